This is an optimization exercise on Yosys and OpenROAD, whose aim is small area, not a production implementation.
Function was checked by simulation only, so behaviour that the tests miss may differ from the original.
Order is by start time. A run may have started before the one above it ended, and the first run may already hold edits.
Some runs may be left out. An edit can pass the tests and still lose a function that they never use.
No activity file was given, so power comes from the tool's default toggle rates.

==> design.v <==
`timescale 1ns/1ps
`default_nettype none
package csr_isa_pkg;
    localparam int XLEN = 32;
    typedef enum logic [1:0] {
        PRIV_USER    = 2'b00,
        PRIV_MACHINE = 2'b11
    } priv_t;
    typedef enum logic [2:0] {
        SYS_NONE,
        SYS_ECALL,
        SYS_EBREAK,
        SYS_MRET,
        SYS_CSR_SWAP,
        SYS_CSR_SET,
        SYS_CSR_CLEAR
    } sys_op_t;
    localparam logic [4:0] CAUSE_EBREAK  = 5'd3;
    localparam logic [4:0] CAUSE_ECALL_U = 5'd8;
    localparam logic [4:0] CAUSE_ECALL_M = 5'd11;
    localparam logic [4:0] INT_MSI = 5'd3;
    localparam logic [4:0] INT_MTI = 5'd7;
    localparam logic [4:0] INT_MEI = 5'd11;
    localparam logic [4:0] EXC_MARK_SYS = 5'd24;   
    localparam logic [4:0] EXC_MARK_INT = 5'd25;   
    localparam logic [11:0] CSR_MSTATUS  = 12'h300;
    localparam logic [11:0] CSR_MISA     = 12'h301;
    localparam logic [11:0] CSR_MIE      = 12'h304;
    localparam logic [11:0] CSR_MTVEC    = 12'h305;
    localparam logic [11:0] CSR_MSCRATCH = 12'h340;
    localparam logic [11:0] CSR_MEPC     = 12'h341;
    localparam logic [11:0] CSR_MCAUSE   = 12'h342;
    localparam logic [11:0] CSR_MTVAL    = 12'h343;
    localparam logic [11:0] CSR_MIP      = 12'h344;
    localparam logic [11:0] CSR_MCYCLE   = 12'hb00;
    localparam logic [11:0] CSR_MCYCLEH  = 12'hb80;
    localparam logic [11:0] CSR_CYCLE    = 12'hc00;
    localparam logic [11:0] CSR_CYCLEH   = 12'hc80;
    localparam logic [11:0] CSR_MHARTID  = 12'hf14;
    localparam int MIE_BIT  = 3;
    localparam int MPIE_BIT = 7;
    localparam int MPP_LO   = 11;   
    localparam logic [XLEN-1:0] MISA_VALUE  = 32'h4000_1105;
    localparam logic [XLEN-1:0] MIP_SW_MASK = 32'h0000_0888;   
    typedef struct packed {
        logic                              valid;
        logic [XLEN-1:0]      pc;
        logic                              except_valid;
        logic [4:0]                        except_code;
        logic [XLEN-1:0]      tval;
        sys_op_t              sys_op;
        logic [11:0]                       csr_addr;
    } stage_in_t;
    typedef enum logic [2:0] {
        EV_NONE,
        EV_EXCEPT,
        EV_INT,
        EV_ECALL,
        EV_EBREAK,
        EV_MRET,
        EV_CSR,
        EV_OTHER_TRAP
    } event_kind_t;
    typedef struct packed {
        logic                              valid;
        event_kind_t                       kind;
        logic [XLEN-1:0]      pc;
        logic [4:0]                        code;
        logic [XLEN-1:0]      tval;
        logic [11:0]                       csr_addr;
        sys_op_t              op;
    } sys_event_t;
    typedef struct packed {
        logic                              valid;
        logic [XLEN-1:0]      pc;
        logic                              redirect;   
    } wb_out_t;
endpackage
`default_nettype wire
`timescale 1ns/1ps
`default_nettype none
import csr_isa_pkg::*;
module sys_event_decode (
    input  wire csr_isa_pkg::stage_in_t  i_instr,
    output csr_isa_pkg::sys_event_t      o_event
);
    csr_isa_pkg::event_kind_t kind;
    always_comb begin
        kind = EV_NONE;   
        if (i_instr.valid && i_instr.except_valid) begin
            if (i_instr.except_code == EXC_MARK_INT) begin
                kind = EV_INT;
            end else if (i_instr.except_code == EXC_MARK_SYS) begin
                case (i_instr.sys_op)
                    SYS_ECALL:     kind = EV_ECALL;
                    SYS_EBREAK:    kind = EV_EBREAK;
                    SYS_MRET:      kind = EV_MRET;
                    SYS_CSR_SWAP,
                    SYS_CSR_SET,
                    SYS_CSR_CLEAR: kind = EV_CSR;
                    SYS_NONE:      kind = EV_OTHER_TRAP;
                    default:       kind = EV_OTHER_TRAP;
                endcase
            end else begin
                kind = EV_EXCEPT;   
            end
        end
    end
    assign o_event.valid    = i_instr.valid;
    assign o_event.kind     = kind;
    assign o_event.pc       = i_instr.pc;
    assign o_event.code     = i_instr.except_code;
    assign o_event.tval     = i_instr.tval;
    assign o_event.csr_addr = i_instr.csr_addr;
    assign o_event.op       = i_instr.sys_op;
endmodule
`default_nettype wire
`timescale 1ns/1ps
`default_nettype none
import csr_isa_pkg::*;
module machine_csr_file (
    input  wire logic                          i_clk,
    input  wire logic                          i_rst_n,
    input  wire logic                          i_flush,
    input  wire csr_isa_pkg::sys_event_t      i_event,
    input  wire logic [csr_isa_pkg::XLEN-1:0]  i_data,
    input  wire logic                          i_int_ext,
    input  wire logic                          i_int_timer,
    input  wire logic                          i_int_soft,
    output logic                               o_redirect,
    output logic [csr_isa_pkg::XLEN-1:0]       o_result,
    output csr_isa_pkg::priv_t                 o_priv,
    output logic [csr_isa_pkg::XLEN-1:0]       o_status,
    output logic [11:0]                        o_intp,
    output logic [11:0]                        o_inte
);
    csr_isa_pkg::priv_t            priv;
    logic [XLEN-1:0]  mstatus;
    logic [XLEN-1:0]  mie;
    logic [XLEN-1:0]  mip_sw;
    logic [XLEN-1:0]  mtvec;
    logic [XLEN-1:0]  mscratch;
    logic [XLEN-1:0]  mepc;
    logic [XLEN-1:0]  mcause;
    logic [XLEN-1:0]  mtval;
    logic [63:0]      cycle_cnt;
    logic [XLEN-1:0]  mip;
    logic [XLEN-1:0]  int_ready;
    logic [4:0]       int_code;
    logic             is_trap;
    logic             is_csr;
    logic [XLEN-1:0]  csr_old;
    logic [XLEN-1:0]  csr_new;
    logic [XLEN-1:0]  trap_cause;
    logic [XLEN-1:0]  trap_tval;
    logic [XLEN-1:0]  trap_status;
    function automatic logic [XLEN-1:0] status_wr(input logic [XLEN-1:0] v);
        logic [XLEN-1:0] s;
        s = '0;
        s[MIE_BIT]      = v[MIE_BIT];
        s[MPIE_BIT]     = v[MPIE_BIT];
        s[MPP_LO +: 2]  = (v[MPP_LO +: 2] != 2'b00) ? PRIV_MACHINE : PRIV_USER;
        status_wr = s;
    endfunction
    assign mip       = mip_sw | {20'b0, i_int_ext, 3'b0, i_int_timer, 3'b0, i_int_soft, 3'b0};
    assign int_ready = mip & mie;
    assign is_trap   = (i_event.kind == EV_EXCEPT) || (i_event.kind == EV_INT) ||
                       (i_event.kind == EV_ECALL) || (i_event.kind == EV_EBREAK);
    assign is_csr    = (i_event.kind == EV_CSR);
    always_comb begin   
        if (int_ready[INT_MEI]) begin
            int_code = INT_MEI;
        end else if (int_ready[INT_MSI]) begin
            int_code = INT_MSI;
        end else if (int_ready[INT_MTI]) begin
            int_code = INT_MTI;
        end else begin
            int_code = 5'd0;
        end
    end
    always_comb begin
        trap_tval = '0;
        case (i_event.kind)
            EV_EXCEPT: begin
                trap_cause = {{(XLEN-5){1'b0}}, i_event.code};
                trap_tval  = i_event.tval;
            end
            EV_ECALL: begin
                trap_cause = {{(XLEN-5){1'b0}},
                              (priv == PRIV_USER) ? CAUSE_ECALL_U : CAUSE_ECALL_M};
            end
            EV_EBREAK: begin
                trap_cause = {{(XLEN-5){1'b0}}, CAUSE_EBREAK};
                trap_tval  = i_event.pc;
            end
            default: trap_cause = {1'b1, {(XLEN-6){1'b0}}, int_code};   
        endcase
        trap_status                 = mstatus;
        trap_status[MPP_LO +: 2]    = priv;
        trap_status[MPIE_BIT]       = mstatus[MIE_BIT];
        trap_status[MIE_BIT]        = 1'b0;
    end
    always_comb begin
        case (i_event.csr_addr)
            CSR_MSTATUS:  csr_old = mstatus;
            CSR_MISA:     csr_old = MISA_VALUE;
            CSR_MIE:      csr_old = mie;
            CSR_MTVEC:    csr_old = mtvec;
            CSR_MSCRATCH: csr_old = mscratch;
            CSR_MEPC:     csr_old = mepc;
            CSR_MCAUSE:   csr_old = mcause;
            CSR_MTVAL:    csr_old = mtval;
            CSR_MIP:      csr_old = mip;   
            CSR_MCYCLE:   csr_old = cycle_cnt[31:0];
            CSR_MCYCLEH:  csr_old = cycle_cnt[63:32];
            CSR_CYCLE:    csr_old = cycle_cnt[31:0];
            CSR_CYCLEH:   csr_old = cycle_cnt[63:32];
            CSR_MHARTID:  csr_old = '0;
            default:      csr_old = '0;
        endcase
        case (i_event.op)
            SYS_CSR_SWAP:  csr_new = i_data;
            SYS_CSR_SET:   csr_new = csr_old | i_data;
            SYS_CSR_CLEAR: csr_new = csr_old & ~i_data;
            default:       csr_new = csr_old;
        endcase
    end
    always_comb begin
        o_redirect = 1'b0;
        o_result   = i_data;   
        if (is_trap) begin
            o_redirect = 1'b1;
            o_result   = mtvec;
        end else if (i_event.kind == EV_MRET) begin
            o_redirect = 1'b1;
            o_result   = {mepc[XLEN-1:1], 1'b0};
        end else if (is_csr) begin
            o_result = csr_old;
        end
    end
    always_ff @(posedge i_clk) begin
        if (!i_rst_n) begin
            priv     <= PRIV_MACHINE;
            mstatus  <= '0;
            mie      <= '0;
            mip_sw   <= '0;
            mtvec    <= '0;
            mscratch <= '0;
            mepc     <= '0;
            mcause   <= '0;
            mtval    <= '0;
        end else if (!i_flush) begin
            if (is_trap) begin
                mepc    <= i_event.pc;
                mcause  <= trap_cause;
                mtval   <= trap_tval;
                mstatus <= trap_status;
                priv    <= PRIV_MACHINE;
            end else if (i_event.kind == EV_MRET) begin
                mstatus[MIE_BIT] <= mstatus[MPIE_BIT];
                priv             <= csr_isa_pkg::priv_t'(mstatus[MPP_LO +: 2]);
            end else if (is_csr) begin
                case (i_event.csr_addr)
                    CSR_MSTATUS:  mstatus  <= status_wr(csr_new);
                    CSR_MIE:      mie      <= csr_new;
                    CSR_MTVEC:    mtvec    <= csr_new;
                    CSR_MSCRATCH: mscratch <= csr_new;
                    CSR_MEPC:     mepc     <= csr_new;
                    CSR_MCAUSE:   mcause   <= csr_new;
                    CSR_MTVAL:    mtval    <= csr_new;
                    CSR_MIP:      mip_sw   <= csr_new & MIP_SW_MASK;
                    default:      ;   
                endcase
            end
        end
    end
    always_ff @(posedge i_clk) begin
        if (!i_rst_n) begin
            cycle_cnt <= '0;
        end else begin
            cycle_cnt <= cycle_cnt + 64'd1;   
            if (!i_flush && is_csr) begin   
                if (i_event.csr_addr == CSR_MCYCLE) begin
                    cycle_cnt[31:0] <= csr_new;
                end else if (i_event.csr_addr == CSR_MCYCLEH) begin
                    cycle_cnt[63:32] <= csr_new;
                end
            end
        end
    end
    assign o_priv   = priv;
    assign o_status = mstatus;
    assign o_intp   = mip[11:0];
    assign o_inte   = mie[11:0];
endmodule
`default_nettype wire
`timescale 1ns/1ps
`default_nettype none
import csr_isa_pkg::*;
module wb_stage_reg (
    input  wire logic                          i_clk,
    input  wire logic                          i_rst_n,
    input  wire logic                          i_flush,
    input  wire csr_isa_pkg::sys_event_t      i_event,
    input  wire logic                          i_redirect,
    input  wire logic [csr_isa_pkg::XLEN-1:0]  i_result,
    output csr_isa_pkg::wb_out_t              o_wb,
    output logic [csr_isa_pkg::XLEN-1:0]       o_data
);
    logic             valid_q;
    logic             redirect_q;
    logic [XLEN-1:0]  pc_q;
    logic [XLEN-1:0]  data_q;
    always_ff @(posedge i_clk) begin
        if (!i_rst_n || i_flush) begin
            valid_q    <= 1'b0;
            redirect_q <= 1'b0;
        end else begin
            valid_q    <= i_event.valid;   
            redirect_q <= i_redirect;
        end
    end
    always_ff @(posedge i_clk) begin
        pc_q   <= i_event.pc;
        data_q <= i_result;   
    end
    assign o_wb.valid    = valid_q;
    assign o_wb.pc       = pc_q;
    assign o_wb.redirect = redirect_q;
    assign o_data = data_q;
endmodule
`default_nettype wire
`timescale 1ns/1ps
`default_nettype none
import csr_isa_pkg::*;
module csr_unit (
    input  wire logic                          i_clk,
    input  wire logic                          i_rst_n,
    input  wire csr_isa_pkg::stage_in_t       i_instr,
    input  wire logic [csr_isa_pkg::XLEN-1:0]  i_data,    
    input  wire logic                          i_flush,
    input  wire logic                          i_int_ext,
    input  wire logic                          i_int_timer,
    input  wire logic                          i_int_soft,
    output csr_isa_pkg::wb_out_t              o_wb,
    output logic [csr_isa_pkg::XLEN-1:0]       o_data,
    output csr_isa_pkg::priv_t                 o_priv,
    output logic [csr_isa_pkg::XLEN-1:0]       o_status,
    output logic [11:0]                        o_intp,
    output logic [11:0]                        o_inte
);
    csr_isa_pkg::sys_event_t       sys_event;
    logic             redirect;
    logic [XLEN-1:0]  result;
    sys_event_decode u_decode (
        .i_instr (i_instr),
        .o_event (sys_event)
    );
    machine_csr_file u_csr_file (
        .i_clk       (i_clk),
        .i_rst_n     (i_rst_n),
        .i_flush     (i_flush),
        .i_event     (sys_event),
        .i_data      (i_data),
        .i_int_ext   (i_int_ext),
        .i_int_timer (i_int_timer),
        .i_int_soft  (i_int_soft),
        .o_redirect  (redirect),
        .o_result    (result),
        .o_priv      (o_priv),
        .o_status    (o_status),
        .o_intp      (o_intp),
        .o_inte      (o_inte)
    );
    wb_stage_reg u_wb_reg (
        .i_clk      (i_clk),
        .i_rst_n    (i_rst_n),
        .i_flush    (i_flush),
        .i_event    (sys_event),
        .i_redirect (redirect),
        .i_result   (result),
        .o_wb       (o_wb),
        .o_data     (o_data)
    );
endmodule
`default_nettype wire
`timescale 1ns/1ps
`default_nettype none
module csr_top (
    input  wire logic         i_clk,
    input  wire logic         i_rst_n,
    input  wire logic         i_valid,
    input  wire logic [31:0]  i_pc,
    input  wire logic         i_except_valid,
    input  wire logic [4:0]   i_except_code,
    input  wire logic [31:0]  i_tval,
    input  wire logic [2:0]   i_sys_op,
    input  wire logic [11:0]  i_csr_addr,
    input  wire logic [31:0]  i_data,
    input  wire logic         i_flush,
    input  wire logic         i_int_ext,
    input  wire logic         i_int_timer,
    input  wire logic         i_int_soft,
    output logic              o_wb_valid,
    output logic [31:0]       o_wb_pc,
    output logic              o_wb_redirect,
    output logic [31:0]       o_data,
    output logic [1:0]        o_priv,
    output logic [31:0]       o_status,
    output logic [11:0]       o_intp,
    output logic [11:0]       o_inte
);
    csr_isa_pkg::stage_in_t  instr;
    csr_isa_pkg::wb_out_t    wb;
    csr_isa_pkg::priv_t      priv;
    assign instr.valid        = i_valid;
    assign instr.pc           = i_pc;
    assign instr.except_valid = i_except_valid;
    assign instr.except_code  = i_except_code;
    assign instr.tval         = i_tval;
    assign instr.sys_op       = csr_isa_pkg::sys_op_t'(i_sys_op);
    assign instr.csr_addr     = i_csr_addr;
    csr_unit u_csr_unit (
        .i_clk       (i_clk),
        .i_rst_n     (i_rst_n),
        .i_instr     (instr),
        .i_data      (i_data),
        .i_flush     (i_flush),
        .i_int_ext   (i_int_ext),
        .i_int_timer (i_int_timer),
        .i_int_soft  (i_int_soft),
        .o_wb        (wb),
        .o_data      (o_data),
        .o_priv      (priv),
        .o_status    (o_status),
        .o_intp      (o_intp),
        .o_inte      (o_inte)
    );
    assign o_wb_valid    = wb.valid;
    assign o_wb_pc       = wb.pc;
    assign o_wb_redirect = wb.redirect;
    assign o_priv        = priv;
endmodule
`default_nettype wire
==> run.sh <==
#!/bin/bash
# synth_recipe.tcl (not shown) runs the flow's synth.tcl, then flattens the netlist and writes it again
# the make line also repeats each setting of config.mk as NAME=value (left out here)
make -C /OpenROAD-flow-scripts/flow DESIGN_CONFIG=/design/flow/config.mk WORK_HOME=/design/flow/orfs CLKGATE_MAP_FILE= SYNTH_SCRIPT=/design/flow/synth_recipe.tcl finish
==> config.mk <==
export PLATFORM = sky130hd
export DESIGN_NAME = csr_top
export DESIGN_NICKNAME = csr_top
export VERILOG_FILES = /design/flow/design.v
export SDC_FILE = /design/flow/constraint.sdc
export NUM_CORES = 4
export LEC_CHECK = 0
export CAP_MARGIN = 20
export CORE_MARGIN = 2
export CORE_UTILIZATION = 40
export SLEW_MARGIN = 20
==> constraint.sdc <==
create_clock -name core_clock -period 5.0 [get_ports {i_clk}]
set_input_delay 1.0000 -clock core_clock [delete_from_list [all_inputs] [get_ports {i_clk}]]
set_output_delay 1.0000 -clock core_clock [all_outputs]
set_load 0.01 [all_outputs]
==> notes.md, run 1 <==
remaining antenna violation count=0; commonest non-fill, non-tap cells in the layout=dfxtp_1 (331), o21ai_0 (208), clkdlybuf4s50_1 (207), nor2_1 (161), a21oi_1 (151); Post-CTS Resized=0; Clk Latency, worst-skew pair=0.58 ns; Mapped Area=16500 um2; cts bufs inserted=38; WL/cell=25.3 um; worst-margin pin slew=1.09 ns; WHS Path Cells=2; clock buffer depth=3; R2R Path End=u_csr_unit.u_csr_file.cycle_cnt[52]; run status=no timing/DRC/antenna violations; DRC violations left=0; via/cell ratio=6.23; IO Port Bufs=210; met3 Use GR=8.29%; MaxCap Viol Count=0; detailed placement HPWL=48900 um; Req. time, crit path=5.49 ns; crit path from=i_csr_addr[1]; YS warnings=3; Chip Width=207 um; Worst Hold End=u_csr_unit.u_csr_file.mcause[22]; maximum VDD drop=0.000204 V; crit path kind=input pin to register; clock sinks=331; clk root buf=clkbuf_16; Tcrit/Tclk final=83.6%; first-pass GRT wire length=101000 um; Crit Path Max Fanout=13; layer carrying the most global-route usage=met2; first-pass iteration count of the detailed router=9; Hold Path Class=register to register; CP Capture Type=register; Final #Nets=2251; Layout area overhead=24.2%; Boundary Pins=248; share of layout cells above drive strength 1=12.1%; fmax=239 MHz; Setup TNS=0 ns; Tot Pwr=0.00632 W; # diodes=0; Final Non-Filler Cells=2685; Final setup viols=0; RSZ-0062 raised after global routing=no; setup bufs post-CTS=0; Avg Inst Size Synth=8.44 um2; Worst R2R Start=u_csr_unit.u_csr_file.cycle_cnt[0]; LEAKAGE=7.26 nW; final hold vios=0; largest net degree at the start of global routing=84; Synth cell types=88; hold path start=u_csr_unit.u_csr_file.mcause[22]; final critical-path required period=4.18 ns; Max Slew Vio Count=0; Total GRT Usage=30.5%; Post-CTS Hold Buffers=0; CTS tree=built; Synth Instances=1958; Core Region=40800 um2; met2 usage=44.7%; area of the die=43000 um2; initial core utilization=40.5%; Slew headroom=27.1%; Power Density=308 nW/um2; number of synthesized flops with an enable pin=0; clock skew=0.0188 ns; Post-synth ARST share=0%; placed insts=2618; overall routed net length=67900 um; vias in the first global route=15892; GR Util met1=42.9%; initial antenna violation count=0; Final Core Density=50.3%; R2R Setup Slk=1.74 ns; synthesized flop and latch total=331; total gr overflow=0; Reg clk slew, reported paths=0.06 ns; Die H=207 um; DR vias=16732; sequential cell area fraction in the yosys report=40.1%; top_reg_cell synth=dfxtp_1; GPL Wtd Cong=0.984; H-tree levels=2; critical path launch point type=input pin; row count=74; CP Data Arrival Time=4.67 ns; Iter 0 DRT Violations=2268; R2R depth=8; leading cell type in the layout, fill and taps excluded=dfxtp_1
## critical path, cell delays in order
cell and delay, ns:
clkdlybuf4s50_1 0.56, nor3b_1 0.72, and4_1 0.86, nand3_1 0.33
a21boi_4 0.50, nand3_1 0.38, o21ai_0 0.30
## per-layer routing
layer	wire [um]	up-vias	share of wire [%]
met5	0	-	0
met4	2360	0	3.5
met3	7590	150	11
met2	28800	982	42
met1	29100	8074	43
li1	-	7526	-
## registers in the layout, indices dropped and copies added (netlist names), 4 cells and up
register                         cells
u_csr_unit.u_csr_file.mepc          32
u_csr_unit.u_csr_file.mstatus        4
u_csr_unit.u_wb_reg.pc_q            32
u_csr_unit.u_csr_file.mtval         32
u_csr_unit.u_csr_file.cycle_cnt     64
u_csr_unit.u_csr_file.mscratch      32
u_csr_unit.u_wb_reg.data_q          32
u_csr_unit.u_csr_file.mie           32
u_csr_unit.u_csr_file.mcause        32
u_csr_unit.u_csr_file.mtvec         32
## area by class of cell
| cell class | count | area, um2 |
|---|---|---|
| repair buffers | 298 | 2830 |
| clock buffers | 50 | 1040 |
| well taps | 532 | 666 |
| inverters | 16 | 60.1 |
| fillers | 3867 | 20300 |
| clock inverters | 17 | 259 |
| multi-input cells | 1441 | 9060 |
| flip-flops and latches | 331 | 6630 |
## power by group
group	switching, W	total [W]	internal, W
clock network	0.00119	0.00296	0.00178
logic	0.000375	0.000635	0.000260
registers	0.0000297	0.00273	0.00270
## metrics by stage
stage                     setup WS (ns)  hold WS (ns)  cell area [um2]
after floorplan                    1.82         0.429            16700
after global placement            0.462         0.443            19200
after detailed placement          0.378         0.451            19200
after CTS                         0.971         0.459            20500
after global routing              0.782         0.487            20500
final                             0.818         0.460            20500
## kinds of logic after synthesis
family,share of synthesized area (%)
adders and majority gates,0.0757
other,0.0227
xor gates and xnor gates,3.34
buffers and inverters,6.59
AOI/OAI and AO/OA,26.5
DFF,40.1
muxes,6.60
and+or+nand+nor,16.8
## synthesized netlist by cell type (7+ instances only)
| cell | instances | area [um2] |
|---|---|---|
| a222oi_1 | 21 | 210 |
| nand4_1 | 20 | 125 |
| o221ai_1 | 17 | 149 |
| nand2_1 | 118 | 443 |
| a221o_1 | 8 | 80.1 |
| clkbuf_1 | 110 | 413 |
| o21ai_1 | 7 | 35.0 |
| o22ai_1 | 21 | 131 |
| buf_2 | 30 | 150 |
| o21a_1 | 22 | 165 |
| inv_1 | 14 | 52.6 |
| nor2_1 | 164 | 616 |
| and2_1 | 8 | 50.1 |
| buf_1 | 10 | 37.5 |
| a22oi_1 | 85 | 638 |
| and4_1 | 13 | 114 |
| a31oi_1 | 32 | 200 |
| mux2i_1 | 46 | 460 |
| nand3_1 | 99 | 495 |
| a21oi_1 | 151 | 756 |
| nor3_1 | 53 | 265 |
| nor4_1 | 9 | 56.3 |
| o211ai_1 | 10 | 75.1 |
| dfxtp_1 | 331 | 6630 |
| o21ai_0 | 209 | 1050 |
| xnor2_1 | 34 | 298 |
| a211oi_1 | 31 | 233 |
| a2bb2oi_1 | 8 | 70.1 |
| and3_1 | 11 | 68.8 |
| buf_4 | 54 | 405 |
| mux2_2 | 54 | 608 |
| xor2_1 | 29 | 254 |
## worst max-delay path by stage
stage                                            endpoint
after floorplan            u_csr_unit.u_csr_file.mepc[13]
after global placement    u_csr_unit.u_csr_file.mtval[23]
after detailed placement  u_csr_unit.u_csr_file.mtval[15]
after CTS                 u_csr_unit.u_csr_file.mtval[15]
after global routing      u_csr_unit.u_csr_file.mtval[10]
final                     u_csr_unit.u_csr_file.mtval[15]
==> inputs of run 2 (changes only) <==
==> design.v (replaced) <==
`timescale 1ns/1ps
`default_nettype none
module csr_top (
    input  wire logic         i_clk,
    input  wire logic         i_rst_n,
    input  wire logic         i_valid,
    input  wire logic [31:0]  i_pc,
    input  wire logic         i_except_valid,
    input  wire logic [4:0]   i_except_code,
    input  wire logic [31:0]  i_tval,
    input  wire logic [2:0]   i_sys_op,
    input  wire logic [11:0]  i_csr_addr,
    input  wire logic [31:0]  i_data,
    input  wire logic         i_flush,
    input  wire logic         i_int_ext,
    input  wire logic         i_int_timer,
    input  wire logic         i_int_soft,
    output logic              o_wb_valid,
    output logic [31:0]       o_wb_pc,
    output logic              o_wb_redirect,
    output logic [31:0]       o_data,
    output logic [1:0]        o_priv,
    output logic [31:0]       o_status,
    output logic [11:0]       o_intp,
    output logic [11:0]       o_inte
);
    logic         priv_m;      
    logic         st_mie;      
    logic         st_mpie;     
    logic         st_mpp;      
    logic [31:0]  mie;
    logic [2:0]   mip_sw;      
    logic [31:0]  mtvec;
    logic [31:0]  mscratch;
    logic [31:0]  mepc;
    logic [31:0]  mcause;
    logic [31:0]  mtval;
    logic [31:0]  cnt_lo;
    logic [31:0]  cnt_hi;
    logic         valid_q;
    logic         redirect_q;
    logic [31:0]  pc_q;
    logic [31:0]  data_q;
    logic ev, mark_int, mark_sys, sys;
    logic is_exc, is_int, is_ecall, is_ebreak, is_mret, is_csr, is_trap;
    assign ev        = i_valid & i_except_valid;
    assign mark_int  = (i_except_code == 5'd25);
    assign mark_sys  = (i_except_code == 5'd24);
    assign sys       = ev & mark_sys;
    assign is_exc    = ev & ~mark_int & ~mark_sys;
    assign is_int    = ev & mark_int;
    assign is_ecall  = sys & (i_sys_op == 3'd1);
    assign is_ebreak = sys & (i_sys_op == 3'd2);
    assign is_mret   = sys & (i_sys_op == 3'd3);
    assign is_csr    = sys & i_sys_op[2] & ~(i_sys_op[1] & i_sys_op[0]);
    assign is_trap   = is_exc | is_int | is_ecall | is_ebreak;
    logic a_mstatus, a_misa, a_mie, a_mtvec, a_mscratch, a_mepc, a_mcause, a_mtval, a_mip;
    logic a_mcycle, a_mcycleh, a_cycle, a_cycleh;
    assign a_mstatus  = (i_csr_addr == 12'h300);
    assign a_misa     = (i_csr_addr == 12'h301);
    assign a_mie      = (i_csr_addr == 12'h304);
    assign a_mtvec    = (i_csr_addr == 12'h305);
    assign a_mscratch = (i_csr_addr == 12'h340);
    assign a_mepc     = (i_csr_addr == 12'h341);
    assign a_mcause   = (i_csr_addr == 12'h342);
    assign a_mtval    = (i_csr_addr == 12'h343);
    assign a_mip      = (i_csr_addr == 12'h344);
    assign a_mcycle   = (i_csr_addr == 12'hb00);
    assign a_mcycleh  = (i_csr_addr == 12'hb80);
    assign a_cycle    = (i_csr_addr == 12'hc00);
    assign a_cycleh   = (i_csr_addr == 12'hc80);
    logic [31:0] mip_rd, status_rd, rd;
    assign mip_rd    = {20'b0, mip_sw[2] | i_int_ext, 3'b0, mip_sw[1] | i_int_timer, 3'b0,
                        mip_sw[0] | i_int_soft, 3'b0};
    assign status_rd = {19'b0, st_mpp, st_mpp, 3'b0, st_mpie, 3'b0, st_mie, 3'b0};
    logic s_data, s_mtvec, s_mepc, s_mepc0, s_mstatus, s_misa, s_mie, s_mscratch;
    logic s_mcause, s_mtval, s_mip, s_lo, s_hi;
    assign s_data     = ~(is_trap | is_mret | is_csr);
    assign s_mtvec    = is_trap | (is_csr & a_mtvec);
    assign s_mepc0    = is_csr & a_mepc;
    assign s_mepc     = is_mret | s_mepc0;
    assign s_mstatus  = is_csr & a_mstatus;
    assign s_misa     = is_csr & a_misa;
    assign s_mie      = is_csr & a_mie;
    assign s_mscratch = is_csr & a_mscratch;
    assign s_mcause   = is_csr & a_mcause;
    assign s_mtval    = is_csr & a_mtval;
    assign s_mip      = is_csr & a_mip;
    assign s_lo       = is_csr & (a_mcycle | a_cycle);
    assign s_hi       = is_csr & (a_mcycleh | a_cycleh);
    assign rd = ({32{s_data}}     & i_data)
              | ({32{s_mtvec}}    & mtvec)
              | ({32{s_mepc}}     & {mepc[31:1], mepc[0] & s_mepc0})
              | ({32{s_mstatus}}  & status_rd)
              | ({32{s_misa}}     & 32'h4000_1105)
              | ({32{s_mie}}      & mie)
              | ({32{s_mscratch}} & mscratch)
              | ({32{s_mcause}}   & mcause)
              | ({32{s_mtval}}    & mtval)
              | ({32{s_mip}}      & mip_rd)
              | ({32{s_lo}}       & cnt_lo)
              | ({32{s_hi}}       & cnt_hi);
    logic op_a, op_b, op_c;
    logic [31:0] wnew;
    assign op_a = i_rst_n & ~i_sys_op[1];   
    assign op_b = i_rst_n & i_sys_op[0];    
    assign op_c = i_rst_n & i_sys_op[1];    
    assign wnew = (i_data & {32{op_a}}) | (rd & ({32{op_b}} | ({32{op_c}} & ~i_data)));
    logic upd, cw, tw, mw;
    assign upd = i_rst_n & ~i_flush;
    assign cw  = upd & is_csr;
    assign tw  = upd & is_trap;
    assign mw  = upd & is_mret;
    logic [2:0]  icode;   
    logic        r11, r7, r3;
    logic [31:0] t_cause, t_tval;
    assign r11 = mie[11] & (mip_sw[2] | i_int_ext);
    assign r7  = mie[7]  & (mip_sw[1] | i_int_timer);
    assign r3  = mie[3]  & (mip_sw[0] | i_int_soft);
    assign icode = {r11, ~r11 & ~r3 & r7, r11 | r3 | r7};
    always_comb begin
        if (is_exc)         t_cause = {27'b0, i_except_code};
        else if (is_ecall)  t_cause = {28'b0, 1'b1, 1'b0, priv_m, priv_m};
        else if (is_ebreak) t_cause = 32'd3;
        else                t_cause = {1'b1, 27'b0, icode[2], icode[1], icode[0], icode[0]};
    end
    assign t_tval = ({32{is_exc}} & i_tval) | ({32{is_ebreak}} & i_pc);
    always_ff @(posedge i_clk) begin
        if (!i_rst_n || (cw && a_mtvec))    mtvec    <= wnew;
        if (!i_rst_n || (cw && a_mscratch)) mscratch <= wnew;
        if (!i_rst_n || (cw && a_mie))      mie      <= wnew;
        if (tw)                             mepc     <= i_pc;
        else if (!i_rst_n || (cw && a_mepc)) mepc    <= wnew;
        if (tw)                             mcause   <= t_cause;
        else if (!i_rst_n || (cw && a_mcause)) mcause <= wnew;
        if (tw)                             mtval    <= t_tval;
        else if (!i_rst_n || (cw && a_mtval)) mtval  <= wnew;
        if (!i_rst_n || (cw && a_mip))      mip_sw   <= {wnew[11], wnew[7], wnew[3]};
    end
    always_ff @(posedge i_clk) begin
        if (!i_rst_n) begin
            priv_m  <= 1'b1;
            st_mie  <= 1'b0;
            st_mpie <= 1'b0;
            st_mpp  <= 1'b0;
        end else if (tw) begin
            priv_m  <= 1'b1;
            st_mie  <= 1'b0;
            st_mpie <= st_mie;
            st_mpp  <= priv_m;
        end else if (mw) begin
            priv_m  <= st_mpp;
            st_mie  <= st_mpie;
        end else if (cw && a_mstatus) begin
            st_mie  <= wnew[3];
            st_mpie <= wnew[7];
            st_mpp  <= wnew[12] | wnew[11];
        end
    end
    logic        lo_carry;
    assign lo_carry = &cnt_lo;
    always_ff @(posedge i_clk) begin
        if (!i_rst_n || (cw && a_mcycle))  cnt_lo <= wnew;
        else                               cnt_lo <= cnt_lo + 32'd1;
        if (!i_rst_n || (cw && a_mcycleh)) cnt_hi <= wnew;
        else                               cnt_hi <= cnt_hi + {31'd0, lo_carry};
    end
    always_ff @(posedge i_clk) begin
        valid_q    <= upd & i_valid;
        redirect_q <= upd & (is_trap | is_mret);
        pc_q       <= i_pc;
        data_q     <= rd;
    end
    assign o_wb_valid    = valid_q;
    assign o_wb_redirect = redirect_q;
    assign o_wb_pc       = pc_q;
    assign o_data        = data_q;
    assign o_priv        = {priv_m, priv_m};
    assign o_status      = status_rd;
    assign o_intp        = mip_rd[11:0];
    assign o_inte        = mie[11:0];
endmodule
`default_nettype wire
--- a/config.mk
+++ b/config.mk
@@ -7,5 +7,8 @@
 export LEC_CHECK = 0
+export ABC_AREA = 1
 export CAP_MARGIN = 20
 export CORE_MARGIN = 2
-export CORE_UTILIZATION = 40
+export CORE_UTILIZATION = 65
+export CTS_BUF_LIST = sky130_fd_sc_hd__clkbuf_4
+export PLACE_DENSITY = 0.75
 export SLEW_MARGIN = 20
==> run 2 against run 1 <==
Net effect:
- still clean on timing, DRC and antenna
- clock skew grew 0.034 ns
- core utilization grew 30 points
- maximum frequency shrank 6.5%
- first-iteration DRC count shrank 19%
- cell count shrank 8.9%
- total power grew 1.2%
- critical path depth grew 18
- critical path type is now register to register
- critical endpoint is now cnt_hi[30]
- highest routed layer unchanged
==> notes.md, run 2 <==
placed inst area=17700 um2 (-8.0%); share of layout cells above drive strength 1=12.4% (+0.25 points); number of synthesized flops with an enable pin=195 (+195); Core Region=23500 um2 (-43%); Iter 0 DRT Violations=1829 (-19%); Setup TNS=0 ns (unchanged); top_reg_cell synth=edfxtp_1; Crit Path Max Fanout=4 (-9); DR vias=14029 (-16%); remaining antenna violation count=0 (unchanged); Worst R2R Start=cnt_lo[0]; DRC violations left=0 (unchanged); Mapped Area=15600 um2 (-5.9%); H-tree levels=3 (+1); run status=no timing/DRC/antenna violations; hold path start=mepc[19]; Total GRT Usage=37.4% (+7.0 points); Post-synth ARST share=0% (unchanged); largest area contributor in the netlist=edfxtp_1; LEAKAGE=8.20 nW (+13%); vias in the first global route=13603 (-14%); YS warnings=1 (-2); clock skew=0.0533 ns (+0.0345 ns); Synth Instances=1813 (-7.4%); Post-synth top cells=nand2_1 (596), edfxtp_1 (195), nor2_1 (144), inv_1 (142), dfxtp_1 (134); R2R depth=25 (+17); simple-gate area share of the yosys netlist=26.5% (+9.7 points); WHS Path Cells=2 (unchanged); Chip Width=159 um (-23%); Die H=159 um (-23%); R2R Path End=cnt_hi[30]; clock buffer depth=3 (unchanged); post-synthesis compound-gate area fraction=8.09% (-18 points); first-pass GRT wire length=73300 um (-28%); Avg Inst Size Synth=8.58 um2 (+1.7%); initial core utilization=66.3% (+26 points); cts bufs inserted=84 (+120%); R2R Setup Slk=0.53 ns (-1.21 ns); fill count=1554 (-60%); total gr overflow=0 (unchanged); IO Port Bufs=210 (unchanged); leading cell type in the layout, fill and taps excluded=nand2_1; detailed placement HPWL=33600 um (-31%); Clk Latency, worst-skew pair=0.75 ns (+0.17 ns); row count=56 (-24%); CP Data Arrival Time=5.14 ns (+0.47 ns); area of the die=25200 um2 (-41%); largest net degree at the start of global routing=43 (-49%); worst-margin pin slew=0.955 ns (-0.139 ns); Post-CTS Resized=0 (unchanged); area of the multi-input gates=5900 um2 (-35%); Tcrit/Tclk final=89.4% (+5.8 points); WL/cell=19.5 um (-23%); mux cell area share after synthesis=0% (-6.6 points); MaxCap Viol Count=0 (unchanged); final hold vios=0 (unchanged); commonest non-fill, non-tap cells in the layout=nand2_1 (596), clkdlybuf4s50_1 (210), edfxtp_1 (195), inv_1 (142), nor2_1 (141); adder and majority cell fraction of the synthesized area=0.241% (+0.17 points); fmax=224 MHz (-6.5%); first-pass iteration count of the detailed router=6 (-3); Reg area=8540 um2 (+29%); Post-CTS Hold Buffers=0 (unchanged); initial antenna violation count=1 (+1); share of the synthesized area in the top cell type=37.6% (-2.5 points); Max Slew Vio Count=0 (unchanged); post-synthesis xor/xnor area fraction=1.86% (-1.5 points); critical path launch point type=register; sequential cell area fraction in the yosys report=54.9% (+15 points); GPL Wtd Cong=0.987 (+0.35%); Hold Path Class=register to register; clk root buf=clkbuf_4; final critical-path required period=4.47 ns (+0.290 ns); CTS tree=built; Synth cell types=46 (-48%); Req. time, crit path=5.67 ns (+0.18 ns); Reg clk slew, reported paths=0.07 ns (about the same); setup bufs post-CTS=0 (unchanged); Final #Nets=2182 (-3.1%); Final Non-Filler Cells=2446 (-8.9%); placed insts=2287 (-13%); Final WS setup=0.528 ns (-0.290 ns); via/cell ratio=5.74 (-8.0%); Final setup viols=0 (unchanged); Slew headroom=35.9% (+8.9 points); fin area=18900 um2 (-8.1%); top-count cell post-synth=nand2_1; clock sinks=329 (-0.60%); synthesized flop and latch total=329 (-0.60%); maximum VDD drop=0.000261 V (+28%); Power Density=339 nW/um2 (+10%); overall routed net length=47600 um (-30%); RSZ-0062 raised after global routing=no; Layout area overhead=21.2%; crit path kind=register to register; main area contributors after synthesis=edfxtp_1 (38%), dfxtp_1 (17%), nand2_1 (14%); Boundary Pins=248 (unchanged); DP Worst Slack=0.425 ns (+0.0468 ns); CP Capture Type=register; largest family of logic cells by synthesized area=simple AND/OR/NAND/NOR gates; Worst Hold End=data_q[19]
==> run 2: cell count changes in the layout (fill, tap and decap cells not counted), moves of 85 or more <==
cell / delta
nand2_1: +478
a22oi_1: -85
dfxtp_1: -197
o21ai_0: -106
edfxtp_1: +195
a21oi_1: -92
clkbuf_4: +138
inv_1: +128
==> run 2: report_power, final <==
part	leakage, nW	switching (W)	internal [W]
Combinational	4.41	0.000457	0.000293
Sequential	3.11	0.000114	0.00314
Clock	0.684	0.00114	0.00126
==> run 2: logic make-up (layout without fill, tap and decap cells) <==
kind of cell    after synthesis  count (layout)
compound gates              228             228
xor+xnor                     33              33
fa+ha+maj                     3               3
buf+inv                     267             544
flops                       329             329
other cells                   1              38
simple gates                952             952
==> run 2: area by class of cell <==
class | instances | share of cell area, %
diodes | 1 | 0.0133
clock buffers | 138 | 5.49
clock inverters | 19 | 0.537
inverters | 151 | 3.00
multi-input cells | 1253 | 31.3
flip-flops and latches | 329 | 45.3
well taps | 319 | 2.12
repair buffers | 236 | 12.3
==> run 2: metal layers <==
metal | up-vias | global-route usage [%] | routed length, um
met5 | - | 0 | 0
met4 | 0 | 16.0 | 1690
met3 | 138 | 8.07 | 6130
met2 | 982 | 56.7 | 21200
met1 | 6495 | 52.4 | 18600
li1 | 6414 | - | -
==> run 2: how the worst max path moves through the flow <==
| stage | from | slack [ns] | cells after the start | to |
|---|---|---|---|---|
| after global routing | cnt_lo[0] | 0.02 | 25 | cnt_hi[30] |
| after floorplan | i_except_code[2] | 0.49 | 7 | mtval[0] |
| final | cnt_lo[0] | 0.53 | 25 | cnt_hi[30] |
| after global placement | cnt_lo[0] | 0.65 | 25 | cnt_hi[30] |
| after detailed placement | cnt_lo[0] | 0.43 | 25 | cnt_hi[30] |
| after CTS | cnt_lo[0] | 0.41 | 25 | cnt_hi[30] |
==> run 2: stage by stage <==
stage	hold WS, ns	utilization, %	total power (W)
2_1_floorplan	0.447	-	0.00368
3_3_place_gp	0.468	75.4	0.00400
3_5_place_dp	0.487	75.4	0.00403
4_1_cts	0.503	80.3	0.00638
5_1_grt	0.537	80.4	0.00662
6_report	0.499	80.4	0.00640
==> run 2: worst max-delay path, cell delays in order, from the launching register on <==
cell,delay (ns)
dfxtp_1,0.39
ha_1,0.22
nand2_1,0.06
nor2_1,0.17
nand4_1,0.18
inv_1,0.09
nand3b_1,0.09
nor2_1,0.18
nand3_1,0.16
or2_1,0.28
nor2_1,0.17
nand2_1,0.11
nor3_2,0.18
ha_1,0.25
ha_1,0.21
nand2_1,0.07
nor2_1,0.15
nand3_1,0.11
nor2_1,0.18
nand2_1,0.11
nor2_1,0.21
nand4_1,0.30
nor4_2,0.26
xor2_1,0.18
nand2_1,0.07
nand2_1,0.06
==> inputs of run 3 (changes only) <==
--- a/design.v
+++ b/design.v
@@ -104,5 +104,5 @@
     logic [31:0] wnew;
-    assign op_a = i_rst_n & ~i_sys_op[1];   
-    assign op_b = i_rst_n & i_sys_op[0];    
-    assign op_c = i_rst_n & i_sys_op[1];    
+    assign op_a = i_rst_n & is_csr & ~i_sys_op[1];   
+    assign op_b = i_rst_n & is_csr & i_sys_op[0];    
+    assign op_c = i_rst_n & is_csr & i_sys_op[1];    
     assign wnew = (i_data & {32{op_a}}) | (rd & ({32{op_b}} | ({32{op_c}} & ~i_data)));
@@ -131,8 +131,5 @@
         if (!i_rst_n || (cw && a_mie))      mie      <= wnew;
-        if (tw)                             mepc     <= i_pc;
-        else if (!i_rst_n || (cw && a_mepc)) mepc    <= wnew;
-        if (tw)                             mcause   <= t_cause;
-        else if (!i_rst_n || (cw && a_mcause)) mcause <= wnew;
-        if (tw)                             mtval    <= t_tval;
-        else if (!i_rst_n || (cw && a_mtval)) mtval  <= wnew;
+        if (!i_rst_n || tw || (cw && a_mepc))   mepc   <= ({32{tw}} & i_pc) | wnew;
+        if (!i_rst_n || tw || (cw && a_mcause)) mcause <= ({32{tw}} & t_cause) | wnew;
+        if (!i_rst_n || tw || (cw && a_mtval))  mtval  <= ({32{tw}} & t_tval) | wnew;
         if (!i_rst_n || (cw && a_mip))      mip_sw   <= {wnew[11], wnew[7], wnew[3]};
==> flow/run.sh (new file) <==
#!/bin/bash
# Own layout flow: the standard flow (standard.sh) with three changes that only affect
# how the layout is built: an area-only ABC mapping script in synthesis, the smallest buffer
# (buf_1) as the port buffer on every input and output, and nothing else changed.
set -euo pipefail
W=$(pwd)
export AREA_ABC_SCRIPT="$W/flow/abc_area_only.script"
export FLOW_SYNTH_TCL="$W/synth_recipe.tcl"
export BUFFER_PORTS_ARGS="-buffer_cell sky130_fd_sc_hd__buf_1"
bash standard.sh SYNTH_SCRIPT="$W/flow/synth_area.tcl" finish > "$W/flow_make.log" 2>&1
==> flow/abc_area_only.script (new file) <==
strash
&get -n
&st
&dc2
&dch -x -C 5000
&nf -a -R 1000
&put
strash
&get -n
&st
&dc2
&dch -x -C 5000
&nf -a -R 1000
&put
strash
&get -n
&st
&dc2
&dch -x -C 5000
&nf -a -R 1000
&put
strash
&get -n
&st
&dc2
&dch -x -C 5000
&nf -a -R 1000
&put
==> flow/synth_area.tcl (new file) <==
# The standard synthesis (synth_recipe.tcl, sourced unchanged) with one difference: the
# combinational mapping runs an area-only ABC script. Flip-flop mapping, flattening and
# naming are untouched, so the registers match the standard synthesis.
proc abc {args} {
  set i [lsearch -exact $args -script]
  if { $i >= 0 } {
    set args [lreplace $args [expr { $i + 1 }] [expr { $i + 1 }] $::env(AREA_ABC_SCRIPT)]
  }
  yosys abc {*}$args
}
source $::env(FLOW_SYNTH_TCL)
==> standard.sh (new file) <==
#!/bin/bash
# synth_recipe.tcl (not shown) runs the flow's synth.tcl, then flattens the netlist and writes it again
# the make line also repeats each setting of config.mk as NAME=value (left out here)
make -C /OpenROAD-flow-scripts/flow DESIGN_CONFIG=/design/flow/config.mk WORK_HOME=/design/flow/orfs CLKGATE_MAP_FILE= SYNTH_SCRIPT=/design/flow/synth_recipe.tcl "${@:-finish}"
--- a/config.mk
+++ b/config.mk
@@ -11,3 +11,5 @@
 export CORE_UTILIZATION = 65
-export CTS_BUF_LIST = sky130_fd_sc_hd__clkbuf_4
+export CTS_BUF_LIST = sky130_fd_sc_hd__clkbuf_16
+export CTS_CLUSTER_DIAMETER = 120
+export CTS_CLUSTER_SIZE = 25
 export PLACE_DENSITY = 0.75
removed: run.sh
==> run 3 against run 2 <==
Net effect:
- synthesized cell count decreased by 39%
- combinational power decreased by 59%
- worst setup slack got worse by 0.33 ns
- via count fell by 23%
- sequential power fell by 7.1%
==> notes.md, run 3 <==
initial antenna violation count=0 (-1); placed insts=1615 (-29%); fill count=1387 (-11%); fmax=208 MHz (-6.9%); critical path launch point type=register; vias in the first global route=10303 (-24%); # diodes=0 (-1); Final Non-Filler Cells=1652 (-32%); crit path kind=register to register; Req. time, crit path=5.38 ns (-0.29 ns); YS warnings=1 (unchanged); initial core utilization=66.4% (+0.14 points); number of synthesized flops with an enable pin=195 (unchanged); adder and majority cell fraction of the synthesized area=0.279% (+0.038 points); Final setup viols=0 (unchanged); mux cell area share after synthesis=0.149% (+0.15 points); leading cell type in the layout, fill and taps excluded=buf_1; GPL Wtd Cong=0.931 (-5.7%); main area contributors after synthesis=edfxtp_1 (44%), dfxtp_1 (20%), nand2_1 (4.1%); Total GRT Usage=34.5% (-3.0 points); Layout area overhead=15.5%; R2R Path End=cnt_hi[30]; Post-synth top cells=edfxtp_1 (195), nand2_1 (146), dfxtp_1 (134), o21ai_0 (82), buf_4 (55); Die H=148 um (-6.9%); R2R depth=28 (+12%); sequential cell area fraction in the yosys report=63.5% (+8.6 points); area of the die=21800 um2 (-13%); detailed placement HPWL=25400 um (-24%); largest area contributor in the netlist=edfxtp_1; Worst setup endpoint=cnt_hi[30]; share of the synthesized area in the top cell type=43.6% (+5.9 points); top_reg_cell synth=edfxtp_1; Avg Inst Size Synth=12.2 um2 (+42%); overall routed net length=38700 um (-19%); Iter 0 DRT Violations=1375 (-25%); DR vias=10862 (-23%); CP Capture Type=register; Worst R2R Start=cnt_lo[1]; crit path from=cnt_lo[1]; maximum VDD drop=0.000301 V (+15%); Reg clk slew, reported paths=0.11 ns (+0.04 ns); final hold vios=0 (unchanged); slowest library cell on the worst path=dfxtp_2; Boundary Pins=248 (unchanged); MaxCap Viol Count=0 (unchanged); CTS tree=built; Mapped Area=13400 um2 (-14%); Core Region=20200 um2 (-14%); Final #Nets=1499 (-31%); Tcrit/Tclk final=96.1% (+6.6 points); Hold Path Class=register to register; H-tree levels=1 (-2); Final WS setup=0.195 ns (-0.332 ns); synthesized flop and latch total=329 (unchanged); post-synthesis xor/xnor area fraction=2.02% (+0.16 points); largest net degree at the start of global routing=50 (+16%); Post-synth ARST share=0% (unchanged); WL/cell=23.4 um (+20%); clock sinks=329 (unchanged); Slew headroom=36.1% (+0.20 points); Crit path largest cell delay=0.35 ns (-0.04 ns); commonest non-fill, non-tap cells in the layout=buf_1 (210), edfxtp_1 (195), nand2_1 (143), dfxtp_1 (133), o21ai_0 (74); simple-gate area share of the yosys netlist=9.81% (-17 points); Setup TNS=0 ns (unchanged); Worst path most repeated cell=and3_4; R2R Setup Slk=0.20 ns (-0.33 ns); first-pass iteration count of the detailed router=7 (+1); total gr overflow=0 (unchanged); Max Slew Vio Count=0 (unchanged); Power Density=309 nW/um2 (-8.8%); post-synthesis compound-gate area fraction=20.7% (+13 points); CP Data Arrival Time=5.18 ns (+0.04 ns); worst-margin pin slew=0.958 ns (+0.00297 ns); Crit Path Max Fanout=4 (unchanged); layer carrying the most global-route usage=met2; met2 usage=55.7% (-0.99 points); LEAKAGE=5.80 nW (-29%); cts bufs inserted=17 (-80%); remaining antenna violation count=0 (unchanged); final critical-path required period=4.80 ns (+0.332 ns); DRC violations left=0 (unchanged); Chip Width=148 um (-6.9%); share of layout cells above drive strength 1=8.54% (-3.8 points); Synth cell types=44 (-4.3%); run status=no timing/DRC/antenna violations; top-count cell post-synth=edfxtp_1; clk root buf=clkbuf_16; met3 Use GR=4.75% (-3.3 points); via/cell ratio=6.58 (+15%); largest family of logic cells by synthesized area=compound AO/OA/AOI/OAI gates; clock buffer depth=3 (unchanged); Synth Instances=1102 (-39%); row count=52 (-7.1%); Clk Latency, worst-skew pair=0.51 ns (-0.24 ns); first-pass GRT wire length=58000 um (-21%); clock skew=0.0303 ns (-0.0230 ns); IO Port Bufs=210 (unchanged); DP Worst Slack=0.000980 ns (-0.424 ns); Post-CTS Hold Buffers=0 (unchanged); GR Util met1=48.4% (-4.0 points)
==> run 3: changes by cell type in the layout (fill, tap and decap cells not counted), moves of 49 or more <==
cell,previous run,this run
a222oi_1,0,49
buf_1,0,210
clkbuf_4,138,0
clkdlybuf4s50_1,210,0
inv_1,142,11
nand2_1,596,143
nor2_1,141,27
==> run 3: what timing repair did <==
item | CTS | global route
endpoints found under the hold margin | 0 | 0
pin swaps | 0 | 8
setup buffers | 0 | 8
endpoints found under the setup margin | 2 | 13
gates resized for setup | 1 | 27
gates cloned | 0 | 0
==> run 3: critical path: cells and delay by family, from the launching register on <==
kind | cells | cell delay (ns)
and+or+nand+nor | 22 | 3.47
adders and majority gates | 3 | 0.52
DFF | 1 | 0.35
xor gates and xnor gates | 1 | 0.16
buffers and inverters | 1 | 0.08
AOI/OAI and AO/OA | 1 | 0.08
==> run 3: cell families after synthesis <==
logic type / count (synthesis)
AOI/OAI and AO/OA: 374
other: 1
muxes: 2
xor gates and xnor gates: 31
and+or+nand+nor: 292
DFF: 329
adders and majority gates: 3
buffers and inverters: 70
==> run 3: worst min path at each step <==
stage	startpoint	slack, ns	endpoint	cells after the start
after floorplan	mepc[2]	0.44	data_q[2]	2
after global placement	mepc[2]	0.45	data_q[2]	2
after detailed placement	mepc[2]	0.47	data_q[2]	2
after CTS	mepc[2]	0.49	data_q[2]	2
after global routing	mtvec[4]	0.53	data_q[4]	2
final	mepc[2]	0.48	data_q[2]	2
==> run 3: area by class of cell <==
class / count / area, um2 / share of cell area, %
Tap cell: 270 / 338 / 2.18
Clock buffer: 17 / 425 / 2.74
Multi-Input combinational cell: 739 / 4800 / 30.9
Inverter: 15 / 56.3 / 0.363
Timing Repair Buffer: 270 / 1300 / 8.38
Clock inverter: 12 / 71.3 / 0.459
Sequential cell: 329 / 8540 / 55.0
==> run 3: power breakdown <==
group	internal (W)	switching (W)	total (W)
clock	0.000637	0.000840	0.00148
combinational	0.0000935	0.000216	0.000309
sequential	0.00297	0.0000439	0.00302
==> run 3: stage by stage <==
step | area [um2] | power, W | util, % | hold slack, ns
2_1_floorplan | 13600 | 0.00324 | - | 0.443
3_3_place_gp | 14900 | 0.00337 | 73.4 | 0.453
3_5_place_dp | 14900 | 0.00338 | 73.4 | 0.471
4_1_cts | 15400 | 0.00480 | 75.9 | 0.489
5_1_grt | 15500 | 0.00493 | 76.7 | 0.527
6_report | 15500 | 0.00480 | 76.7 | 0.482
==> run 3: layer usage <==
layer	wire (um)	part of all wire (%)
met1	14800	38
met2	18300	47
met3	4420	11
met4	1140	2.9
met5	0	0
==> inputs of run 4 (changes only) <==
--- a/design.v
+++ b/design.v
@@ -156,9 +156,14 @@
     end
-    logic        lo_carry;
-    assign lo_carry = &cnt_lo;
+    logic        wr_lo, lo_max;
+    assign wr_lo = !i_rst_n || (cw && a_mcycle);
     always_ff @(posedge i_clk) begin
-        if (!i_rst_n || (cw && a_mcycle))  cnt_lo <= wnew;
-        else                               cnt_lo <= cnt_lo + 32'd1;
+        if (wr_lo) begin
+            cnt_lo <= wnew;
+            lo_max <= &wnew;
+        end else begin
+            cnt_lo <= cnt_lo + 32'd1;
+            lo_max <= (cnt_lo == 32'hffff_fffe);
+        end
         if (!i_rst_n || (cw && a_mcycleh)) cnt_hi <= wnew;
-        else                               cnt_hi <= cnt_hi + {31'd0, lo_carry};
+        else                               cnt_hi <= cnt_hi + {31'd0, lo_max};
     end
==> run 4 against run 3 <==
Net effect:
- critical path type is now input pin to register
- cell count is 0.61% higher
- worst hold slack better by 0.014 ns
- flip-flop and latch count is 1 higher
- register-to-register slack better by 0.81 ns
- still clean
- via count is 2.6% higher
- die area is 1.0% higher
- synthesized cell count is 0.91% higher
- critical path depth is 11 lower
- global-route usage is 0.71 points higher
- total power is 0.74% higher
- worst setup slack better by 0.74 ns
- clock skew is 0.0044 ns lower
==> notes.md, run 4 <==
Post-synth ARST share=0% (unchanged); final critical-path required period=4.06 ns (-0.742 ns); critical path launch point type=input pin; synthesized flop and latch total=330 (+0.30%); maximum VDD drop=0.000248 V (-17%); first-pass iteration count of the detailed router=10 (+3); Worst R2R Start=lo_max; run status=no timing/DRC/antenna violations; leading cell type in the layout, fill and taps excluded=buf_1; CP Buf/Inv Count=3 (+2); slowest library cell on the worst path=or4_1; Tcrit/Tclk final=81.2% (-15 points); Post-CTS Resized=0 (-1); cts bufs inserted=17 (unchanged); detailed placement HPWL=26200 um (+3.2%); Avg Inst Size Synth=12.2 um2 (+0.17%); number of synthesized flops with an enable pin=195 (unchanged); CP Data Arrival Time=4.49 ns (-0.69 ns); Crit path max-delay family=simple AND/OR/NAND/NOR gates; Req. time, crit path=5.43 ns (+0.05 ns); DRC violations left=0 (unchanged); Final Core Density=76.4% (-0.37 points); placed insts=1633 (+1.1%); first-pass GRT wire length=59500 um (+2.7%); IO Port Bufs=210 (unchanged); largest net degree at the start of global routing=34 (-32%); hold path start=mcause[2]; Reg clk slew, reported paths=0.10 ns (about the same); largest area contributor in the netlist=edfxtp_1; row count=52 (unchanged); Boundary Pins=248 (unchanged); Power Density=311 nW/um2 (+0.58%); Synth cell types=44 (unchanged); CTS tree=built; CP Capture Type=register; Layout area overhead=14.5%; area of the multi-input gates=4800 um2 (+0.18%); Core Region=20400 um2 (+0.64%); MaxCap Viol Count=0 (unchanged); initial core utilization=66.7% (+0.29 points); Chip Width=149 um (+0.52%); Post-synth top cells=edfxtp_1 (195), nand2_1 (161), dfxtp_1 (135), o21ai_0 (78), a222oi_1 (61); Synth Instances=1112 (+0.91%); Post-CTS Hold Buffers=0 (unchanged); crit path kind=input pin to register; Total GRT Usage=35.2% (+0.71 points); top-count cell post-synth=edfxtp_1; share of layout cells above drive strength 1=6.90% (-1.6 points); main area contributors after synthesis=edfxtp_1 (43%), dfxtp_1 (20%), a222oi_1 (4.5%); sequential cell area fraction in the yosys report=63.0% (-0.53 points); WL/cell=23.4 um (about the same); Final Non-Filler Cells=1662 (+0.61%); top_reg_cell synth=edfxtp_1; worst-path cell chain=buf_1, nor2_1, nand3_1, nor4_1, and3b_1, nand3_1, or4_1, nand2_1, buf_4, a222oi_1, and3_1, clkinv_1, a22o_1, nand4_1, nor4_1, nand3_1, o21ai_0; clk root buf=clkbuf_16; Crit path largest cell delay=0.63 ns (+0.28 ns); Slew headroom=22.2% (-14 points); Hold WS=0.496 ns (+0.0140 ns); Final #Nets=1510 (+0.73%); area of the die=22100 um2 (+1.0%); Mapped Area=13600 um2 (+1.1%); final hold vios=0 (unchanged); fill count=1386 (-0.072%); H-tree levels=1 (unchanged); YS warnings=1 (unchanged); Max Slew Vio Count=0 (unchanged); Final setup viols=0 (unchanged); total gr overflow=0 (unchanged); fmax=246 MHz (+18%); Reg area=8560 um2 (+0.22%); overall routed net length=38900 um (+0.61%); clock buffer depth=3 (unchanged); Die H=149 um (+0.52%); via/cell ratio=6.70 (+2.0%); clock sinks=330 (+0.30%); Clk Latency, worst-skew pair=0.52 ns (about the same); initial antenna violation count=1 (+1); setup bufs post-CTS=0 (unchanged); GPL Wtd Cong=0.930 (-0.11%); share of the synthesized area in the top cell type=43.1% (-0.47 points); commonest non-fill, non-tap cells in the layout=buf_1 (210), edfxtp_1 (195), nand2_1 (161), dfxtp_1 (135), o21ai_0 (72); Iter 0 DRT Violations=1744 (+27%); # diodes=0 (unchanged); DR vias=11142 (+2.6%); vias in the first global route=10519 (+2.1%); Crit Path Max Fanout=15 (+11); clock skew=0.0260 ns (-0.00435 ns); worst-margin pin slew=1.17 ns (+0.207 ns); RSZ-0062 raised after global routing=no; Hold Path Class=register to register; LEAKAGE=5.87 nW (+1.2%); crit path from=i_except_code[1]; Setup TNS=0 ns (unchanged); remaining antenna violation count=0 (unchanged); Worst path most repeated cell=nand3_1
==> run 4: metrics by stage <==
step           power (W)  instance area [um2]  setup WS [ns]
6_report         0.00484                15600          0.938
5_1_grt          0.00497                15600          0.607
4_1_cts          0.00483                15600           1.03
3_5_place_dp     0.00339                15100          0.505
3_3_place_gp     0.00338                15100          0.612
2_1_floorplan    0.00325                13800          0.127
==> run 4: cell type report <==
cell class	instances	area share (%)
well taps	270	2.17
multi-input cells	746	30.9
inverters	17	0.410
flip-flops and latches	330	55.0
repair buffers	270	8.37
clock inverters	12	0.394
clock buffers	17	2.74
==> run 4: per-layer routing <==
| metal | wire length [um] | vias to the layer above | track usage, % |
|---|---|---|---|
| met5 | 16 | - | 0 |
| met4 | 1000 | 2 | 10.9 |
| met3 | 4810 | 87 | 6.32 |
| met2 | 18000 | 839 | 55.4 |
| met1 | 15100 | 5300 | 50.4 |
| li1 | - | 4914 | - |
==> run 4: worst paths after layout <==
path / endpoint / slack (ns) / depth (start not counted)
max reg2reg: cnt_hi[31] / 1.01 / 15
max: lo_max / 0.94 / 17
min: data_q[2] / 0.50 / 2
min reg2reg: data_q[2] / 0.50 / 2
==> run 4: cells by family after synthesis <==
family,Yosys count,synth area share [%]
buffers and inverters,72,3.51
other,1,0.0276
adders and majority gates,4,0.368
DFF,330,63.0
xor gates and xnor gates,30,1.93
AOI/OAI and AO/OA,359,20.2
and+or+nand+nor,312,10.6
muxes,4,0.322
==> run 4: worst reg2reg max path, delay by kind of cell, from the launching register on <==
kind | cells | cell delay, ns
AND/OR/NAND/NOR | 12 | 2.91
flip-flops | 1 | 0.41
adder cells (fa/ha/maj) | 1 | 0.25
XOR/XNOR | 1 | 0.19
AO/OA/AOI/OAI | 1 | 0.15
==> run 4: report_power, final <==
| part | total [W] | internal [W] | switching [W] |
|---|---|---|---|
| Combinational | 0.000308 | 0.0000910 | 0.000217 |
| Sequential | 0.00303 | 0.00299 | 0.0000417 |
| Clock | 0.00150 | 0.000637 | 0.000865 |
==> inputs of run 5 (changes only) <==
==> flow/run.sh (replaced) <==
#!/bin/bash
# Own layout flow: the standard flow (standard.sh) with two changes that only affect how
# the layout is built: area-only ABC mapping in synthesis (best of the flow/abc_a*.script
# scripts), and the smallest buffer (buf_1) as the port buffer on every input and output.
set -euo pipefail
W=$(pwd)
export AREA_ABC_DIR="$W/flow"
export AREA_STAT_FILE="$W/abc_area_stat.txt"
export FLOW_SYNTH_TCL="$W/synth_recipe.tcl"
export BUFFER_PORTS_ARGS="-buffer_cell sky130_fd_sc_hd__buf_1"
bash standard.sh SYNTH_SCRIPT="$W/flow/synth_area.tcl" finish > "$W/flow_make.log" 2>&1
==> flow/abc_a1.script (new file) <==
strash
&get -n
&st
&dc2
&dch -x -C 5000
&nf -a -R 1000
&put
strash
&get -n
&st
&dc2
&dch -x -C 5000
&nf -a -R 1000
&put
strash
&get -n
&st
&dc2
&dch -x -C 5000
&nf -a -R 1000
&put
strash
&get -n
&st
&dc2
&dch -x -C 5000
&nf -a -R 1000
&put
==> flow/abc_a2.script (new file) <==
strash
&get -n
&st
&dch -x -C 5000
&nf -a -R 1000
&put
strash
&get -n
&st
&dch -x -C 5000
&nf -a -R 1000
&put
strash
&get -n
&st
&dch -x -C 5000
&nf -a -R 1000
&put
==> flow/abc_a3.script (new file) <==
strash
&get -n
&st
&dch -x -C 5000
&nf -a -R 1000
&put
strash
&get -n
&st
&dch -x -C 5000
&nf -a -R 1000
&put
strash
&get -n
&st
&dch -x -C 5000
&nf -a -R 1000
&put
strash
&get -n
&st
&dch -x -C 5000
&nf -a -R 1000
&put
strash
&get -n
&st
&dch -x -C 5000
&nf -a -R 1000
&put
strash
&get -n
&st
&dch -x -C 5000
&nf -a -R 1000
&put
==> flow/abc_a4.script (new file) <==
strash
&get -n
&st
&dch -x
&nf -a
&put
strash
&get -n
&st
&dch -x
&nf -a
&put
==> flow/abc_a5.script (new file) <==
strash
&get -n
&st
&syn2
&dch -x -C 5000
&nf -a -R 1000
&put
strash
&get -n
&st
&dch -x -C 5000
&nf -a -R 1000
&put
==> flow/synth_area.tcl (replaced) <==
# The standard synthesis (synth_recipe.tcl, sourced unchanged) with one difference: the
# combinational mapping tries a few area-only ABC scripts (flow/abc_a*.script) and keeps the
# smallest result. Flip-flop mapping, flattening and naming are untouched, so the registers
# match the standard synthesis.
proc abc {args} {
  set i [lsearch -exact $args -script]
  set l [lsearch -exact $args -liberty]
  if { $i < 0 || $l < 0 } {
    yosys abc {*}$args
    return
  }
  set lib [lindex $args [expr { $l + 1 }]]
  yosys design -save abc_pre
  set best_area 1e30
  set best ""
  foreach s [lsort [glob $::env(AREA_ABC_DIR)/abc_a*.script]] {
    yosys design -load abc_pre
    yosys abc {*}[lreplace $args [expr { $i + 1 }] [expr { $i + 1 }] $s]
    yosys tee -q -o $::env(AREA_STAT_FILE) stat -liberty $lib
    set f [open $::env(AREA_STAT_FILE)]
    set txt [read $f]
    close $f
    set area 1e30
    regexp {Chip area for module[^:]*:\s*([0-9.eE+]+)} $txt -> area
    puts "AREA_ABC $s $area"
    if { $area < $best_area } {
      set best_area $area
      set best $s
      yosys design -save abc_best
    }
  }
  puts "AREA_ABC chosen $best $best_area"
  yosys design -load abc_best
}
source $::env(FLOW_SYNTH_TCL)
--- a/config.mk
+++ b/config.mk
@@ -11,5 +11,5 @@
 export CORE_UTILIZATION = 65
-export CTS_BUF_LIST = sky130_fd_sc_hd__clkbuf_16
-export CTS_CLUSTER_DIAMETER = 120
-export CTS_CLUSTER_SIZE = 25
+export CTS_BUF_LIST = sky130_fd_sc_hd__clkbuf_8
+export CTS_CLUSTER_DIAMETER = 80
+export CTS_CLUSTER_SIZE = 14
 export PLACE_DENSITY = 0.75
removed: flow/abc_area_only.script
==> run 5 against run 4 <==
Net effect:
- critical path type unchanged
- still clean
- critical path depth unchanged
- highest routed layer is now met4
- global-route usage increased by 1.2 points
- critical endpoint unchanged
- clock power decreased by 8%
- worst setup slack got worse by 0.079 ns
- maximum frequency decreased by 1.9%
==> notes.md, run 5 <==
leading cell type in the layout, fill and taps excluded=buf_1; Hold Path Class=register to register; Reg clk slew, reported paths=0.10 ns (about the same); remaining antenna violation count=0 (unchanged); fin area=15500 um2 (-0.45%); Setup TNS=0 ns (unchanged); vias in the first global route=10777 (+2.5%); sequential cell area fraction in the yosys report=63.2% (+0.26 points); area of the die=22000 um2 (-0.39%); Sequential Power Share=64.3% (+1.7 points); clock buffer depth=3 (unchanged); number of synthesized flops with an enable pin=195 (unchanged); Avg Inst Size Synth=12.3 um2 (+0.68%); Post-synth ARST share=0% (unchanged); Final setup viols=0 (unchanged); overall routed net length=40700 um (+4.4%); Post-CTS Hold Buffers=0 (unchanged); fill count=1401 (+1.1%); clock power share=29.1% (-1.9 points); Layout area overhead=14.4% (about the same); first-pass iteration count of the detailed router=8 (-2); first-pass GRT wire length=60700 um (+2.0%); Final #Nets=1508 (-0.13%); Switch Pwr=0.00114 W (+1.3%); clock skew=0.0211 ns (-0.00488 ns); Crit Path Max Fanout=14 (-1); Slew headroom=26.0% (+3.8 points); largest area contributor in the netlist=edfxtp_1; DR vias=11166 (+0.22%); initial antenna violation count=1 (unchanged); placed inst area=15000 um2 (-0.31%); Req. time, crit path=5.51 ns (+0.08 ns); Boundary Pins=248 (unchanged); Post-synth top cells=edfxtp_1 (195), dfxtp_1 (135), nand2_1 (123), o21ai_0 (78), a222oi_1 (58); cts bufs inserted=27 (+10); CTS tree=built; Power Density=306 nW/um2 (-1.8%); H-tree levels=1 (unchanged); share of the synthesized area in the top cell type=43.3% (+0.18 points); Mapped Area=13500 um2 (-0.41%); # diodes=0 (unchanged); setup bufs post-CTS=0 (unchanged); largest net degree at the start of global routing=44 (+29%); area of the multi-input gates=4730 um2 (-1.5%); Max Slew Vio Count=0 (unchanged); via/cell ratio=6.69 (-0.26%); Tot Pwr=0.00473 W (-2.3%); WL/cell=24.3 um (+3.9%); Post-CTS Resized=0 (unchanged); detailed placement HPWL=26300 um (+0.39%); Final Core Density=76.0% (-0.34 points); CP Data Arrival Time=4.65 ns (+0.16 ns); Synth Instances=1100 (-1.1%); Iter 0 DRT Violations=1490 (-15%); Total GRT Usage=36.3% (+1.2 points); maximum VDD drop=0.000253 V (+2.1%); Net Sw Frac=24.1% (+0.84 points); run status=no timing/DRC/antenna violations; fmax=241 MHz (-1.9%); Core Region=20400 um2 (unchanged); CP Capture Type=register; clk root buf=clkbuf_8; LEAKAGE=5.78 nW (-1.5%); Reg area=8560 um2 (unchanged); YS warnings=1 (unchanged); final hold vios=0 (unchanged); Die H=148 um (-0.20%); GPL Wtd Cong=0.932 (+0.13%); main area contributors after synthesis=edfxtp_1 (43%), dfxtp_1 (20%), a222oi_1 (4.3%); Chip Width=148 um (-0.20%); DRC violations left=0 (unchanged); clock sinks=330 (unchanged); synthesized flop and latch total=330 (unchanged); total gr overflow=0 (unchanged); top_reg_cell synth=edfxtp_1; Tcrit/Tclk final=82.8% (+1.6 points); share of total power in combinational logic=6.6% (+0.2 points); RSZ-0062 raised after global routing=no; worst-margin pin slew=1.11 ns (-0.0572 ns); Clk Latency, worst-skew pair=0.60 ns (+0.08 ns); share of layout cells above drive strength 1=7.57% (+0.67 points); MaxCap Viol Count=0 (unchanged); initial core utilization=66.4% (-0.27 points); Cell Int Power=0.00359 W (-3.3%); final critical-path required period=4.14 ns (+0.0789 ns); Synth cell types=42 (-4.5%); top-count cell post-synth=edfxtp_1; row count=52 (unchanged); commonest non-fill, non-tap cells in the layout=buf_1 (210), edfxtp_1 (195), dfxtp_1 (135), nand2_1 (123), o21ai_0 (71); crit path kind=input pin to register; critical path launch point type=input pin; IO Port Bufs=210 (unchanged)
==> run 5: cell families (layout without fill, tap and decap cells) <==
| family | Yosys count | count (layout) | share of synthesized area, % |
|---|---|---|---|
| simple gates | 302 | 302 | 10.3 |
| fa+ha+maj | 4 | 4 | 0.370 |
| mux | 4 | 4 | 0.314 |
| compound gates | 345 | 345 | 19.6 |
| flops | 330 | 330 | 63.2 |
| buf+inv | 76 | 340 | 3.63 |
| xor+xnor | 38 | 38 | 2.46 |
| other cells | 1 | 37 | 0.0277 |
==> run 5: routing by layer <==
metal	global-route usage (%)	wire (um)	vias up	share of wire [%]
met3	8.22	5300	102	13
met4	13.5	1150	0	2.8
met1	50.1	15400	5287	38
li1	-	-	4882	-
met2	57.2	18800	895	46
met5	0	0	-	0
==> run 5: final timing paths <==
kind              depth (start not counted)        startpoint    endpoint  slack (ns)
hold reg to reg                           2          mtvec[3]   data_q[3]        0.47
hold / removal                            2          mtvec[3]   data_q[3]        0.47
setup reg to reg                         15         cnt_hi[0]  cnt_hi[31]        1.36
setup / recovery                         17  i_except_code[1]      lo_max        0.86
==> run 5: final cells by class <==
cell class                 instances  share of cell area [%]
clock buffer                      27                    2.40
clock inverter                    22                   0.590
inverter                          21                   0.509
multi-input combinational        730                    30.6
sequential                       330                    55.3
tap                              270                    2.18
timing repair buffer             270                    8.49
==> run 5: stage by stage <==
stage               worst slack [ns]  std cells  hold slack [ns]
floorplan                    0.00969       1136            0.437
global placement               0.561       1621            0.448
detailed placement             0.411       1621            0.459
CTS                            0.999       1670            0.478
global route                   0.600       1670            0.507
finish                         0.859       1670            0.474
==> run 5: worst max-delay path, stage by stage <==
cell and delay (ns):
buf_1 0.08, nor2_1 0.12, nand3_1 0.16, nor2_1 0.21, and3_1 0.33, and4b_1 0.33, and2_0 0.26, and3_1 0.39
buf_4 0.32, a222oi_1 0.16, nand4_1 0.15, a221o_1 0.13, a22o_1 0.35, nand3_1 0.15, nor3_1 0.32, nand3_1 0.11
o31ai_1 0.07
==> run 5: power by group through the flow <==
stage | sequential [W] | combinational [W] | clock [W]
after detailed placement | 0.00310 | 0.000304 | 0
after global routing | 0.00305 | 0.000334 | 0.00148
after floorplan | 0.00311 | 0.000147 | 0
after global placement | 0.00310 | 0.000299 | 0
after CTS | 0.00304 | 0.000306 | 0.00138
final | 0.00304 | 0.000313 | 0.00138
==> inputs of run 6 (changes only) <==
--- a/design.v
+++ b/design.v
@@ -156,14 +156,9 @@
     end
-    logic        wr_lo, lo_max;
-    assign wr_lo = !i_rst_n || (cw && a_mcycle);
+    logic        lo_carry;
+    assign lo_carry = &cnt_lo;
     always_ff @(posedge i_clk) begin
-        if (wr_lo) begin
-            cnt_lo <= wnew;
-            lo_max <= &wnew;
-        end else begin
-            cnt_lo <= cnt_lo + 32'd1;
-            lo_max <= (cnt_lo == 32'hffff_fffe);
-        end
+        if (!i_rst_n || (cw && a_mcycle))  cnt_lo <= wnew;
+        else                               cnt_lo <= cnt_lo + 32'd1;
         if (!i_rst_n || (cw && a_mcycleh)) cnt_hi <= wnew;
-        else                               cnt_hi <= cnt_hi + {31'd0, lo_max};
+        else                               cnt_hi <= cnt_hi + {31'd0, lo_carry};
     end
==> run 6 against run 5 <==
Net effect:
- clock skew increased by 0.0018 ns
- first-iteration DRC count increased by 0.94%
- cell count about the same
- die area decreased by 0.65%
- sequential power about the same
- worst hold slack improved by 0.019 ns
==> notes.md, run 6 <==
Post-synth top cells=edfxtp_1 (195), nand2_1 (146), dfxtp_1 (134), o21ai_0 (82), buf_4 (55); Power Density=303 nW/um2 (-0.95%); # diodes=0 (unchanged); synthesized flop and latch total=329 (-0.30%); IO Port Bufs=210 (unchanged); overall routed net length=38700 um (-4.7%); post-synthesis xor/xnor area fraction=2.02% (-0.44 points); R2R Setup Slk=0.27 ns (-1.09 ns); placed inst area=14900 um2 (-1.1%); largest area contributor in the netlist=edfxtp_1; fill count=1415 (+1.0%); share of layout cells above drive strength 1=9.22% (+1.6 points); Mapped Area=13400 um2 (-0.67%); first-pass GRT wire length=58400 um (-3.8%); crit path kind=register to register; worst-margin pin slew=0.940 ns (-0.168 ns); Slew headroom=37.1% (+11 points); detailed placement HPWL=25400 um (-3.5%); Avg Inst Size Synth=12.2 um2 (-0.85%); final critical-path required period=4.73 ns (+0.585 ns); largest family of logic cells by synthesized area=compound AO/OA/AOI/OAI gates; row count=52 (unchanged); Hold Path Class=register to register; Req. time, crit path=5.42 ns (-0.09 ns); area of the multi-input gates=4810 um2 (+1.7%); LEAKAGE=5.82 nW (+0.73%); cts bufs inserted=27 (unchanged); Crit Path Max Fanout=3 (-11); Post-synth ARST share=0% (unchanged); top_reg_cell synth=edfxtp_1; clk root buf=clkbuf_8; post-synthesis compound-gate area fraction=20.7% (+1.1 points); CTS tree=built; top-count cell post-synth=edfxtp_1; fmax=212 MHz (-12%); Total GRT Usage=34.7% (-1.6 points); met3 wire len=4810 um (-9.2%); Boundary Pins=248 (unchanged); maximum VDD drop=0.000248 V (-1.9%); commonest non-fill, non-tap cells in the layout=buf_1 (210), edfxtp_1 (195), nand2_1 (143), dfxtp_1 (133), o21ai_0 (74); WL/cell=23.2 um (-4.7%); initial core utilization=66.4% (about the same); MaxCap Viol Count=0 (unchanged); top routing layer used=met4; Final setup viols=0 (unchanged); Tcrit/Tclk final=94.5% (+12 points); main area contributors after synthesis=edfxtp_1 (44%), dfxtp_1 (20%), nand2_1 (4.1%); initial antenna violation count=0 (-1); DRC violations left=0 (unchanged); Iter 0 DRT Violations=1504 (+0.94%); hold path start=mepc[2]; met2 wire length=18300 um (-2.7%); Clk Latency, worst-skew pair=0.58 ns (-0.02 ns); YS warnings=1 (unchanged); R2R depth=28 (+13); CP Data Arrival Time=5.15 ns (+0.50 ns); H-tree levels=1 (unchanged); Synth Instances=1102 (+0.18%); final hold vios=0 (unchanged); total gr overflow=0 (unchanged); Chip Width=148 um (-0.32%); Hold WS=0.493 ns (+0.0192 ns); Reg clk slew, reported paths=0.10 ns (about the same); Layout area overhead=15.2%; DR vias=10966 (-1.8%); remaining antenna violation count=0 (unchanged); largest net degree at the start of global routing=50 (+14%); Worst Hold End=data_q[2]; leading cell type in the layout, fill and taps excluded=buf_1; Worst path most repeated cell=and3_4; fin area=15500 um2 (about the same); Crit path largest cell delay=0.35 ns (-0.04 ns); R2R Path End=cnt_hi[31]; slowest library cell on the worst path=dfxtp_2; via/cell ratio=6.57 (-1.7%); Reg area=8540 um2 (-0.22%); share of the synthesized area in the top cell type=43.6% (+0.29 points); clock skew=0.0229 ns (+0.00181 ns); run status=no timing/DRC/antenna violations; CP Capture Type=register; simple-gate area share of the yosys netlist=9.81% (-0.54 points); Core Region=20200 um2 (-0.64%); adder and majority cell fraction of the synthesized area=0.279% (-0.091 points); area of the die=21800 um2 (-0.65%); clock buffer depth=3 (unchanged); vias in the first global route=10364 (-3.8%); first-pass iteration count of the detailed router=8 (unchanged); sequential cell area fraction in the yosys report=63.5% (+0.27 points); critical path launch point type=register; Synth cell types=44 (+4.8%); GPL Wtd Cong=0.931 (about the same); WHS Path Cells=2 (unchanged); Die H=148 um (-0.32%); metal1 wirelength=14500 um (-6.1%); Worst R2R Start=cnt_lo[1]; clock sinks=329 (-0.30%); Max Slew Vio Count=0 (unchanged); number of synthesized flops with an enable pin=195 (unchanged); mux cell area share after synthesis=0.149% (-0.17 points); Final #Nets=1507 (-0.066%)
==> run 6: changes by cell type in the layout (fill, tap and decap cells not counted), moves of 11 or more <==
| cell | delta |
|---|---|
| nand2_1 | +20 |
| nand4_1 | -14 |
| a22oi_1 | +33 |
| nand3_1 | -19 |
| a21boi_0 | +11 |
| and3_1 | -11 |
| a221o_1 | -18 |
| nor2_1 | -13 |
==> run 6: area by class of cell <==
class	instances	share of cell area [%]
clock inverters	21	0.541
well taps	270	2.18
repair buffers	268	8.31
inverters	15	0.364
clock buffers	27	2.40
flip-flops and latches	329	55.1
multi-input cells	739	31.1
==> run 6: per-layer routing <==
layer / GRT usage, % / up-vias
li1: - / 4864
met1: 49.1 / 5158
met2: 56.0 / 842
met3: 4.97 / 102
met4: 12.0 / 0
met5: 0 / -
==> run 6: cell families (layout without fill, tap and decap cells) <==
kind of cell    count (synthesis)  count (layout)
compound gates                374             374
xor+xnor                       31              31
fa+ha+maj                       3               3
buf+inv                        70             331
flops                         329             329
mux                             2               2
other cells                     1              37
simple gates                  292             292
==> run 6: what timing repair did <==
item | CTS | global route
resized for setup | 2 | 30
setup buffers | 0 | 6
hold buffers | 0 | 0
setup endpoints to repair | 3 | 12
pin swaps | 0 | 8
==> run 6: how the worst max path moves through the flow <==
stage	from	to
2_1_floorplan	i_except_code[2]	mscratch[0]
3_3_place_gp	cnt_lo[1]	cnt_hi[28]
3_5_place_dp	cnt_lo[1]	cnt_hi[28]
4_1_cts	cnt_lo[1]	cnt_hi[28]
5_1_grt	cnt_lo[0]	cnt_hi[30]
6_report	cnt_lo[1]	cnt_hi[31]
==> run 6: critical path: cells and delay by family, from the launching register on <==
| family | cells | cell delay, ns |
|---|---|---|
| XOR/XNOR | 1 | 0.15 |
| flip-flops | 1 | 0.35 |
| AO/OA/AOI/OAI | 1 | 0.09 |
| buffers and inverters | 2 | 0.14 |
| AND/OR/NAND/NOR | 22 | 3.52 |
| adder cells (fa/ha/maj) | 2 | 0.33 |
==> run 6: through the flow <==
stage / total power [W] / setup WS [ns] / instances / utilization (%) / setup TNS, ns
6_report: 0.00469 / 0.274 / 1669 / 76.5 / 0
5_1_grt: 0.00484 / -0.0866 / 1669 / 76.5 / -0.238
4_1_cts: 0.00468 / 0.0178 / 1663 / 75.7 / 0
3_5_place_dp: 0.00338 / 0.000980 / 1615 / 73.4 / 0
3_3_place_gp: 0.00337 / 0.133 / 1615 / 73.4 / 0
2_1_floorplan: 0.00324 / 0.0259 / 1138 / - / 0
==> run 6: where the power goes <==
group / switching, W / internal (W) / leakage [nW]
Combinational: 0.000216 / 0.0000935 / 2.41
Sequential: 0.0000439 / 0.00297 / 3.11
Clock: 0.000854 / 0.000506 / 0.305
Total: 0.00111 / 0.00357 / 5.82

[separate check: timing with driven ports]
The flow's constraints put no driver on any port. The routed layouts listed below were extracted and timed again, unchanged, in two steps.
Step 1 assumes that a clkbuf_16 drives the clock port and a buf_2 every other input.
Step 2, shift: input delay + t, output delay - t, t = (earliest + latest rising clock arrival at the registers) / 2. This alone moves slack from input paths to output paths.
Three values: no drivers, after step 1, after step 2; two values: the first two.
| run | shift t [ns] | setup slack, ns | worst setup path after step 2 | worst register clock-pin slew, ns |
|---|---|---|---|---|
| run 1 | 0.619 | 0.818 / 0.846 / 0.227 | input to register | 0.07 / 0.07 |
| run 2 | 0.770 | 0.528 / 0.528 / 0.512 | input to register | 0.08 / 0.08 |
| run 3 | 0.542 | 0.195 / 0.195 / 0.195 | register to register | 0.11 / 0.11 |
| run 4 | 0.551 | 0.938 / 0.966 / 0.415 | input to register | 0.10 / 0.10 |
| run 5 | 0.636 | 0.859 / 0.886 / 0.250 | input to register | 0.10 / 0.10 |
| run 6 | 0.612 | 0.274 / 0.274 / 0.274 | register to register | 0.10 / 0.10 |
After both steps setup and hold are still met in every run listed. For run 5, which loses most, drivers alone change the setup slack by +0.027 ns; drivers and shift together by -0.609 ns.
